Source: an optimization exercise on an open RTL-to-GDS flow (aim: small area, a short achievable clock period and few clock cycles). Production flows keep margins and buffers that such runs may drop. In this exercise RTL edits were held to simulation tests only and were not proved equivalent to the original. Runs are listed by start time; runs that overlapped did not see each other's results, and the first one shown may already differ from the original design. Some runs may be left out. An edit can pass the tests and still lose a function that they never use. Power is estimated from default activity; no workload was simulated.

File: run.sh
#!/bin/bash
# synth_recipe.tcl (not shown) runs the flow's synth.tcl, then flattens the netlist and writes it again
# the make line also repeats each setting of config.mk as NAME=value (left out here)
make -C /OpenROAD-flow-scripts/flow DESIGN_CONFIG=/design/flow/config.mk WORK_HOME=/design/flow/orfs CLKGATE_MAP_FILE= SYNTH_SCRIPT=/design/flow/synth_recipe.tcl finish
File: config.mk
export PLATFORM = sky130hd
export DESIGN_NAME = ray_bounce_path_in_box
export DESIGN_NICKNAME = ray_bounce_path_in_box
export VERILOG_FILES = /design/flow/design.v
export SDC_FILE = /design/flow/constraint.sdc
export NUM_CORES = 4
export LEC_CHECK = 0
export CAP_MARGIN = 20
export CORE_MARGIN = 2
export CORE_UTILIZATION = 40
export SLEW_MARGIN = 20
File: constraint.sdc
create_clock -name core_clock -period 12.5 [get_ports {i_clk}]
set_input_delay 2.5000 -clock core_clock [delete_from_list [all_inputs] [get_ports {i_clk}]]
set_output_delay 2.5000 -clock core_clock [all_outputs]
set_load 0.01 [all_outputs]
File: design.v
`timescale 1ns / 1ps
`default_nettype none
package rbp_pkg;
    typedef logic signed [15:0] t_coord16;
    typedef logic        [2:0]  t_cfg_idx;
    typedef logic        [15:0] t_cfg_data;
    typedef logic        [2:0]  t_seg_num;
    localparam t_cfg_idx CFG_RAIL_LEFT   = 3'd0;
    localparam t_cfg_idx CFG_RAIL_RIGHT  = 3'd1;
    localparam t_cfg_idx CFG_RAIL_TOP    = 3'd2;
    localparam t_cfg_idx CFG_RAIL_BOTTOM = 3'd3;
    localparam t_cfg_idx CFG_GAIN        = 3'd4;
    localparam t_cfg_idx CFG_SPEED_LIMIT = 3'd5;
    localparam t_cfg_idx CFG_PREVIEW     = 3'd6;
    localparam logic signed [15:0] RST_RAIL_LEFT   = 16'sd0;
    localparam logic signed [15:0] RST_RAIL_RIGHT  = 16'sd16383;
    localparam logic signed [15:0] RST_RAIL_TOP    = 16'sd0;
    localparam logic signed [15:0] RST_RAIL_BOTTOM = 16'sd8191;
    localparam logic        [11:0] RST_GAIN        = 12'd256;
    localparam logic        [15:0] RST_SPEED_LIMIT = 16'd16000;
    typedef logic [2:0] t_hit;
    localparam t_hit HIT_NONE   = 3'd0;
    localparam t_hit HIT_LEFT   = 3'd1;
    localparam t_hit HIT_RIGHT  = 3'd2;
    localparam t_hit HIT_TOP    = 3'd3;
    localparam t_hit HIT_BOTTOM = 3'd4;
    typedef logic [1:0] t_dst;
    localparam t_dst DST_CX = 2'd2;
    localparam t_dst DST_CY = 2'd3;
endpackage
`default_nettype wire
`timescale 1ns / 1ps
`default_nettype none
module ray_bounce_path_in_box #(
    parameter int MAX_SEGMENTS = 8,
    parameter int COORD_BITS   = 16
) (
    input  wire                 i_clk,
    input  wire                 i_rst_n,
    input  wire                 i_cfg_we,
    input  rbp_pkg::t_cfg_idx   i_cfg_idx,
    input  rbp_pkg::t_cfg_data  i_cfg_data,
    input  wire                 i_in_valid,
    output logic                o_in_stall,
    input  rbp_pkg::t_coord16   i_start_x,
    input  rbp_pkg::t_coord16   i_start_y,
    input  rbp_pkg::t_coord16   i_aim_x,
    input  rbp_pkg::t_coord16   i_aim_y,
    output logic                o_out_valid,
    input  wire                 i_out_stall,
    output rbp_pkg::t_coord16   o_seg_start_x,
    output rbp_pkg::t_coord16   o_seg_start_y,
    output rbp_pkg::t_coord16   o_seg_end_x,
    output rbp_pkg::t_coord16   o_seg_end_y,
    output rbp_pkg::t_seg_num   o_segment_number,
    output logic                o_over_speed,
    output logic                o_last_segment
);
    localparam int IW  = (COORD_BITS < 12) ? 12 : ((COORD_BITS > 30) ? 30 : COORD_BITS);
    localparam int SEG_LIMIT = (MAX_SEGMENTS < 1) ? 1 : ((MAX_SEGMENTS > 8) ? 8 : MAX_SEGMENTS);
    localparam int DW  = IW + 1;
    localparam int MW  = (DW > 25) ? DW : 25;
    localparam int PW  = 2 * MW;
    localparam int NW  = PW + 1;
    localparam int QW  = IW + 3;
    localparam int SW  = QW + 2;
    localparam int CW  = $clog2(QW + 1);
    localparam int OVW = 60;
    localparam int OW  = ((IW > 16) ? IW : 16) + 1;
    localparam logic signed [SW-1:0] W_HI = SW'((64'sd1 <<< (IW - 1)) - 64'sd1);
    localparam logic signed [SW-1:0] W_LO = -W_HI - SW'(1);
    localparam logic signed [OW-1:0] O_HI = OW'(32767);
    localparam logic signed [OW-1:0] O_LO = -O_HI - OW'(1);
    localparam logic [2:0] LAST_K = 3'(SEG_LIMIT - 1);
    localparam logic [4:0] S_IDLE = 5'd0;
    localparam logic [4:0] S_PX2  = 5'd1;
    localparam logic [4:0] S_PY2  = 5'd2;
    localparam logic [4:0] S_G2   = 5'd3;
    localparam logic [4:0] S_GLO  = 5'd4;
    localparam logic [4:0] S_GHI  = 5'd5;
    localparam logic [4:0] S_LIM  = 5'd6;
    localparam logic [4:0] S_OVC  = 5'd7;
    localparam logic [4:0] S_EXM  = 5'd8;
    localparam logic [4:0] S_EYM  = 5'd9;
    localparam logic [4:0] S_CLS  = 5'd10;
    localparam logic [4:0] S_CP   = 5'd11;
    localparam logic [4:0] S_CQL  = 5'd12;
    localparam logic [4:0] S_CCL  = 5'd13;
    localparam logic [4:0] S_CCR  = 5'd14;
    localparam logic [4:0] S_CLIP = 5'd15;
    localparam logic [4:0] S_DIVI = 5'd16;
    localparam logic [4:0] S_DIVR = 5'd17;
    localparam logic [4:0] S_DIVD = 5'd18;
    localparam logic [4:0] S_EMIT = 5'd19;
    localparam logic [4:0] S_WAIT = 5'd20;
    localparam logic [4:0] S_EXD  = 5'd21;
    localparam logic [4:0] S_EYD  = 5'd22;
    function automatic logic signed [IW-1:0] sat_w(input logic signed [SW-1:0] v);
        if (v > W_HI) begin
            sat_w = W_HI[IW-1:0];
        end else if (v < W_LO) begin
            sat_w = W_LO[IW-1:0];
        end else begin
            sat_w = v[IW-1:0];
        end
    endfunction
    function automatic logic signed [15:0] sat16(input logic signed [IW-1:0] v);
        logic signed [OW-1:0] e;
        e = OW'(v);
        if (e > O_HI) begin
            sat16 = O_HI[15:0];
        end else if (e < O_LO) begin
            sat16 = O_LO[15:0];
        end else begin
            sat16 = e[15:0];
        end
    endfunction
    logic signed [15:0] r_rail_left, r_rail_right, r_rail_top, r_rail_bottom;
    logic [11:0]        r_gain;
    logic [15:0]        r_speed_limit;
    logic               r_preview;
    always_ff @(posedge i_clk) begin
        if (!i_rst_n) begin
            r_rail_left   <= rbp_pkg::RST_RAIL_LEFT;
            r_rail_right  <= rbp_pkg::RST_RAIL_RIGHT;
            r_rail_top    <= rbp_pkg::RST_RAIL_TOP;
            r_rail_bottom <= rbp_pkg::RST_RAIL_BOTTOM;
            r_gain        <= rbp_pkg::RST_GAIN;
            r_speed_limit <= rbp_pkg::RST_SPEED_LIMIT;
            r_preview     <= 1'b1;
        end else if (i_cfg_we) begin
            case (i_cfg_idx)
                rbp_pkg::CFG_RAIL_LEFT:   r_rail_left   <= i_cfg_data;
                rbp_pkg::CFG_RAIL_RIGHT:  r_rail_right  <= i_cfg_data;
                rbp_pkg::CFG_RAIL_TOP:    r_rail_top    <= i_cfg_data;
                rbp_pkg::CFG_RAIL_BOTTOM: r_rail_bottom <= i_cfg_data;
                rbp_pkg::CFG_GAIN:        r_gain        <= i_cfg_data[11:0];
                rbp_pkg::CFG_SPEED_LIMIT: r_speed_limit <= i_cfg_data;
                rbp_pkg::CFG_PREVIEW:     r_preview     <= i_cfg_data[0];
                default: ;
            endcase
        end
    end
    logic signed [IW-1:0] c_l, c_r, c_t, c_b;
    assign c_l = sat_w(SW'(r_rail_left));
    assign c_r = sat_w(SW'(r_rail_right));
    assign c_t = sat_w(SW'(r_rail_top));
    assign c_b = sat_w(SW'(r_rail_bottom));
    logic [4:0]           r_state;
    logic signed [IW-1:0] r_sx, r_sy, r_ex, r_ey, r_cx, r_cy, r_rx, r_ry;
    logic signed [IW-1:0] r_rail_tb;
    logic signed [DW-1:0] r_dx, r_dy;
    logic signed [16:0]   r_px, r_py;
    logic signed [PW-1:0] r_prod, r_p;
    logic [OVW-1:0]       r_acc;
    logic [33:0]          r_len2;
    logic [23:0]          r_g2;
    logic                 r_over, r_last;
    logic [2:0]           r_k;
    rbp_pkg::t_hit                 r_hit;
    rbp_pkg::t_dst                 r_dst;
    logic [DW-1:0]        r_dud, r_drem;
    logic [QW-1:0]        r_dlow, r_dq;
    logic [CW-1:0]        r_dcnt;
    logic                 r_dneg, r_dovf;
    logic                 r_ovalid;
    logic signed [15:0]   r_osx, r_osy, r_oex, r_oey;
    logic [2:0]           r_ok;
    logic                 r_oover, r_olast;
    logic signed [DW-1:0] w_tb_sy, w_l_sx, w_r_sx, w_rs_sx;
    logic signed [DW-1:0] w_dx, w_dy;
    logic signed [IW-1:0] w_rail_s;
    assign w_rail_s = (r_hit == rbp_pkg::HIT_LEFT) ? c_l : c_r;
    assign w_tb_sy  = DW'(r_rail_tb) - DW'(r_sy);
    assign w_l_sx   = DW'(c_l) - DW'(r_sx);
    assign w_r_sx   = DW'(c_r) - DW'(r_sx);
    assign w_rs_sx  = DW'(w_rail_s) - DW'(r_sx);
    assign w_dx     = DW'(r_ex) - DW'(r_sx);
    assign w_dy     = DW'(r_ey) - DW'(r_sy);
    logic signed [MW-1:0] m_a, m_b;
    logic signed [PW-1:0] w_prod;
    logic                 w_side;
    assign w_side = (r_hit == rbp_pkg::HIT_LEFT) || (r_hit == rbp_pkg::HIT_RIGHT);
    always_comb begin
        m_a = '0;
        m_b = '0;
        case (r_state)
            S_PX2: begin m_a = MW'(r_px); m_b = MW'(r_px); end
            S_PY2: begin m_a = MW'(r_py); m_b = MW'(r_py); end
            S_G2:  begin m_a = MW'(r_gain); m_b = MW'(r_gain); end
            S_GLO: begin m_a = MW'(r_prod[23:0]); m_b = MW'(r_len2[16:0]); end
            S_GHI: begin m_a = MW'(r_g2); m_b = MW'(r_len2[33:17]); end
            S_LIM: begin
                m_a = MW'({r_speed_limit, 8'd0});
                m_b = MW'({r_speed_limit, 8'd0});
            end
            S_EXM: begin m_a = MW'(r_gain); m_b = MW'(r_px); end
            S_EYM: begin m_a = MW'(r_gain); m_b = MW'(r_py); end
            S_CP:  begin m_a = MW'(w_tb_sy); m_b = MW'(r_dx); end
            S_CQL: begin m_a = MW'(w_l_sx); m_b = MW'(r_dy); end
            S_CCL: begin m_a = MW'(w_r_sx); m_b = MW'(r_dy); end
            S_CLIP: begin
                if (w_side) begin
                    m_a = MW'(w_rs_sx);
                    m_b = MW'(r_dy);
                end else begin
                    m_a = MW'(w_tb_sy);
                    m_b = MW'(r_dx);
                end
            end
            default: ;
        endcase
    end
    assign w_prod = m_a * m_b;
    logic w_top, w_bot, w_lft, w_rgt;
    assign w_top = r_ey < c_t;
    assign w_bot = r_ey > c_b;
    assign w_lft = r_ex < c_l;
    assign w_rgt = r_ex > c_r;
    logic w_cross_l, w_cross_r;
    assign w_cross_l = r_dy[DW-1] ? (r_prod < r_p) : (r_p < r_prod);
    assign w_cross_r = r_dy[DW-1] ? (r_p < r_prod) : (r_prod < r_p);
    logic signed [DW-1:0] w_den;
    logic [PW-1:0]        w_un;
    logic [DW-1:0]        w_ud;
    logic [NW-1:0]        w_n;
    always_comb begin
        case (r_dst)
            rbp_pkg::DST_CY:  w_den = r_dx;
            default: w_den = r_dy;
        endcase
    end
    assign w_un = r_prod[PW-1] ? PW'(-r_prod) : PW'(r_prod);
    assign w_ud = w_den[DW-1] ? DW'(-w_den) : DW'(w_den);
    assign w_n  = NW'(w_un) + NW'(w_ud >> 1);
    logic [PW-1:0]        w_scl;
    logic [QW-1:0]        w_smag;
    logic signed [QW:0]   w_sq;
    logic signed [IW-1:0] w_gbase, w_gupd;
    assign w_scl   = (w_un + PW'(128)) >> 8;
    assign w_smag  = ((w_scl >> QW) != '0) ? '1 : w_scl[QW-1:0];
    assign w_sq    = r_prod[PW-1] ? -$signed({1'b0, w_smag}) : $signed({1'b0, w_smag});
    assign w_gbase = (r_state == S_EYD) ? r_sy : r_sx;
    assign w_gupd  = sat_w(SW'(w_gbase) + SW'(w_sq));
    logic [DW:0] w_rem2;
    logic        w_ge;
    assign w_rem2 = {r_drem, r_dlow[QW-1]};
    assign w_ge   = w_rem2 >= {1'b0, r_dud};
    logic [QW-1:0]        w_qmag;
    logic signed [QW:0]   w_q;
    logic signed [IW-1:0] w_base, w_upd;
    assign w_qmag = r_dovf ? '1 : r_dq;
    assign w_q    = r_dneg ? -$signed({1'b0, w_qmag}) : $signed({1'b0, w_qmag});
    assign w_base = (r_dst == rbp_pkg::DST_CX) ? r_sx : r_sy;
    assign w_upd  = sat_w(SW'(w_base) + SW'(w_q));
    always_ff @(posedge i_clk) begin
        r_prod <= w_prod;
        if (!i_rst_n) begin
            r_state  <= S_IDLE;
            r_ovalid <= 1'b0;
        end else begin
            case (r_state)
                S_IDLE: begin
                    if (i_in_valid) begin
                        r_sx  <= sat_w(SW'(i_start_x));
                        r_sy  <= sat_w(SW'(i_start_y));
                        r_px  <= 17'(i_start_x) - 17'(i_aim_x);
                        r_py  <= 17'(i_start_y) - 17'(i_aim_y);
                        r_k   <= '0;
                        if (r_preview) begin
                            r_state <= S_PX2;
                        end
                    end
                end
                S_PX2: r_state <= S_PY2;
                S_PY2: begin
                    r_acc   <= OVW'(r_prod);
                    r_state <= S_G2;
                end
                S_G2: begin
                    r_len2  <= 34'(r_acc + OVW'(r_prod));
                    r_state <= S_GLO;
                end
                S_GLO: begin
                    r_g2    <= r_prod[23:0];
                    r_state <= S_GHI;
                end
                S_GHI: begin
                    r_acc   <= OVW'(r_prod);
                    r_state <= S_LIM;
                end
                S_LIM: begin
                    r_acc   <= r_acc + (OVW'(r_prod) << 17);
                    r_state <= S_OVC;
                end
                S_OVC: begin
                    r_over  <= r_acc >= OVW'(r_prod);
                    r_state <= S_EXM;
                end
                S_EXM: r_state <= S_EXD;
                S_EXD: begin
                    r_ex    <= w_gupd;
                    r_state <= S_EYM;
                end
                S_EYM: r_state <= S_EYD;
                S_EYD: begin
                    r_ey    <= w_gupd;
                    r_state <= S_CLS;
                end
                S_CLS: begin
                    r_dx <= w_dx;
                    r_dy <= w_dy;
                    r_rail_tb <= w_top ? c_t : c_b;
                    if (w_top || w_bot) begin
                        if (w_dy != '0) begin
                            r_hit   <= w_top ? rbp_pkg::HIT_TOP : rbp_pkg::HIT_BOTTOM;
                            r_state <= S_CP;
                        end else begin
                            if (w_lft) begin
                                r_hit <= rbp_pkg::HIT_LEFT;
                            end else if (w_rgt) begin
                                r_hit <= rbp_pkg::HIT_RIGHT;
                            end else begin
                                r_hit <= w_top ? rbp_pkg::HIT_TOP : rbp_pkg::HIT_BOTTOM;
                            end
                            r_state <= S_CLIP;
                        end
                    end else if (w_lft || w_rgt) begin
                        r_hit   <= w_lft ? rbp_pkg::HIT_LEFT : rbp_pkg::HIT_RIGHT;
                        r_state <= S_CLIP;
                    end else begin
                        r_hit   <= rbp_pkg::HIT_NONE;
                        r_cx    <= r_ex;
                        r_cy    <= r_ey;
                        r_last  <= 1'b1;
                        r_state <= S_EMIT;
                    end
                end
                S_CP:  r_state <= S_CQL;
                S_CQL: begin
                    r_p     <= r_prod;
                    r_state <= S_CCL;
                end
                S_CCL: begin
                    if (w_cross_l) begin
                        r_hit   <= rbp_pkg::HIT_LEFT;
                        r_state <= S_CLIP;
                    end else begin
                        r_state <= S_CCR;
                    end
                end
                S_CCR: begin
                    if (w_cross_r) begin
                        r_hit <= rbp_pkg::HIT_RIGHT;
                    end
                    r_state <= S_CLIP;
                end
                S_CLIP: begin
                    r_last <= (r_k == LAST_K);
                    if (w_side) begin
                        r_cx <= w_rail_s;
                        r_rx <= sat_w((SW'(w_rail_s) <<< 1) - SW'(r_ex));
                        r_ry <= r_ey;
                        if (r_dx != '0) begin
                            r_dst   <= rbp_pkg::DST_CY;
                            r_state <= S_DIVI;
                        end else begin
                            r_cy    <= r_ey;
                            r_state <= S_EMIT;
                        end
                    end else begin
                        r_cy <= r_rail_tb;
                        r_rx <= r_ex;
                        r_ry <= sat_w((SW'(r_rail_tb) <<< 1) - SW'(r_ey));
                        if (r_dy != '0) begin
                            r_dst   <= rbp_pkg::DST_CX;
                            r_state <= S_DIVI;
                        end else begin
                            r_cx    <= r_ex;
                            r_state <= S_EMIT;
                        end
                    end
                end
                S_DIVI: begin
                    r_dneg  <= r_prod[PW-1] ^ w_den[DW-1];
                    r_dud   <= w_ud;
                    r_dovf  <= (w_n >> QW) >= NW'(w_ud);
                    r_drem  <= DW'(w_n >> QW);
                    r_dlow  <= w_n[QW-1:0];
                    r_dq    <= '0;
                    r_dcnt  <= '0;
                    r_state <= S_DIVR;
                end
                S_DIVR: begin
                    r_drem <= w_ge ? DW'(w_rem2 - {1'b0, r_dud}) : DW'(w_rem2);
                    r_dq   <= {r_dq[QW-2:0], w_ge};
                    r_dlow <= r_dlow << 1;
                    r_dcnt <= r_dcnt + 1'b1;
                    if (r_dcnt == CW'(QW - 1)) begin
                        r_state <= S_DIVD;
                    end
                end
                S_DIVD: begin
                    case (r_dst)
                        rbp_pkg::DST_CX: begin
                            r_cx    <= w_upd;
                            r_state <= S_EMIT;
                        end
                        default: begin
                            r_cy    <= w_upd;
                            r_state <= S_EMIT;
                        end
                    endcase
                end
                S_EMIT: begin
                    r_osx    <= sat16(r_sx);
                    r_osy    <= sat16(r_sy);
                    r_oex    <= sat16(r_cx);
                    r_oey    <= sat16(r_cy);
                    r_ok     <= r_k;
                    r_oover  <= r_over;
                    r_olast  <= r_last;
                    r_ovalid <= 1'b1;
                    r_state  <= S_WAIT;
                end
                S_WAIT: begin
                    if (!i_out_stall) begin
                        r_ovalid <= 1'b0;
                        if (r_olast) begin
                            r_state <= S_IDLE;
                        end else begin
                            r_sx    <= r_cx;
                            r_sy    <= r_cy;
                            r_ex    <= r_rx;
                            r_ey    <= r_ry;
                            r_k     <= r_k + 1'b1;
                            r_state <= S_CLS;
                        end
                    end
                end
                default: r_state <= S_IDLE;
            endcase
        end
    end
    assign o_in_stall       = (r_state != S_IDLE) || !i_rst_n;
    assign o_out_valid      = r_ovalid;
    assign o_seg_start_x    = r_osx;
    assign o_seg_start_y    = r_osy;
    assign o_seg_end_x      = r_oex;
    assign o_seg_end_y      = r_oey;
    assign o_segment_number = r_ok;
    assign o_over_speed     = r_oover;
    assign o_last_segment   = r_olast;
endmodule
`default_nettype wire
==> results of run 1 <==
[cells in the mapped netlist, types with 101 or more instances]
cell	number
ha_1	647
a21oi_1	407
dfxtp_1	149
xnor2_1	276
a21o_1	178
fa_1	674
nand2b_1	101
clkbuf_1	354
edfxtp_1	537
inv_1	1232
nand3_1	140
nor3_1	165
o21ai_0	386
nor2_1	665
xor2_1	132
nand2_1	1000
[cell families after synthesis]
group | count (synthesis) | share of synthesized area [%]
flip-flops | 686 | 25.8
adder cells (fa/ha/maj) | 1321 | 29.2
multiplexers | 61 | 0.857
buffers and inverters | 1633 | 8.35
AO/OA/AOI/OAI | 1667 | 14.9
AND/OR/NAND/NOR | 2577 | 16.1
XOR/XNOR | 408 | 4.83
[power groups by stage]
| stage | combinational, mW | clock (mW) | sequential, mW |
|---|---|---|---|
| floorplan | 6.76 | 0 | 2.99 |
| global placement | 9.82 | 0 | 3.16 |
| detailed placement | 9.92 | 0 | 3.16 |
| CTS | 10.0 | 2.60 | 3.11 |
| global route | 11.1 | 2.68 | 3.13 |
| finish | 10.1 | 2.58 | 3.13 |
[layer usage]
metal	GRT usage, %	vias to the layer above	wire (um)	part of all wire (%)
met3	5.94	546	27800	10
met2	41.9	3016	114000	42
met1	41.5	31300	119000	43
met4	12.8	6	14000	5.1
li1	-	28300	-	-
met5	0	-	41	0.015
[state kept, by name, summed over array words and instances, names as in the netlist, 19 cells and up]
name,cells
r_len2,34
r_dlow,19
r_prod,50
r_g2,24
r_acc,60
r_p,50
r_dq,19
[worst max-delay path, delay by kind of cell, from the launching register on]
| kind | cells | cell delay (ps) |
|---|---|---|
| adder cells (fa/ha/maj) | 9 | 4290 |
| AO/OA/AOI/OAI | 17 | 4020 |
| AND/OR/NAND/NOR | 8 | 2060 |
| buffers and inverters | 6 | 810 |
| flip-flops | 1 | 400 |
| XOR/XNOR | 1 | 150 |
[layout make-up]
cell class,instances,area share (%)
Antenna cell,5,0.0153
Timing Repair Buffer,354,3.76
Multi-Input combinational cell,6034,59.9
Sequential cell,686,23.4
Clock buffer,116,2.91
Tap cell,2464,3.77
Clock inverter,39,0.590
Inverter,1236,5.67
[stage by stage]
step	hold slack, ps	setup slack [ps]	std cells	instance area, um2
floorplan	400	2040	8353	74000
global placement	407	657	10800	78900
detailed placement	407	663	10800	78900
CTS	422	579	10900	81800
global route	431	9.19	10900	81800
finish	421	636	10900	81800
[worst max-delay path by stage]
| stage | end | from |
|---|---|---|
| after CTS | r_prod[48]$_DFF_P_ | r_hit[1]$_DFFE_PP_ |
| after floorplan | r_prod[48]$_DFF_P_ | r_hit[1]$_DFFE_PP_ |
| after global placement | r_prod[48]$_DFF_P_ | r_hit[1]$_DFFE_PP_ |
| final | r_prod[47]$_DFF_P_ | r_hit[0]$_DFFE_PP_ |
| after detailed placement | r_prod[48]$_DFF_P_ | r_hit[1]$_DFFE_PP_ |
| after global routing | r_prod[48]$_DFF_P_ | r_hit[1]$_DFFE_PP_ |
[repair_timing]
item | in CTS | in global routing
setup buffers | 0 | 4
gates resized for setup | 0 | 4
setup endpoints to repair | 0 | 7
==> summary.txt, run 1 <==
Finish
  • Fillcell total: between 15k and 20k
  • Most frequent cells in the layout: 1229 x inv_1, 999 x nand2_1, 673 x fa_1
  • Nets@finish: 9804
  • Layout Area Growth over Synthesis: 10.6%
  • Most common cell after layout, fill and taps aside: inv_1
  • Final design utilization: ~45%
  • Footprint of the multi-input gates: approximately 49000 um2
  • Share of cells above drive strength 1: 5.60%
  • Seq. cell area: 19100 um2

Yosys
  • Syn avg cell area: 8.86 um2
  • Post-synth top flop: edfxtp_1
  • Cell Area, Synth: between 70000 and 80000 um2
  • Post-synth EDFFs: 537
  • Synthesized Nets: 9762
  • Netlist cell types: 97
  • Yosys top cell by area: edfxtp_1
  • Ys Warns: 1
  • Share of the synthesized area in the top cell type: 21.8%
  • Post-synthesis instance total: about 8.4k
  • Seq/Total Area, Yosys: 25.8%
  • Register bit total from synthesis: 686
  • Post-synth ARST share: 0%
  • Ranking of synthesized cells by area: edfxtp_1 22%, fa_1 18%, ha_1 11%, inv_1 6.2%, nand2_1 5.1%

Run
  • Max_cap viols: 0

STA
  • Setup TNS: 0 ps
  • Final hold vios: 0
  • Upper clock frequency limit: 84.3 MHz
  • Skew final: 46.9 ps
  • Slew Viols, Final: 0
  • Final min period: 11860 ps
  • Final Cycle Share: 94.9%
  • Endpoints failing setup: 0
  • Tightest Pin Transition: 1140 ps
  • Worst slew margin: about a quarter
  • RSZ-0062 raised after global routing: false

Power and ir drop
  • Tot Pwr: 15.8 mW
  • Comb pwr share: 63.9%
  • P_int: 7.91 mW
  • Switching share of total power: between 50% and 60%
  • Power Density: 193 nW/um2
  • Clock power share: 16.3%
  • LEAKAGE: 36.4 nW
  • P_sw: 7.92 mW
  • Worst VDD drop: 0.153 mV
  • Flop pwr share: 19.8%

Setup path
  • Critical Path Fanout Max: 32
  • Crit start category: flop
  • Critical Path RT: 13130 ps
  • Worst Setup End Kind: flop
  • Max stage delay on crit path: 660 ps
  • Crit Path Class: flop to flop
  • CP max stage cell: and4_1
  • Worst reg2reg path depth: between 40 and 50
  • Worst path arrival time: roughly 12000 ps
  • R2R Setup Slk: roughly 640 ps
  • CP dominant cell by count: fa_1
  • Reg2reg end: r_prod[47]$_DFF_P_
  • Reg-to-reg critical path startpoint: r_hit[0]$_DFFE_PP_

Floorplanning
  • Total die area: 188000 um2
  • DIE HEIGHT: roughly 430 um
  • Die Wd: 434 um
  • Starting density of the core: between 40% and 50%
  • I/O pins: 159
  • Core area: approximately 180000 um2
  • FP Rows: 157

Clock network
  • CTS max path bufs: 3
  • Total clock sinks: 686
  • Clock Tree Root: clkbuf_16
  • Post-CTS Hold Buffers: 0
  • Worst-skew pair later-pin latency: roughly 720 ps
  • Num CTS Buffers: 83
  • Htree depth: 3
  • Clk pin slew, worst setup/hold paths: 60 ps
  • CTS tree: done

GRT
  • Tot GR Track Use: 29.0%
  • Antenna violations before repair: 6
  • Gr ovfl total: 0
  • Pin count of the biggest net entering global routing: 67
  • Vias in the first global route: slightly above 60k
  • First-pass GRT wire length: ~400000 um

Outcome
  • Status: finished clean

Drt
  • Via count: around 63k
  • DRC: 0
  • Initial DRC Count: 7520
  • Average routed wire per standard cell: about 25 um
  • Routed WL: 276000 um
  • Vias per inst: 5.78
  • Drt first pass iters: 7
  • ANT nets after route: 0

Hold path
  • Type of the worst min-delay path: flop to flop
  • Hold path depth: 0
  • Hold Crit Start: r_over$_DFFE_PP_
  • WHS Endpoint: r_oover$_DFFE_PP_

Place
  • Hpwl dp: 219000 um
  • PortBufs: roughly 160
  • Routability congestion estimate: 1.02
Testbench counts, summed over its fixed seeds: cycles 64,237.
==> inputs of run 2 (changes only) <==
==> design.v (replaced) <==
`timescale 1ns / 1ps
`default_nettype none
package rbp_pkg;
    typedef logic signed [15:0] t_coord16;
    typedef logic        [2:0]  t_cfg_idx;
    typedef logic        [15:0] t_cfg_data;
    typedef logic        [2:0]  t_seg_num;
    localparam t_cfg_idx CFG_RAIL_LEFT   = 3'd0;
    localparam t_cfg_idx CFG_RAIL_RIGHT  = 3'd1;
    localparam t_cfg_idx CFG_RAIL_TOP    = 3'd2;
    localparam t_cfg_idx CFG_RAIL_BOTTOM = 3'd3;
    localparam t_cfg_idx CFG_GAIN        = 3'd4;
    localparam t_cfg_idx CFG_SPEED_LIMIT = 3'd5;
    localparam t_cfg_idx CFG_PREVIEW     = 3'd6;
    localparam logic signed [15:0] RST_RAIL_LEFT   = 16'sd0;
    localparam logic signed [15:0] RST_RAIL_RIGHT  = 16'sd16383;
    localparam logic signed [15:0] RST_RAIL_TOP    = 16'sd0;
    localparam logic signed [15:0] RST_RAIL_BOTTOM = 16'sd8191;
    localparam logic        [11:0] RST_GAIN        = 12'd256;
    localparam logic        [15:0] RST_SPEED_LIMIT = 16'd16000;
    typedef logic [2:0] t_hit;
    localparam t_hit HIT_NONE   = 3'd0;
    localparam t_hit HIT_LEFT   = 3'd1;
    localparam t_hit HIT_RIGHT  = 3'd2;
    localparam t_hit HIT_TOP    = 3'd3;
    localparam t_hit HIT_BOTTOM = 3'd4;
    typedef logic [1:0] t_dst;
    localparam t_dst DST_CX = 2'd2;
    localparam t_dst DST_CY = 2'd3;
endpackage
`default_nettype wire
`timescale 1ns / 1ps
`default_nettype none
module ray_bounce_path_in_box (
    input  wire                 i_clk,
    input  wire                 i_rst_n,
    input  wire                 i_cfg_we,
    input  rbp_pkg::t_cfg_idx   i_cfg_idx,
    input  rbp_pkg::t_cfg_data  i_cfg_data,
    input  wire                 i_in_valid,
    output logic                o_in_stall,
    input  rbp_pkg::t_coord16   i_start_x,
    input  rbp_pkg::t_coord16   i_start_y,
    input  rbp_pkg::t_coord16   i_aim_x,
    input  rbp_pkg::t_coord16   i_aim_y,
    output logic                o_out_valid,
    input  wire                 i_out_stall,
    output rbp_pkg::t_coord16   o_seg_start_x,
    output rbp_pkg::t_coord16   o_seg_start_y,
    output rbp_pkg::t_coord16   o_seg_end_x,
    output rbp_pkg::t_coord16   o_seg_end_y,
    output rbp_pkg::t_seg_num   o_segment_number,
    output logic                o_over_speed,
    output logic                o_last_segment
);
    localparam logic [33:0] K_RST = 34'd255999999;   
    localparam logic [4:0] S_IDLE = 5'd0;
    localparam logic [4:0] S_SQ1  = 5'd1;
    localparam logic [4:0] S_SQ2  = 5'd2;
    localparam logic [4:0] S_SQ3  = 5'd3;
    localparam logic [4:0] S_SQ4  = 5'd4;
    localparam logic [4:0] S_PREP = 5'd5;
    localparam logic [4:0] S_MUL  = 5'd6;
    localparam logic [4:0] S_XM1  = 5'd7;
    localparam logic [4:0] S_XM2  = 5'd8;
    localparam logic [4:0] S_XM3  = 5'd9;
    localparam logic [4:0] S_XCMP = 5'd10;
    localparam logic [4:0] S_DIV  = 5'd11;
    localparam logic [4:0] S_FIN  = 5'd12;
    localparam logic [4:0] S_REFL = 5'd13;
    localparam logic [4:0] S_RW   = 5'd14;
    localparam logic [4:0] S_KA   = 5'd15;
    localparam logic [4:0] S_KB   = 5'd16;
    localparam logic [4:0] S_KC   = 5'd17;
    localparam logic [4:0] S_KD1  = 5'd18;
    localparam logic [4:0] S_KE1  = 5'd19;
    localparam logic [4:0] S_KD2  = 5'd20;
    localparam logic [4:0] S_KE2  = 5'd21;
    function automatic logic signed [15:0] sat16(input logic signed [21:0] v);
        if (v > 22'sd32767) begin
            sat16 = 16'sh7fff;
        end else if (v < -22'sd32768) begin
            sat16 = 16'sh8000;
        end else begin
            sat16 = v[15:0];
        end
    endfunction
    function automatic logic [15:0] mag17(input logic signed [16:0] v);
        mag17 = v[16] ? 16'(-v) : v[15:0];
    endfunction
    function automatic logic [1:0] rank17(input logic signed [16:0] v);
        rank17 = v[16] ? 2'd0 : ((v == 17'sd0) ? 2'd1 : 2'd2);
    endfunction
    logic signed [15:0] r_cl, r_cr, r_ct, r_cb;
    logic [11:0]        r_gain;
    logic [15:0]        r_lim;
    logic               r_prev;
    always_ff @(posedge i_clk) begin
        if (!i_rst_n) begin
            r_cl   <= rbp_pkg::RST_RAIL_LEFT;
            r_cr   <= rbp_pkg::RST_RAIL_RIGHT;
            r_ct   <= rbp_pkg::RST_RAIL_TOP;
            r_cb   <= rbp_pkg::RST_RAIL_BOTTOM;
            r_gain <= rbp_pkg::RST_GAIN;
            r_lim  <= rbp_pkg::RST_SPEED_LIMIT;
            r_prev <= 1'b1;
        end else if (i_cfg_we) begin
            case (i_cfg_idx)
                rbp_pkg::CFG_RAIL_LEFT:   r_cl   <= i_cfg_data;
                rbp_pkg::CFG_RAIL_RIGHT:  r_cr   <= i_cfg_data;
                rbp_pkg::CFG_RAIL_TOP:    r_ct   <= i_cfg_data;
                rbp_pkg::CFG_RAIL_BOTTOM: r_cb   <= i_cfg_data;
                rbp_pkg::CFG_GAIN:        r_gain <= i_cfg_data[11:0];
                rbp_pkg::CFG_SPEED_LIMIT: r_lim  <= i_cfg_data;
                rbp_pkg::CFG_PREVIEW:     r_prev <= i_cfg_data[0];
                default: ;
            endcase
        end
    end
    logic w_kwrite;
    assign w_kwrite = i_cfg_we && ((i_cfg_idx == rbp_pkg::CFG_GAIN) ||
                                   (i_cfg_idx == rbp_pkg::CFG_SPEED_LIMIT));
    logic [4:0]         r_st;
    logic               r_stall;
    logic               r_finacc;            
    logic               r_pend;              
    logic signed [15:0] r_sx, r_sy, r_ex, r_ey;
    logic               r_pxn, r_pyn;        
    logic [2:0]         r_k;
    logic               r_over;
    logic [1:0]         r_ovs;               
    logic [15:0]        r_ma, r_mb;          
    logic [1:0]         r_mc;                
    logic [32:0]        r_prod;              
    logic [32:0]        r_p1;                
    logic [15:0]        r_dd;                
    logic [17:0]        r_dd3;               
    logic               r_qneg;              
    logic               r_ovf;               
    logic [1:0]         r_cnt;
    logic               r_side;              
    logic               r_xright;            
    logic               r_ybot;              
    logic               r_p1neg, r_p2neg;    
    logic               r_testr;             
    logic               r_rdet, r_rval;      
    logic               r_ftop, r_fbot, r_flft, r_frgt;   
    logic [33:0]        r_kth;
    logic               r_kalw, r_kdirty, r_ksat;
    logic [1:0]         r_kchunk;
    logic               r_ov;
    logic signed [15:0] r_osx, r_osy, r_oex, r_oey;
    logic [2:0]         r_ok;
    logic               r_oover, r_olast;
    logic [32:0] w_add, w_mul;
    always_comb begin
        case (r_mc)
            2'd1:    w_add = 33'd128;
            2'd2:    w_add = r_p1;
            2'd3:    w_add = '1;
            default: w_add = '0;
        endcase
    end
    assign w_mul = 33'(r_ma * r_mb) + w_add;
    logic [31:0] w_dstep;
    always_comb begin
        logic [15:0] rr, zz;
        logic [17:0] x;
        logic [18:0] t1, t2, t3;
        rr = r_prod[31:16];
        zz = r_prod[15:0];
        for (int j = 0; j < 2; j++) begin
            x  = {rr, zz[15:14]};
            t1 = {1'b0, x} - {3'b0, r_dd};
            t2 = {1'b0, x} - {2'b0, r_dd, 1'b0};
            t3 = {1'b0, x} - {1'b0, r_dd3};
            zz = {zz[13:0], 2'b00};
            if (!t3[18]) begin
                rr = t3[15:0];
                zz[1:0] = 2'd3;
            end else if (!t2[18]) begin
                rr = t2[15:0];
                zz[1:0] = 2'd2;
            end else if (!t1[18]) begin
                rr = t1[15:0];
                zz[1:0] = 2'd1;
            end else begin
                rr = x[15:0];
            end
        end
        w_dstep = {rr, zz};
    end
    logic w_top, w_bot, w_lft, w_rgt, w_tbo;
    logic signed [15:0] w_y;
    logic signed [16:0] w_dx, w_dy, w_ysy, w_tsy, w_bsy, w_lsx, w_rsx;
    logic [15:0] w_adx, w_ady;
    logic [1:0]  w_rkp, w_rkl, w_rkr;
    logic        w_ldet, w_lval, w_rdet, w_rval;
    logic        w_dxz, w_dyz;
    always_ff @(posedge i_clk) begin
        r_ftop <= r_ey < r_ct;
        r_fbot <= r_ey > r_cb;
        r_flft <= r_ex < r_cl;
        r_frgt <= r_ex > r_cr;
    end
    assign w_top = r_ftop;
    assign w_bot = r_fbot;
    assign w_lft = r_flft;
    assign w_rgt = r_frgt;
    assign w_tbo = w_top || w_bot;
    assign w_y   = w_top ? r_ct : r_cb;
    assign w_dx  = 17'(r_ex) - 17'(r_sx);
    assign w_dy  = 17'(r_ey) - 17'(r_sy);
    assign w_adx = mag17(w_dx);
    assign w_ady = mag17(w_dy);
    assign w_dxz = (w_dx == 17'sd0);
    assign w_dyz = (w_dy == 17'sd0);
    assign w_tsy = 17'(r_ct) - 17'(r_sy);
    assign w_bsy = 17'(r_cb) - 17'(r_sy);
    assign w_ysy = w_top ? w_tsy : w_bsy;
    assign w_lsx = 17'(r_cl) - 17'(r_sx);
    assign w_rsx = 17'(r_cr) - 17'(r_sx);
    assign w_rkp = (w_ysy == 17'sd0 || w_dxz) ? 2'd1 :
                   ((w_ysy[16] ^ w_dx[16] ^ w_dy[16]) ? 2'd0 : 2'd2);
    assign w_rkl = rank17(w_lsx);
    assign w_rkr = rank17(w_rsx);
    assign w_ldet = !((w_rkp == w_rkl) && (w_rkp != 2'd1));
    assign w_lval = w_rkp < w_rkl;
    assign w_rdet = !((w_rkp == w_rkr) && (w_rkp != 2'd1));
    assign w_rval = w_rkp > w_rkr;
    logic [1:0] w_hk;
    logic       w_hright;       
    always_comb begin
        w_hright = 1'b0;
        if (!w_tbo) begin
            w_hk     = (w_lft || w_rgt) ? 2'd1 : 2'd0;
            w_hright = !w_lft;
        end else if (w_dyz) begin
            w_hk     = (w_lft || w_rgt) ? 2'd1 : 2'd2;
            w_hright = !w_lft;
        end else if (w_ldet && w_lval) begin
            w_hk = 2'd1;
        end else if (w_ldet && w_rdet) begin
            w_hk     = w_rval ? 2'd1 : 2'd2;
            w_hright = 1'b1;
        end else begin
            w_hk = 2'd3;
        end
    end
    logic w_mlt, w_mgt, w_lt, w_gt, w_sidehit;
    assign w_mlt = r_p1 < r_prod;
    assign w_mgt = r_p1 > r_prod;
    assign w_lt  = r_p1neg ? w_mgt : w_mlt;
    assign w_gt  = r_p1neg ? w_mlt : w_mgt;
    assign w_sidehit = r_testr ? w_gt : w_lt;
    logic [15:0] w_alsx, w_arsx, w_aysy, w_amsel;
    logic        w_nmsel;
    assign w_alsx = mag17(w_lsx);
    assign w_arsx = mag17(w_rsx);
    assign w_aysy = mag17(w_ysy);
    always_comb begin
        case (r_st)
            S_PREP: begin
                w_amsel = (w_hk == 2'd1) ? (w_hright ? w_arsx : w_alsx) : w_aysy;
                w_nmsel = (w_hk == 2'd1) ? (w_hright ? w_rsx[16] : w_lsx[16]) : w_ysy[16];
            end
            S_XM1: begin
                w_amsel = r_testr ? w_arsx : w_alsx;
                w_nmsel = r_testr ? w_rsx[16] : w_lsx[16];
            end
            default: begin
                w_amsel = w_arsx;
                w_nmsel = w_rsx[16];
            end
        endcase
    end
    logic [15:0] w_d3src;
    logic [17:0] w_d3;
    always_comb begin
        case (r_st)
            S_MUL:   w_d3src = r_dd;
            S_XM2:   w_d3src = w_adx;
            S_KC:    w_d3src = 16'(r_gain);
            default: w_d3src = w_ady;
        endcase
    end
    assign w_d3 = {2'b0, w_d3src} + {1'b0, w_d3src, 1'b0};
    logic signed [15:0] w_xc, w_yr;
    assign w_xc = r_xright ? r_cr : r_cl;
    assign w_yr = r_ybot ? r_cb : r_ct;
    logic signed [15:0] w_rfx, w_rfl;
    assign w_rfx = w_hright ? r_cr : r_cl;
    assign w_rfl = sat16(22'((18'(r_side ? w_xc : w_yr) <<< 1) -
                             18'(r_side ? r_ex : r_ey)));
    logic               w_fin, w_rb, w_aneg;
    logic [19:0]        w_av;
    logic signed [15:0] w_abase, w_res;
    logic signed [21:0] w_asum;
    assign w_fin   = (r_st == S_FIN);
    assign w_rb    = w_fin && ({r_prod[31:16], 1'b0} >= {1'b0, r_dd});
    assign w_av    = w_fin ? {4'b0, r_prod[15:0]} : r_prod[27:8];
    assign w_aneg  = w_fin ? r_qneg : ((r_st == S_SQ2) ? r_pxn : r_pyn);
    assign w_abase = (w_fin ? r_side : (r_st != S_SQ2)) ? r_sy : r_sx;
    logic signed [21:0] w_asum0, w_asum1;
    assign w_asum0 = 22'(w_abase) + (w_aneg ? ~{2'b0, w_av} : {2'b0, w_av});
    assign w_asum1 = 22'(w_abase) + (w_aneg ? ~{2'b0, w_av} : {2'b0, w_av}) + 22'sd1;
    assign w_asum  = (w_aneg ^ w_rb) ? w_asum1 : w_asum0;
    assign w_res   = (w_fin && r_ovf) ? (r_qneg ? 16'sh8000 : 16'sh7fff) : sat16(w_asum);
    logic w_ovnow;
    assign w_ovnow = (r_ovs == 2'd0) ? r_over : (r_kalw || ({1'b0, r_p1} > r_kth));
    logic signed [16:0] w_px, w_py;
    assign w_px = 17'(i_start_x) - 17'(i_aim_x);
    assign w_py = 17'(i_start_y) - 17'(i_aim_y);
    logic w_ofree;
    assign w_ofree = !r_ov || !i_out_stall;
    logic w_acc;
    assign w_acc = i_in_valid && !o_in_stall;
    logic w_none_comb;
    assign w_none_comb = !(r_ey < r_ct) && !(r_ey > r_cb) && !(r_ex < r_cl) && !(r_ex > r_cr);
    logic w_lastnext;
    assign w_lastnext = (r_k == 3'd7) || !(r_ftop || r_fbot || r_flft || r_frgt);
    always_ff @(posedge i_clk) begin : seq
        logic [4:0] nst;
        logic       nkdirty;
        if (!i_rst_n) begin
            r_st     <= S_IDLE;
            r_stall  <= 1'b0;
            r_finacc <= 1'b0;
            r_pend   <= 1'b0;
            r_ov     <= 1'b0;
            r_ovs    <= 2'd0;
            r_kth    <= K_RST;
            r_kalw   <= 1'b0;
            r_kdirty <= 1'b0;
        end else begin
            nst     = r_st;
            nkdirty = r_kdirty || w_kwrite;
            if (r_ov && !i_out_stall) begin
                r_ov <= 1'b0;
            end
            if (r_ovs == 2'd1) begin
                r_over <= w_ovnow;
                r_ovs  <= 2'd0;
            end
            case (r_st)
                S_IDLE: begin
                    if (r_kdirty) begin
                        nst = S_KA;
                    end else if (w_acc && r_prev) begin
                        r_k <= 3'd0;
                        nst = S_SQ1;
                    end
                end
                S_SQ1: begin
                    r_prod <= w_mul;
                    if (r_pend) begin
                        if (w_ofree) begin
                            r_ov    <= 1'b1;
                            r_osx   <= r_oex;
                            r_osy   <= r_oey;
                            r_oex   <= r_ex;
                            r_oey   <= r_ey;
                            r_ok    <= r_k;
                            r_oover <= r_over;
                            r_olast <= 1'b1;
                            r_pend  <= 1'b0;
                            r_k     <= 3'd0;
                        end
                    end
                    if (!r_pend || w_ofree) begin
                        r_mb <= r_p1[15:0];
                        nst  = S_SQ2;
                    end
                end
                S_SQ2: begin
                    r_ex   <= w_res;
                    r_prod <= w_mul;
                    r_ma   <= r_p1[31:16];
                    r_mb   <= r_p1[31:16];
                    r_mc   <= 2'd0;
                    nst    = S_SQ3;
                end
                S_SQ3: begin
                    r_ey   <= w_res;
                    r_p1   <= w_mul;
                    r_ma   <= r_p1[15:0];
                    r_mb   <= r_p1[15:0];
                    r_mc   <= 2'd2;
                    nst    = S_SQ4;
                end
                S_SQ4: begin
                    r_p1  <= w_mul;
                    r_ovs <= 2'd1;
                    r_mc  <= 2'd0;
                    nst   = S_PREP;
                end
                S_PREP: begin
                    r_ybot <= !w_top;
                    case (w_hk)
                        2'd0: begin
                            if (w_ofree) begin
                                r_ov    <= 1'b1;
                                r_osx   <= r_sx;
                                r_osy   <= r_sy;
                                r_oex   <= r_ex;
                                r_oey   <= r_ey;
                                r_ok    <= r_k;
                                r_oover <= w_ovnow;
                                r_olast <= 1'b1;
                                nst     = S_IDLE;
                                if (w_acc && r_prev) begin
                                    r_k <= 3'd0;
                                    nst = S_SQ1;
                                end
                            end
                        end
                        2'd1: begin
                            if (w_dxz) begin
                                if (w_ofree) begin
                                    r_ov    <= 1'b1;
                                    r_osx   <= r_sx;
                                    r_osy   <= r_sy;
                                    r_oex   <= w_rfx;
                                    r_oey   <= r_ey;
                                    r_ok    <= r_k;
                                    r_oover <= w_ovnow;
                                    r_olast <= (r_k == 3'd7);
                                    r_sx    <= w_rfx;
                                    r_sy    <= r_ey;
                                    r_side  <= 1'b1;
                                    r_xright <= w_hright;
                                    r_k     <= r_k + 3'd1;
                                    nst     = (r_k == 3'd7) ? S_IDLE : S_REFL;
                                end
                            end else begin
                                r_side   <= 1'b1;
                                r_xright <= w_hright;
                                r_ma     <= w_amsel;
                                r_mb     <= w_ady;
                                r_dd     <= w_adx;
                                r_qneg   <= w_nmsel ^ w_dy[16] ^ w_dx[16];
                                nst      = S_MUL;
                            end
                        end
                        2'd2: begin
                            if (w_dyz) begin
                                if (w_ofree) begin
                                    r_ov    <= 1'b1;
                                    r_osx   <= r_sx;
                                    r_osy   <= r_sy;
                                    r_oex   <= r_ex;
                                    r_oey   <= w_y;
                                    r_ok    <= r_k;
                                    r_oover <= w_ovnow;
                                    r_olast <= (r_k == 3'd7);
                                    r_sx    <= r_ex;
                                    r_sy    <= w_y;
                                    r_side  <= 1'b0;
                                    r_k     <= r_k + 3'd1;
                                    nst     = (r_k == 3'd7) ? S_IDLE : S_REFL;
                                end
                            end else begin
                                r_side <= 1'b0;
                                r_ma   <= w_amsel;
                                r_mb   <= w_adx;
                                r_dd   <= w_ady;
                                r_qneg <= w_nmsel ^ w_dx[16] ^ w_dy[16];
                                nst    = S_MUL;
                            end
                        end
                        default: begin
                            r_ma    <= w_amsel;
                            r_mb    <= w_adx;
                            r_p1neg <= (w_rkp == 2'd0);
                            r_testr <= w_ldet;     
                            r_rdet  <= w_rdet;
                            r_rval  <= w_rval;
                            nst     = S_XM1;
                        end
                    endcase
                end
                S_MUL: begin
                    r_prod <= w_mul;
                    r_dd3  <= w_d3;
                    r_cnt  <= '0;
                    nst    = S_DIV;
                end
                S_XM1: begin
                    r_prod  <= w_mul;
                    r_ma    <= w_amsel;
                    r_mb    <= w_ady;
                    r_p2neg <= w_nmsel;
                    nst     = S_XM2;
                end
                S_XM2: begin
                    r_p1   <= r_prod;
                    r_prod <= w_mul;
                    r_dd   <= w_adx;
                    r_dd3  <= w_d3;
                    nst    = S_XCMP;
                end
                S_XM3: begin
                    r_prod <= w_mul;
                    nst    = S_XCMP;
                end
                S_XCMP: begin
                    r_cnt <= '0;
                    if (w_sidehit) begin
                        r_side       <= 1'b1;
                        r_xright     <= r_testr;
                        r_qneg       <= r_p2neg ^ w_dy[16] ^ w_dx[16];
                        r_ovf        <= r_prod[31:16] >= r_dd;
                        r_prod[31:0] <= w_dstep;
                        r_cnt        <= 2'd1;
                        nst          = S_DIV;
                    end else if (!r_testr && !r_rdet) begin
                        r_testr <= 1'b1;
                        r_ma    <= w_amsel;
                        r_mb    <= w_ady;
                        r_p2neg <= w_nmsel;
                        nst     = S_XM3;
                    end else if (!r_testr && r_rval) begin
                        r_side   <= 1'b1;
                        r_xright <= 1'b1;
                        r_ma     <= w_amsel;
                        r_mb     <= w_ady;
                        r_qneg   <= w_nmsel ^ w_dy[16] ^ w_dx[16];
                        nst      = S_MUL;
                    end else begin
                        r_side <= 1'b0;
                        r_prod <= r_p1;
                        r_dd   <= w_ady;
                        r_dd3  <= w_d3;
                        r_qneg <= r_p1neg;
                        nst    = S_DIV;
                    end
                end
                S_DIV: begin
                    if (r_cnt == 2'd0) begin
                        r_ovf <= r_prod[31:16] >= r_dd;
                    end
                    if (r_cnt == 2'd1) begin
                        if (r_side) begin
                            r_ex <= w_rfl;
                        end else begin
                            r_ey <= w_rfl;
                        end
                    end
                    r_prod[31:0] <= w_dstep;
                    r_cnt        <= r_cnt + 2'd1;
                    if (r_cnt == 2'd3) begin
                        nst = S_FIN;
                    end
                end
                S_FIN: begin
                    if (w_ofree) begin
                        r_ov    <= 1'b1;
                        r_osx   <= r_sx;
                        r_osy   <= r_sy;
                        r_oex   <= r_side ? w_xc : w_res;
                        r_oey   <= r_side ? w_res : w_yr;
                        r_ok    <= r_k;
                        r_oover <= w_ovnow;
                        r_olast <= (r_k == 3'd7);
                        r_sx    <= r_side ? w_xc : w_res;
                        r_sy    <= r_side ? w_res : w_yr;
                        r_k     <= r_k + 3'd1;
                        nst     = (r_k == 3'd7) ? S_IDLE : S_PREP;
                        if (w_acc && r_prev) begin
                            r_pend <= (r_k != 3'd7);
                            nst    = S_SQ1;
                        end
                    end
                end
                S_REFL: begin
                    if (r_side) begin
                        r_ex <= w_rfl;
                    end else begin
                        r_ey <= w_rfl;
                    end
                    nst = S_RW;
                end
                S_RW: nst = S_PREP;
                S_KA: begin
                    r_ma  <= r_lim;
                    r_mb  <= r_lim;
                    r_mc  <= 2'd3;
                    nst   = S_KB;
                end
                S_KB: begin
                    r_prod <= w_mul;
                    r_mc   <= 2'd0;
                    nst    = S_KC;
                end
                S_KC: begin
                    if (r_lim == 16'd0) begin
                        r_kalw  <= 1'b1;
                        nkdirty = 1'b0;
                        nst     = S_IDLE;
                    end else begin
                        r_kalw   <= 1'b0;
                        r_ex     <= r_prod[31:16];
                        r_ey     <= r_prod[15:0];
                        r_dd     <= 16'(r_gain);
                        r_dd3    <= w_d3;
                        r_sx     <= '0;
                        r_sy     <= '0;
                        r_ksat   <= 1'b0;
                        r_kchunk <= 2'd0;
                        r_prod   <= {17'd0, r_prod[31:16]};
                        r_cnt    <= '0;
                        nst      = S_KD1;
                    end
                end
                S_KD1, S_KD2: begin
                    r_prod[31:0] <= w_dstep;
                    r_cnt        <= r_cnt + 2'd1;
                    if (r_cnt == 2'd3) begin
                        nst = (r_st == S_KD1) ? S_KE1 : S_KE2;
                    end
                end
                S_KE1: begin
                    r_sx   <= r_prod[31:16];
                    r_prod <= {1'b0, r_sy, r_prod[15:0]};
                    nst    = S_KD2;
                end
                S_KE2: begin
                    r_sy     <= r_prod[31:16];
                    r_kth    <= {r_kth[17:0], r_prod[15:0]};
                    r_kchunk <= r_kchunk + 2'd1;
                    if (r_kchunk == 2'd0 && r_prod[15:2] != 14'd0) begin
                        r_ksat <= 1'b1;
                    end
                    if (r_kchunk == 2'd2) begin
                        if (r_ksat) begin
                            r_kth <= '1;
                        end
                        nkdirty = 1'b0;
                        nst     = S_IDLE;
                    end else begin
                        r_prod <= {1'b0, r_sx, (r_kchunk == 2'd0) ? r_ey : 16'hffff};
                        nst    = S_KD1;
                    end
                end
                default: nst = S_IDLE;
            endcase
            if (w_acc && r_prev) begin
                r_sx  <= i_start_x;
                r_sy  <= i_start_y;
                r_p1  <= {1'b0, mag17(w_px), mag17(w_py)};
                r_pxn <= w_px[16];
                r_pyn <= w_py[16];
                r_ma  <= 16'(r_gain);
                r_mb  <= mag17(w_px);
                r_mc  <= 2'd1;
                r_ovs <= 2'd2;
            end
            if (w_kwrite) begin
                nkdirty = 1'b1;
                if (r_st >= S_KA) begin
                    nst = S_KA;
                end
            end
            r_st     <= nst;
            r_kdirty <= nkdirty;
            r_finacc <= ((nst == S_FIN) && w_lastnext) || ((nst == S_PREP) && w_none_comb);
            r_stall  <= !((nst == S_IDLE) || ((nst == S_FIN) && w_lastnext) ||
                          ((nst == S_PREP) && w_none_comb)) || nkdirty;
        end
    end
    assign o_in_stall       = r_stall || (r_finacc && r_ov);
    assign o_out_valid      = r_ov;
    assign o_seg_start_x    = r_osx;
    assign o_seg_start_y    = r_osy;
    assign o_seg_end_x      = r_oex;
    assign o_seg_end_y      = r_oey;
    assign o_segment_number = r_ok;
    assign o_over_speed     = r_oover;
    assign o_last_segment   = r_olast;
endmodule
`default_nettype wire
==> run 2 against run 1 <==
Register-to-register slack gained 2900 ps. Final cell count down 21%. Die area decreased by 27%. Sequential share of layout area fell by 4.1 points. Global-route usage increased by 11 points. Critical path type unchanged. Synthesized cell count shrank 19%. Non-clock buffer count is 30 lower. Count of clock-buffer cells in the layout decreased by 54. Largest cell class unchanged. Fmax grew 33%. Highest routed layer unchanged. Utilization rose by 0.28 points. First-iteration DRC count is 3.1% higher. Design area is 27% lower.
==> summary.txt, run 2 <==
Outcome
  • Status: finished clean

Setup path
  • Crit Path Class: flop to flop
  • Critical Path RT: 12920 ps (-210 ps)
  • Worst reg2reg path depth: 30 (-27%)
  • CP startpoint: r_ftop$_DFF_P_
  • R2R Setup Slk: 3550 ps (+2920 ps)
  • CP max stage cell: a21oi_1
  • Reg-to-reg critical path startpoint: r_ftop$_DFF_P_
  • Crit start category: flop
  • Reg2reg end: r_oex[5]$_DFFE_PP_
  • Critical Path Sink: r_oex[5]$_DFFE_PP_
  • Critical Path Fanout Max: 33 (+3.1%)
  • CP dominant cell by count: o21ai_0
  • Worst path arrival time: 9360 ps (-3130 ps)
  • Max stage delay on crit path: 760 ps (+100 ps)
  • Worst Setup End Kind: flop

Finish
  • Reg with most FFs: r_kth
  • Biggest regs: r_kth x34, r_p1 x33, r_prod x33
  • Most frequent cells in the layout: 838 x nand2_1, 614 x inv_1, 538 x ha_1
  • Max reg flops: 34 (-43%)
  • Fillcell total: 13.3k (-25%)
  • Final design utilization: 44.9% (+0.28 points)
  • Nets@finish: 7701 (-21%)
  • Share of cells above drive strength 1: 5.48% (-0.12 points)
  • Layout Area Growth over Synthesis: 11.3%
  • Most common cell after layout, fill and taps aside: nand2_1

STA
  • Final min period: 8950 ps (-2920 ps)
  • Slew Viols, Final: 0 (unchanged)
  • Worst slew margin: 5.92% (-18 points)
  • PnR worst setup slack: 3550 ps (+2920 ps)
  • Skew final: 55.8 ps (+8.94 ps)
  • Setup TNS: 0 ps (unchanged)
  • Upper clock frequency limit: 112 MHz (+33%)
  • Endpoints failing setup: 0 (unchanged)
  • RSZ-0062 raised after global routing: false
  • Tightest Pin Transition: 1410 ps (+269 ps)
  • Final hold vios: 0 (unchanged)
  • Final Cycle Share: 71.6% (-23 points)

GRT
  • First-pass GRT wire length: 393000 um (-2.5%)
  • Tot GR Track Use: 40.1% (+11 points)
  • Vias in the first global route: 52.3k (-14%)
  • Gr ovfl total: 0 (unchanged)
  • Pin count of the biggest net entering global routing: 130 (+94%)
  • Antenna violations before repair: 36 (+30)

Yosys
  • Post-synth EDFFs: 288 (-46%)
  • Post-synth ARST share: 0% (unchanged)
  • Count leader, synth: nand2_1
  • Synthesized Nets: 7624 (-22%)
  • Post-synthesis instance total: 6756 (-19%)
  • Ranking of synthesized cells by area: edfxtp_1 16%, ha_1 12%, fa_1 9.0%, nand2_1 5.8%, dfxtp_1 5.4%
  • Xor/xnor share of the synthesized area: 5.15% (+0.33 points)
  • Syn avg cell area: 7.97 um2 (-10%)
  • Post-synth top flop: edfxtp_1
  • Compound-Gate Fraction of Synth Area: 23.9% (+9.1 points)
  • Yosys top cell by area: edfxtp_1
  • Register bit total from synthesis: 432 (-37%)
  • Commonest cells in the netlist: 839 x nand2_1, 615 x inv_1, 538 x ha_1
  • Proportion of synthesized area in mux cells: 2.34% (+1.5 points)
  • Share of the synthesized area in the top cell type: 16.1% (-5.7 points)
  • Cell Area, Synth: 53900 um2 (-27%)
  • Netlist cell types: 110 (+13%)
  • Ys Warns: 1 (unchanged)
  • Largest family of logic cells by synthesized area: compound AO/OA/AOI/OAI gates
  • Simple-Gate Fraction of Synth Area: 19.2% (+3.0 points)
  • Post-synthesis adder-cell area fraction: 21.5% (-7.7 points)
  • Seq/Total Area, Yosys: 21.4% (-4.4 points)

Floorplanning
  • Core area: 134000 um2 (-27%)
  • I/O pins: 159 (unchanged)
  • FP Rows: 134 (-15%)
  • Die Wd: 371 um (-15%)
  • DIE HEIGHT: 371 um (-15%)
  • Starting density of the core: 40.3% (about the same)
  • Total die area: 138000 um2 (-27%)

Hold path
  • Type of the worst min-delay path: flop to flop

Clock network
  • Post-cts sizing count: 0 (unchanged)
  • Htree depth: 2 (-1)
  • Clk pin slew, worst setup/hold paths: 60 ps (about the same)
  • CTS tree: done
  • Worst-skew pair later-pin latency: 720 ps (about the same)
  • Post-CTS Hold Buffers: 0 (unchanged)
  • Setup bufs post-CTS: 0 (unchanged)
  • Total clock sinks: 432 (-37%)
  • Num CTS Buffers: 55 (-34%)
  • Clock Tree Root: clkbuf_16
  • CTS max path bufs: 3 (unchanged)

Drt
  • ANT nets after route: 0 (unchanged)
  • Average routed wire per standard cell: 32.5 um (+29%)
  • Drt first pass iters: 9 (+2)
  • Initial DRC Count: 7754 (+3.1%)
  • Routed WL: 282000 um (+2.3%)
  • DRC: 0 (unchanged)
  • Via count: 56.1k (-11%)
  • Vias per inst: 6.47 (+12%)

Place
  • Routability congestion estimate: 1.10 (+7.4%)
  • PortBufs: 158 (unchanged)
  • Hpwl dp: 225000 um (+2.8%)
  • Setup WS pre-CTS: 3830 ps (+3170 ps)

Run
  • Max_cap viols: 0 (unchanged)
==> run 2: cell count changes after synthesis, sizes merged, moves of 109 or more <==
cell    delta
fa       -432
nand2    -160
edfxtp   -249
inv      -617
ha       -109
nor2     -137
==> run 2: worst min path at each step <==
stage,to,startpoint,slack (ps),depth (start not counted)
4_1_cts,r_kth[31]$_SDFFE_PN0P_,r_kth[31]$_SDFFE_PN0P_,470,2
3_5_place_dp,r_kth[31]$_SDFFE_PN0P_,r_kth[31]$_SDFFE_PN0P_,460,2
5_1_grt,r_kth[31]$_SDFFE_PN0P_,r_kth[31]$_SDFFE_PN0P_,500,2
3_3_place_gp,r_kth[30]$_SDFFE_PN0P_,r_kth[30]$_SDFFE_PN0P_,460,2
6_report,r_kth[31]$_SDFFE_PN0P_,r_kth[31]$_SDFFE_PN0P_,480,2
2_1_floorplan,r_kalw$_SDFFE_PN0P_,r_kalw$_SDFFE_PN0P_,440,2
==> run 2: worst max-delay path: cells and delay by family (launching register included) <==
family	cells	cell delay (ps)
AO/OA/AOI/OAI	14	4280
adder cells (fa/ha/maj)	3	1090
buffers and inverters	5	1210
AND/OR/NAND/NOR	8	1740
flip-flops	1	300
==> run 2: cell families (layout without fill, tap and decap cells) <==
family / Yosys count / after routing
flip-flops: 432 / 432
multiplexers: 123 / 123
AO/OA/AOI/OAI: 1948 / 1948
buffers and inverters: 924 / 1048
AND/OR/NAND/NOR: 2232 / 2232
adder cells (fa/ha/maj): 780 / 780
XOR/XNOR: 317 / 317
other: 0 / 18
==> run 2: metrics by stage <==
step / hold WS [ps] / cell area, um2 / std cells
after CTS: 474 / 59900 / 8646
after global placement: 463 / 57800 / 8535
final: 475 / 60000 / 8666
after detailed placement: 462 / 57900 / 8542
after floorplan: 437 / 53900 / 6756
after global routing: 501 / 59900 / 8648
==> run 2: layout make-up <==
| cell class | count | area, um2 | area share (%) |
|---|---|---|---|
| well taps | 1768 | 2210 | 3.69 |
| clock buffers | 62 | 1450 | 2.42 |
| flip-flops and latches | 432 | 11500 | 19.2 |
| diodes | 18 | 45.0 | 0.0751 |
| multi-input cells | 5400 | 39000 | 65.0 |
| clock inverters | 42 | 568 | 0.947 |
| repair buffers | 324 | 2840 | 4.74 |
| inverters | 620 | 2330 | 3.88 |
==> run 2: per-layer routing <==
metal / vias to the layer above / wire length, um / global-route usage, %
met1: 27200 / 107000 / 49.6
met5: - / 198 / 0
met3: 921 / 32100 / 11.8
met4: 22 / 25100 / 29.2
li1: 24400 / - / -
met2: 3459 / 118000 / 59.2
Testbench counts for the RTL of run 2, summed over its fixed seeds: cycles 19,135.
Power of run 2 is not shown: default switching activity piles up to over one toggle a cycle in this logic, so the estimate is an artifact.
==> inputs of run 3 (changes only) <==
--- a/design.v
+++ b/design.v
@@ -53,12 +53,12 @@
     output logic                o_over_speed,
     output logic                o_last_segment
 );
-    localparam logic [33:0] K_RST = 34'd255999999;   
+    localparam logic [33:0] K_RST = 34'd256000000;   
     localparam logic [4:0] S_IDLE = 5'd0;
     localparam logic [4:0] S_SQ1  = 5'd1;
     localparam logic [4:0] S_SQ2  = 5'd2;
     localparam logic [4:0] S_SQ3  = 5'd3;
-    localparam logic [4:0] S_SQ4  = 5'd4;
+    localparam logic [4:0] S_NODV = 5'd4;
     localparam logic [4:0] S_PREP = 5'd5;
     localparam logic [4:0] S_MUL  = 5'd6;
     localparam logic [4:0] S_XM1  = 5'd7;
@@ -124,13 +124,17 @@
     logic               r_stall;
     logic               r_finacc;            
     logic               r_pend;              
+    logic               r_c_fin, r_c_sq2;    
+    logic               r_c_sq3, r_c_nodv;
+    logic               r_c_pmul;            
+    logic               r_c_pdiv;            
     logic signed [15:0] r_sx, r_sy, r_ex, r_ey;
     logic               r_pxn, r_pyn;        
     logic [2:0]         r_k;
     logic               r_over;
     logic [1:0]         r_ovs;               
     logic [15:0]        r_ma, r_mb;          
-    logic [1:0]         r_mc;                
+    logic               r_macc;              
     logic [32:0]        r_prod;              
     logic [32:0]        r_p1;                
     logic [15:0]        r_dd;                
@@ -146,22 +150,14 @@
     logic               r_rdet, r_rval;      
     logic               r_ftop, r_fbot, r_flft, r_frgt;   
     logic [33:0]        r_kth;
-    logic               r_kalw, r_kdirty, r_ksat;
+    logic               r_kexact, r_kdirty, r_ksat;
     logic [1:0]         r_kchunk;
     logic               r_ov;
     logic signed [15:0] r_osx, r_osy, r_oex, r_oey;
     logic [2:0]         r_ok;
     logic               r_oover, r_olast;
-    logic [32:0] w_add, w_mul;
-    always_comb begin
-        case (r_mc)
-            2'd1:    w_add = 33'd128;
-            2'd2:    w_add = r_p1;
-            2'd3:    w_add = '1;
-            default: w_add = '0;
-        endcase
-    end
-    assign w_mul = 33'(r_ma * r_mb) + w_add;
+    logic [32:0] w_mul;
+    assign w_mul = 33'(r_ma * r_mb) + (r_macc ? r_p1 : 33'd0);
     logic [31:0] w_dstep;
     always_comb begin
         logic [15:0] rr, zz;
@@ -197,9 +193,13 @@
     logic [1:0]  w_rkp, w_rkl, w_rkr;
     logic        w_ldet, w_lval, w_rdet, w_rval;
     logic        w_dxz, w_dyz;
+    logic signed [21:0] w_asum;
+    logic w_q3top, w_q3bot;
+    assign w_q3top = (r_ct != 16'sh8000) && (w_asum < 22'(r_ct));
+    assign w_q3bot = (r_cb != 16'sh7fff) && (w_asum > 22'(r_cb));
     always_ff @(posedge i_clk) begin
-        r_ftop <= r_ey < r_ct;
-        r_fbot <= r_ey > r_cb;
+        r_ftop <= r_c_sq3 ? w_q3top : (r_ey < r_ct);
+        r_fbot <= r_c_sq3 ? w_q3bot : (r_ey > r_cb);
         r_flft <= r_ex < r_cl;
         r_frgt <= r_ex > r_cr;
     end
@@ -213,17 +213,29 @@
     assign w_dy  = 17'(r_ey) - 17'(r_sy);
     assign w_adx = mag17(w_dx);
     assign w_ady = mag17(w_dy);
-    assign w_dxz = (w_dx == 17'sd0);
-    assign w_dyz = (w_dy == 17'sd0);
+    assign w_dxz = (r_ex == r_sx);
+    assign w_dyz = (r_ey == r_sy);
     assign w_tsy = 17'(r_ct) - 17'(r_sy);
     assign w_bsy = 17'(r_cb) - 17'(r_sy);
     assign w_ysy = w_top ? w_tsy : w_bsy;
     assign w_lsx = 17'(r_cl) - 17'(r_sx);
     assign w_rsx = 17'(r_cr) - 17'(r_sx);
-    assign w_rkp = (w_ysy == 17'sd0 || w_dxz) ? 2'd1 :
-                   ((w_ysy[16] ^ w_dx[16] ^ w_dy[16]) ? 2'd0 : 2'd2);
-    assign w_rkl = rank17(w_lsx);
-    assign w_rkr = rank17(w_rsx);
+    logic w_dxn, w_dyn, w_ysn, w_ysz, w_tsn, w_tsz, w_bsn, w_bsz, w_lsn, w_lsz, w_rsn, w_rsz;
+    assign w_dxn = r_ex < r_sx;
+    assign w_dyn = r_ey < r_sy;
+    assign w_tsn = r_ct < r_sy;
+    assign w_tsz = r_ct == r_sy;
+    assign w_bsn = r_cb < r_sy;
+    assign w_bsz = r_cb == r_sy;
+    assign w_ysn = w_top ? w_tsn : w_bsn;
+    assign w_ysz = w_top ? w_tsz : w_bsz;
+    assign w_lsn = r_cl < r_sx;
+    assign w_lsz = r_cl == r_sx;
+    assign w_rsn = r_cr < r_sx;
+    assign w_rsz = r_cr == r_sx;
+    assign w_rkp = (w_ysz || w_dxz) ? 2'd1 : ((w_ysn ^ w_dxn ^ w_dyn) ? 2'd0 : 2'd2);
+    assign w_rkl = w_lsn ? 2'd0 : (w_lsz ? 2'd1 : 2'd2);
+    assign w_rkr = w_rsn ? 2'd0 : (w_rsz ? 2'd1 : 2'd2);
     assign w_ldet = !((w_rkp == w_rkl) && (w_rkp != 2'd1));
     assign w_lval = w_rkp < w_rkl;
     assign w_rdet = !((w_rkp == w_rkr) && (w_rkp != 2'd1));
@@ -295,19 +307,19 @@
     logic               w_fin, w_rb, w_aneg;
     logic [19:0]        w_av;
     logic signed [15:0] w_abase, w_res;
-    logic signed [21:0] w_asum;
-    assign w_fin   = (r_st == S_FIN);
-    assign w_rb    = w_fin && ({r_prod[31:16], 1'b0} >= {1'b0, r_dd});
+    assign w_fin   = r_c_fin;
+    assign w_rb    = w_fin ? ({r_prod[31:16], 1'b0} >= {1'b0, r_dd}) : r_prod[7];
     assign w_av    = w_fin ? {4'b0, r_prod[15:0]} : r_prod[27:8];
-    assign w_aneg  = w_fin ? r_qneg : ((r_st == S_SQ2) ? r_pxn : r_pyn);
-    assign w_abase = (w_fin ? r_side : (r_st != S_SQ2)) ? r_sy : r_sx;
+    assign w_aneg  = w_fin ? r_qneg : (r_c_sq2 ? r_pxn : r_pyn);
+    assign w_abase = (w_fin ? r_side : !r_c_sq2) ? r_sy : r_sx;
     logic signed [21:0] w_asum0, w_asum1;
     assign w_asum0 = 22'(w_abase) + (w_aneg ? ~{2'b0, w_av} : {2'b0, w_av});
     assign w_asum1 = 22'(w_abase) + (w_aneg ? ~{2'b0, w_av} : {2'b0, w_av}) + 22'sd1;
     assign w_asum  = (w_aneg ^ w_rb) ? w_asum1 : w_asum0;
     assign w_res   = (w_fin && r_ovf) ? (r_qneg ? 16'sh8000 : 16'sh7fff) : sat16(w_asum);
     logic w_ovnow;
-    assign w_ovnow = (r_ovs == 2'd0) ? r_over : (r_kalw || ({1'b0, r_p1} > r_kth));
+    assign w_ovnow = (r_ovs == 2'd0) ? r_over :
+                     (({1'b0, r_p1} > r_kth) || (r_kexact && ({1'b0, r_p1} == r_kth)));
     logic signed [16:0] w_px, w_py;
     assign w_px = 17'(i_start_x) - 17'(i_aim_x);
     assign w_py = 17'(i_start_y) - 17'(i_aim_y);
@@ -325,12 +337,18 @@
         if (!i_rst_n) begin
             r_st     <= S_IDLE;
             r_stall  <= 1'b0;
+            r_c_fin  <= 1'b0;
+            r_c_sq2  <= 1'b0;
+            r_c_sq3  <= 1'b0;
+            r_c_nodv <= 1'b0;
+            r_c_pmul <= 1'b0;
+            r_c_pdiv <= 1'b0;
             r_finacc <= 1'b0;
             r_pend   <= 1'b0;
             r_ov     <= 1'b0;
             r_ovs    <= 2'd0;
             r_kth    <= K_RST;
-            r_kalw   <= 1'b0;
+            r_kexact <= 1'b1;
             r_kdirty <= 1'b0;
         end else begin
             nst     = r_st;
@@ -352,17 +370,9 @@
                     end
                 end
                 S_SQ1: begin
-                    r_prod <= w_mul;
                     if (r_pend) begin
                         if (w_ofree) begin
                             r_ov    <= 1'b1;
-                            r_osx   <= r_oex;
-                            r_osy   <= r_oey;
-                            r_oex   <= r_ex;
-                            r_oey   <= r_ey;
-                            r_ok    <= r_k;
-                            r_oover <= r_over;
-                            r_olast <= 1'b1;
                             r_pend  <= 1'b0;
                             r_k     <= 3'd0;
                         end
@@ -374,10 +384,9 @@
                 end
                 S_SQ2: begin
                     r_ex   <= w_res;
-                    r_prod <= w_mul;
                     r_ma   <= r_p1[31:16];
                     r_mb   <= r_p1[31:16];
-                    r_mc   <= 2'd0;
+                    r_macc <= 1'b0;
                     nst    = S_SQ3;
                 end
                 S_SQ3: begin
@@ -385,28 +394,20 @@
                     r_p1   <= w_mul;
                     r_ma   <= r_p1[15:0];
                     r_mb   <= r_p1[15:0];
-                    r_mc   <= 2'd2;
-                    nst    = S_SQ4;
-                end
-                S_SQ4: begin
-                    r_p1  <= w_mul;
-                    r_ovs <= 2'd1;
-                    r_mc  <= 2'd0;
-                    nst   = S_PREP;
+                    r_macc <= 1'b1;
+                    nst    = S_PREP;
                 end
                 S_PREP: begin
+                    if (r_ovs == 2'd2) begin
+                        r_p1  <= w_mul;
+                        r_ovs <= 2'd1;
+                    end
+                    r_macc <= 1'b0;
                     r_ybot <= !w_top;
                     case (w_hk)
                         2'd0: begin
-                            if (w_ofree) begin
+                            if (w_ofree && r_ovs != 2'd2) begin
                                 r_ov    <= 1'b1;
-                                r_osx   <= r_sx;
-                                r_osy   <= r_sy;
-                                r_oex   <= r_ex;
-                                r_oey   <= r_ey;
-                                r_ok    <= r_k;
-                                r_oover <= w_ovnow;
-                                r_olast <= 1'b1;
                                 nst     = S_IDLE;
                                 if (w_acc && r_prev) begin
                                     r_k <= 3'd0;
@@ -416,22 +417,9 @@
                         end
                         2'd1: begin
                             if (w_dxz) begin
-                                if (w_ofree) begin
-                                    r_ov    <= 1'b1;
-                                    r_osx   <= r_sx;
-                                    r_osy   <= r_sy;
-                                    r_oex   <= w_rfx;
-                                    r_oey   <= r_ey;
-                                    r_ok    <= r_k;
-                                    r_oover <= w_ovnow;
-                                    r_olast <= (r_k == 3'd7);
-                                    r_sx    <= w_rfx;
-                                    r_sy    <= r_ey;
-                                    r_side  <= 1'b1;
-                                    r_xright <= w_hright;
-                                    r_k     <= r_k + 3'd1;
-                                    nst     = (r_k == 3'd7) ? S_IDLE : S_REFL;
-                                end
+                                r_side   <= 1'b1;
+                                r_xright <= w_hright;
+                                nst      = S_NODV;
                             end else begin
                                 r_side   <= 1'b1;
                                 r_xright <= w_hright;
@@ -444,21 +432,8 @@
                         end
                         2'd2: begin
                             if (w_dyz) begin
-                                if (w_ofree) begin
-                                    r_ov    <= 1'b1;
-                                    r_osx   <= r_sx;
-                                    r_osy   <= r_sy;
-                                    r_oex   <= r_ex;
-                                    r_oey   <= w_y;
-                                    r_ok    <= r_k;
-                                    r_oover <= w_ovnow;
-                                    r_olast <= (r_k == 3'd7);
-                                    r_sx    <= r_ex;
-                                    r_sy    <= w_y;
-                                    r_side  <= 1'b0;
-                                    r_k     <= r_k + 3'd1;
-                                    nst     = (r_k == 3'd7) ? S_IDLE : S_REFL;
-                                end
+                                r_side <= 1'b0;
+                                nst    = S_NODV;
                             end else begin
                                 r_side <= 1'b0;
                                 r_ma   <= w_amsel;
@@ -480,13 +455,11 @@
                     endcase
                 end
                 S_MUL: begin
-                    r_prod <= w_mul;
                     r_dd3  <= w_d3;
                     r_cnt  <= '0;
                     nst    = S_DIV;
                 end
                 S_XM1: begin
-                    r_prod  <= w_mul;
                     r_ma    <= w_amsel;
                     r_mb    <= w_ady;
                     r_p2neg <= w_nmsel;
@@ -494,13 +467,11 @@
                 end
                 S_XM2: begin
                     r_p1   <= r_prod;
-                    r_prod <= w_mul;
                     r_dd   <= w_adx;
                     r_dd3  <= w_d3;
                     nst    = S_XCMP;
                 end
                 S_XM3: begin
-                    r_prod <= w_mul;
                     nst    = S_XCMP;
                 end
                 S_XCMP: begin
@@ -546,7 +517,6 @@
                             r_ey <= w_rfl;
                         end
                     end
-                    r_prod[31:0] <= w_dstep;
                     r_cnt        <= r_cnt + 2'd1;
                     if (r_cnt == 2'd3) begin
                         nst = S_FIN;
@@ -555,13 +525,6 @@
                 S_FIN: begin
                     if (w_ofree) begin
                         r_ov    <= 1'b1;
-                        r_osx   <= r_sx;
-                        r_osy   <= r_sy;
-                        r_oex   <= r_side ? w_xc : w_res;
-                        r_oey   <= r_side ? w_res : w_yr;
-                        r_ok    <= r_k;
-                        r_oover <= w_ovnow;
-                        r_olast <= (r_k == 3'd7);
                         r_sx    <= r_side ? w_xc : w_res;
                         r_sy    <= r_side ? w_res : w_yr;
                         r_k     <= r_k + 3'd1;
@@ -572,6 +535,15 @@
                         end
                     end
                 end
+                S_NODV: begin
+                    if (w_ofree) begin
+                        r_ov  <= 1'b1;
+                        r_sx  <= r_side ? w_xc : r_ex;
+                        r_sy  <= r_side ? r_ey : w_yr;
+                        r_k   <= r_k + 3'd1;
+                        nst   = (r_k == 3'd7) ? S_IDLE : S_REFL;
+                    end
+                end
                 S_REFL: begin
                     if (r_side) begin
                         r_ex <= w_rfl;
@@ -582,38 +554,33 @@
                 end
                 S_RW: nst = S_PREP;
                 S_KA: begin
-                    r_ma  <= r_lim;
-                    r_mb  <= r_lim;
-                    r_mc  <= 2'd3;
-                    nst   = S_KB;
+                    r_ma   <= r_lim;
+                    r_mb   <= r_lim;
+                    r_macc <= 1'b0;
+                    nst    = S_KB;
                 end
                 S_KB: begin
-                    r_prod <= w_mul;
-                    r_mc   <= 2'd0;
-                    nst    = S_KC;
+                    nst = S_KC;
                 end
                 S_KC: begin
                     if (r_lim == 16'd0) begin
-                        r_kalw  <= 1'b1;
-                        nkdirty = 1'b0;
-                        nst     = S_IDLE;
-                    end else begin
-                        r_kalw   <= 1'b0;
-                        r_ex     <= r_prod[31:16];
-                        r_ey     <= r_prod[15:0];
-                        r_dd     <= 16'(r_gain);
-                        r_dd3    <= w_d3;
-                        r_sx     <= '0;
-                        r_sy     <= '0;
-                        r_ksat   <= 1'b0;
-                        r_kchunk <= 2'd0;
-                        r_prod   <= {17'd0, r_prod[31:16]};
-                        r_cnt    <= '0;
-                        nst      = S_KD1;
+                        r_kth     <= '0;
+                        nkdirty   = 1'b0;
                     end
+                    r_kexact <= 1'b1;
+                    r_ex     <= r_prod[31:16];
+                    r_ey     <= r_prod[15:0];
+                    r_dd     <= 16'(r_gain);
+                    r_dd3    <= w_d3;
+                    r_sx     <= '0;
+                    r_sy     <= '0;
+                    r_ksat   <= 1'b0;
+                    r_kchunk <= 2'd0;
+                    r_prod   <= {17'd0, r_prod[31:16]};
+                    r_cnt    <= '0;
+                    nst      = (r_lim == 16'd0) ? S_IDLE : S_KD1;
                 end
                 S_KD1, S_KD2: begin
-                    r_prod[31:0] <= w_dstep;
                     r_cnt        <= r_cnt + 2'd1;
                     if (r_cnt == 2'd3) begin
                         nst = (r_st == S_KD1) ? S_KE1 : S_KE2;
@@ -626,6 +593,9 @@
                 end
                 S_KE2: begin
                     r_sy     <= r_prod[31:16];
+                    if (r_kchunk == 2'd2 && (r_sx != 16'd0 || r_prod[31:16] != 16'd0)) begin
+                        r_kexact <= 1'b0;
+                    end
                     r_kth    <= {r_kth[17:0], r_prod[15:0]};
                     r_kchunk <= r_kchunk + 2'd1;
                     if (r_kchunk == 2'd0 && r_prod[15:2] != 14'd0) begin
@@ -638,7 +608,7 @@
                         nkdirty = 1'b0;
                         nst     = S_IDLE;
                     end else begin
-                        r_prod <= {1'b0, r_sx, (r_kchunk == 2'd0) ? r_ey : 16'hffff};
+                        r_prod <= {1'b0, r_sx, (r_kchunk == 2'd0) ? r_ey : 16'h0000};
                         nst    = S_KD1;
                     end
                 end
@@ -652,7 +622,7 @@
                 r_pyn <= w_py[16];
                 r_ma  <= 16'(r_gain);
                 r_mb  <= mag17(w_px);
-                r_mc  <= 2'd1;
+                r_macc <= 1'b0;
                 r_ovs <= 2'd2;
             end
             if (w_kwrite) begin
@@ -661,11 +631,38 @@
                     nst = S_KA;
                 end
             end
+            if (r_c_pdiv) begin
+                r_prod[31:0] <= w_dstep;
+            end
+            if (r_c_pmul) begin
+                r_prod <= w_mul;
+            end
+            r_c_fin  <= (nst == S_FIN);
+            r_c_sq2  <= (nst == S_SQ2);
+            r_c_sq3  <= (nst == S_SQ3);
+            r_c_nodv <= (nst == S_NODV);
+            r_c_pmul <= (nst == S_SQ1) || (nst == S_SQ2) || (nst == S_MUL) || (nst == S_XM1) ||
+                        (nst == S_XM2) || (nst == S_XM3) || (nst == S_KB);
+            r_c_pdiv <= (nst == S_DIV) || (nst == S_KD1) || (nst == S_KD2);
             r_st     <= nst;
             r_kdirty <= nkdirty;
-            r_finacc <= ((nst == S_FIN) && w_lastnext) || ((nst == S_PREP) && w_none_comb);
+            r_finacc <= ((nst == S_FIN) && w_lastnext) ||
+                        ((nst == S_PREP) && (r_st != S_SQ3) && w_none_comb);
             r_stall  <= !((nst == S_IDLE) || ((nst == S_FIN) && w_lastnext) ||
-                          ((nst == S_PREP) && w_none_comb)) || nkdirty;
+                          ((nst == S_PREP) && (r_st != S_SQ3) && w_none_comb)) || nkdirty;
+        end
+    end
+    always_ff @(posedge i_clk) begin
+        if (w_ofree) begin
+            r_osx   <= r_pend ? r_oex : r_sx;
+            r_osy   <= r_pend ? r_oey : r_sy;
+            r_oex   <= r_pend ? r_ex : (((r_c_fin || r_c_nodv) && r_side) ? w_xc :
+                                        (r_c_fin ? w_res : r_ex));
+            r_oey   <= r_pend ? r_ey : (((r_c_fin || r_c_nodv) && !r_side) ? w_yr :
+                                        (r_c_fin ? w_res : r_ey));
+            r_ok    <= r_k;
+            r_oover <= r_pend ? r_over : w_ovnow;
+            r_olast <= (r_c_fin || r_c_nodv) ? (r_k == 3'd7) : 1'b1;
         end
     end
     assign o_in_stall       = r_stall || (r_finacc && r_ov);
--- a/config.mk
+++ b/config.mk
@@ -8,4 +8,5 @@
 export CAP_MARGIN = 20
 export CORE_MARGIN = 2
 export CORE_UTILIZATION = 40
+export SETUP_SLACK_MARGIN = 5
 export SLEW_MARGIN = 20
==> run 3 against run 2 <==
Global-route usage fell by 0.93 points. Critical path type unchanged. Critical path depth unchanged. Via count grew 5.1%. Non-clock buffer count up 108. Count of clock-buffer cells in the layout is 4 higher. Sequential share of layout area decreased by 0.76 points. Utilization is 0.42 points higher.
==> summary.txt, run 3 <==
Finish
  • Biggest regs: r_kth x34, r_p1 x33, r_prod x33
  • Most frequent cells in the layout: 818 x nand2_1, 629 x inv_1, 595 x ha_1
  • Most common cell after layout, fill and taps aside: nand2_1
  • Layout Area Growth over Synthesis: 12.7%
  • Nets@finish: 8042 (+4.4%)
  • Share of cells above drive strength 1: 7.43% (+2.0 points)
  • Max reg flops: 34 (unchanged)
  • Reg with most FFs: r_kth
  • Finished Cell Area: 63000 um2 (+5.0%)

Drt
  • Metal3 WL: 37100 um (+16%)
  • Vias per inst: 6.51 (+0.66%)
  • Via count: 58.9k (+5.1%)
  • Drt first pass iters: 9 (unchanged)
  • DRC: 0 (unchanged)
  • Top sig layer: met5
  • ANT nets after route: 0 (unchanged)
  • Initial DRC Count: 8776 (+13%)
  • DR WL met2: 114000 um (-2.9%)
  • Routed WL: 288000 um (+1.9%)
  • Met1 WL: 110000 um (+2.9%)
  • Average routed wire per standard cell: 31.8 um (-2.3%)

Clock network
  • Htree depth: 2 (unchanged)
  • Num CTS Buffers: 52 (-5.5%)
  • Clk pin slew, worst setup/hold paths: 70 ps (about the same)
  • Clock Tree Root: clkbuf_16
  • Worst-skew pair later-pin latency: 700 ps (-20 ps)
  • Total clock sinks: 437 (+1.2%)
  • CTS max path bufs: 3 (unchanged)
  • CTS tree: done

Yosys
  • Share of the synthesized area in the top cell type: 15.4% (-0.63 points)
  • Syn avg cell area: 8.04 um2 (+0.80%)
  • Register bit total from synthesis: 437 (+1.2%)
  • Cell Area, Synth: 55900 um2 (+3.7%)
  • Netlist cell types: 116 (+5.5%)
  • Ranking of synthesized cells by area: edfxtp_1 15%, ha_1 13%, fa_1 8.7%, nand2_1 5.5%, dfxtp_1 5.4%
  • Count leader, synth: nand2_1
  • Synthesized Nets: 7877 (+3.3%)
  • Ys Warns: 1 (unchanged)
  • Seq/Total Area, Yosys: 20.8% (-0.60 points)
  • Post-synth EDFFs: 287 (-0.35%)
  • Post-synthesis instance total: 6950 (+2.9%)
  • Commonest cells in the netlist: 819 x nand2_1, 635 x inv_1, 596 x ha_1
  • Post-synth top flop: edfxtp_1
  • Yosys top cell by area: edfxtp_1
  • Post-synth ARST share: 0% (unchanged)

Setup path
  • Worst reg2reg path depth: 30 (unchanged)
  • Crit Path Class: flop to flop
  • CP Depth: 30 (unchanged)
  • CP startpoint: r_sx[8]$_DFFE_PP_
  • Reg-to-reg critical path startpoint: r_sx[8]$_DFFE_PP_
  • R2R Setup Slk: 5150 ps (+1590 ps)
  • Max stage delay on crit path: 690 ps (-70 ps)
  • Worst path arrival time: 7750 ps (-1610 ps)
  • Buffers plus inverters on the worst setup path: 3 (-2)
  • Critical Path Fanout Max: 30 (-9.1%)
  • Delay-heaviest family, CP: compound AO/OA/AOI/OAI gates
  • Worst Setup End Kind: flop
  • Critical Path Sink: r_mb[13]$_DFFE_PP_
  • Critical Path RT: 12890 ps (-30 ps)
  • Reg2reg end: r_mb[13]$_DFFE_PP_
  • Crit start category: flop
  • CP max stage cell: a2bb2oi_1

STA
  • Skew final: 59.0 ps (+3.18 ps)
  • Upper clock frequency limit: 136 MHz (+22%)
  • Final min period: 7350 ps (-1590 ps)
  • Worst slew margin: 18.2% (+12 points)
  • Slew Viols, Final: 0 (unchanged)
  • Final hold vios: 0 (unchanged)
  • Tightest Pin Transition: 1230 ps (-184 ps)
  • Endpoints failing setup: 0 (unchanged)
  • Setup TNS: 0 ps (unchanged)
  • RSZ-0062 raised after global routing: false
  • Final Cycle Share: 58.8% (-13 points)

Place
  • Placed Area: 59800 um2 (+3.4%)
  • Hpwl dp: 222000 um (-1.2%)
  • Routability congestion estimate: 1.08 (-2.3%)
  • PortBufs: 158 (unchanged)

GRT
  • Tot GR Track Use: 39.2% (-0.93 points)
  • Antenna violations before repair: 27 (-25%)
  • First-pass GRT wire length: 401000 um (+2.1%)
  • Vias in the first global route: 54.2k (+3.8%)
  • Gr ovfl total: 0 (unchanged)
  • Pin count of the biggest net entering global routing: 75 (-42%)

Floorplanning
  • DIE HEIGHT: 378 um (+1.8%)
  • Starting density of the core: 40.2% (-0.13 points)
  • Total die area: 143000 um2 (+3.7%)
  • Core area: 139000 um2 (+4.0%)
  • I/O pins: 159 (unchanged)
  • Die Wd: 378 um (+1.8%)
  • FP Rows: 137 (+2.2%)

Run
  • Max_cap viols: 0 (unchanged)

Outcome
  • Status: finished clean

Hold path
  • Type of the worst min-delay path: flop to flop
[run 3: cell types whose count changed in the layout (fill, tap and decap cells not counted), sizes merged, moves of 33 or more]
| cell | before | now |
|---|---|---|
| nor3 | 179 | 124 |
| a21oi | 442 | 558 |
| ha | 538 | 596 |
| buf | 167 | 273 |
| xor2 | 97 | 143 |
| nor4 | 27 | 60 |
| and2 | 116 | 158 |
[run 3: area by class of cell]
type	instances	area, um2
Inverter	639	2420
Antenna cell	11	27.5
Tap cell	1876	2350
Multi-Input combinational cell	5553	40800
Timing Repair Buffer	432	3970
Clock inverter	31	342
Fill cell	13900	76000
Sequential cell	437	11600
Clock buffer	66	1410
[run 3: logic make-up after synthesis]
group,after synthesis,share of synthesized area [%]
multiplexers,146,2.69
XOR/XNOR,353,5.56
flip-flops,437,20.8
adder cells (fa/ha/maj),839,22.1
AND/OR/NAND/NOR,2218,18.9
AO/OA/AOI/OAI,1997,23.3
buffers and inverters,960,6.67
[run 3: metrics by stage]
stage,hold WS [ps],cells,utilization (%),setup slack (ps)
after detailed placement,446,8828,43.0,4030
after global placement,440,8824,43.0,4060
final,451,9045,45.3,5150
after CTS,453,9005,44.9,4770
after floorplan,431,6950,-,5780
after global routing,479,9035,45.3,4900
[run 3: metal layers]
metal | GRT usage (%) | vias to the layer above
li1 | - | 25300
met1 | 50.1 | 28400
met2 | 55.3 | 4119
met3 | 12.4 | 1096
met4 | 28.1 | 20
met5 | 0 | -
[run 3: worst min-delay path by stage]
stage | start | endpoint | slack [ps] | depth (start not counted)
after floorplan | r_k[1]$_SDFFCE_PN0P_ | r_ok[1]$_DFFE_PN_ | 430 | 0
after global placement | r_kth[21]$_SDFFE_PN0P_ | r_kth[21]$_SDFFE_PN0P_ | 440 | 2
after detailed placement | r_kth[21]$_SDFFE_PN0P_ | r_kth[21]$_SDFFE_PN0P_ | 450 | 2
after CTS | r_kth[21]$_SDFFE_PN0P_ | r_kth[21]$_SDFFE_PN0P_ | 450 | 2
after global routing | r_kth[29]$_SDFFE_PN0P_ | r_kth[29]$_SDFFE_PN0P_ | 480 | 2
final | r_kth[21]$_SDFFE_PN0P_ | r_kth[21]$_SDFFE_PN0P_ | 450 | 2
[run 3: timing repair]
action / in CTS / in global routing
setup endpoints to repair: 65 / 163
setup buffers: 80 / 25
hold buffers: 0 / 0
pin swaps: 0 / 2
resized for setup: 7 / 36
[run 3: worst register-to-register path, delay by kind of cell, from the launching register on]
kind / cells / cell delay, ps
AO/OA/AOI/OAI: 12 / 2750
AND/OR/NAND/NOR: 9 / 1480
XOR/XNOR: 2 / 450
multiplexers: 1 / 80
flip-flops: 1 / 510
adder cells (fa/ha/maj): 3 / 970
buffers and inverters: 3 / 800
Testbench counts for the RTL of run 3, summed over its fixed seeds: cycles 18,669.
Power of run 3 is left out for the same reason.
==> inputs of run 4 (changes only) <==
==> flow/run.sh (new file) <==
#!/bin/bash
set -euo pipefail
bash standard.sh SETUP_SLACK_MARGIN=6.5 finish > standard.log 2>&1
==> standard.sh (new file) <==
#!/bin/bash
# synth_recipe.tcl (not shown) runs the flow's synth.tcl, then flattens the netlist and writes it again
# the make line also repeats each setting of config.mk as NAME=value (left out here)
make -C /OpenROAD-flow-scripts/flow DESIGN_CONFIG=/design/flow/config.mk WORK_HOME=/design/flow/orfs CLKGATE_MAP_FILE= SYNTH_SCRIPT=/design/flow/synth_recipe.tcl "${@:-finish}"
--- a/config.mk
+++ b/config.mk
@@ -8,5 +8,4 @@
 export CAP_MARGIN = 20
 export CORE_MARGIN = 2
 export CORE_UTILIZATION = 40
-export SETUP_SLACK_MARGIN = 5
 export SLEW_MARGIN = 20
removed: run.sh
==> run 4 against run 3 <==
Sequential cell count is the same. Worst hold slack gained 2.3 ps. Fmax grew 8.7%. Global-route usage grew 0.94 points. Register-to-register slack gained 590 ps. Final cell count grew 4.0%. First-iteration DRC count grew 6.5%. Setup slack gained 590 ps. Synthesized area is the same. Critical path type unchanged.
==> summary.txt, run 4 <==
Setup path
  • CP startpoint: r_ma[6]$_DFFE_PP_
  • Crit start category: flop
  • Critical Path Fanout Max: 4 (-87%)
  • Reg-to-reg critical path startpoint: r_ma[6]$_DFFE_PP_
  • Critical Path RT: 12940 ps (+50 ps)
  • Crit Path Class: flop to flop
  • Worst path arrival time: 7200 ps (-550 ps)
  • Worst Setup End Kind: flop

Yosys
  • Post-synth top flop: edfxtp_1
  • Post-synth ARST share: 0% (unchanged)
  • Yosys top cell by area: edfxtp_1
  • Share of the synthesized area in the top cell type: 15.4% (unchanged)
  • Post-synthesis adder-cell area fraction: 22.1% (unchanged)
  • Synthesized Nets: 7877 (unchanged)
  • Cell Area, Synth: 55900 um2 (unchanged)
  • Post-synthesis instance total: 6950 (unchanged)
  • Post-synth EDFFs: 287 (unchanged)
  • Ranking of synthesized cells by area: edfxtp_1 15%, ha_1 13%, fa_1 8.7%, nand2_1 5.5%, dfxtp_1 5.4%
  • Count leader, synth: nand2_1
  • Syn avg cell area: 8.04 um2 (unchanged)
  • Seq/Total Area, Yosys: 20.8% (unchanged)
  • Netlist cell types: 116 (unchanged)
  • Proportion of synthesized area in mux cells: 2.69% (unchanged)
  • Commonest cells in the netlist: 819 x nand2_1, 635 x inv_1, 596 x ha_1
  • Largest family of logic cells by synthesized area: compound AO/OA/AOI/OAI gates
  • Simple-Gate Fraction of Synth Area: 18.9% (unchanged)
  • Ys Warns: 1 (unchanged)
  • Register bit total from synthesis: 437 (unchanged)
  • Xor/xnor share of the synthesized area: 5.56% (unchanged)
  • Compound-Gate Fraction of Synth Area: 23.3% (unchanged)

Clock network
  • Num CTS Buffers: 56 (+7.7%)
  • Worst-skew pair later-pin latency: 710 ps (about the same)
  • Post-CTS Hold Buffers: 0 (unchanged)
  • CTS max path bufs: 3 (unchanged)
  • Htree depth: 2 (unchanged)
  • Clock Tree Root: clkbuf_16
  • Total clock sinks: 437 (unchanged)
  • Clk pin slew, worst setup/hold paths: 70 ps (about the same)
  • CTS tree: done

Run
  • Max_cap viols: 0 (unchanged)

Finish
  • Reg with most FFs: r_kth
  • Finished Cell Area: 69300 um2 (+10%)
  • Share of cells above drive strength 1: 18.1% (+11 points)
  • Max reg flops: 34 (unchanged)
  • Biggest regs: r_kth x34, r_p1 x33, r_prod x33
  • Layout Area Growth over Synthesis: 24.1%
  • Most frequent cells in the layout: 791 x nand2_1, 579 x inv_1, 545 x ha_1
  • Nets@finish: 8389 (+4.3%)
  • Most common cell after layout, fill and taps aside: nand2_1
  • Final std cells w/o fill: 9403 (+4.0%)

STA
  • RSZ-0062 raised after global routing: true
  • Setup TNS: 0 ps (unchanged)
  • Final min period: 6760 ps (-590 ps)
  • PnR worst setup slack: 5740 ps (+590 ps)
  • Endpoints failing setup: 0 (unchanged)
  • Slew Viols, Final: 0 (unchanged)
  • Final hold vios: 0 (unchanged)
  • Final Cycle Share: 54.1% (-4.7 points)
  • Skew final: 39.7 ps (-19.3 ps)
  • Upper clock frequency limit: 148 MHz (+8.7%)
  • Worst slew margin: 16.3% (-2.0 points)
  • Tightest Pin Transition: 1250 ps (+24.9 ps)

Floorplanning
  • Starting density of the core: 40.2% (unchanged)
  • FP Rows: 137 (unchanged)
  • Total die area: 143000 um2 (unchanged)
  • I/O pins: 159 (unchanged)
  • DIE HEIGHT: 378 um (unchanged)
  • Die Wd: 378 um (unchanged)
  • Core area: 139000 um2 (unchanged)

Hold path
  • Type of the worst min-delay path: flop to flop
  • Hold Crit Start: r_kth[19]$_SDFFE_PN0P_

GRT
  • Vias in the first global route: 55.8k (+2.9%)
  • Gr ovfl total: 0 (unchanged)
  • Antenna violations before repair: 32 (+19%)
  • First-pass GRT wire length: 412000 um (+2.5%)
  • Tot GR Track Use: 40.1% (+0.94 points)
  • Pin count of the biggest net entering global routing: 131 (+75%)

Drt
  • DRC: 0 (unchanged)
  • Via count: 60.9k (+3.3%)
  • Vias per inst: 6.47 (-0.64%)
  • Drt first pass iters: 11 (+2)
  • Initial DRC Count: 9348 (+6.5%)
  • ANT nets after route: 0 (unchanged)
  • Routed WL: 297000 um (+3.2%)
  • Average routed wire per standard cell: 31.6 um (-0.70%)

Place
  • Routability congestion estimate: 1.11 (+3.6%)
  • Setup WS pre-CTS: 4420 ps (+395 ps)
  • Hpwl dp: 219000 um (-1.5%)
  • PortBufs: 158 (unchanged)
  • Placed Area: 60100 um2 (+0.37%)
  • Placed insts: 8824 (-0.045%)

Outcome
  • Status: finished clean
[run 4: changes by cell type in the layout (fill, tap and decap cells not counted), moves of 27 or more]
cell	delta
buf_4	+260
a21oi_1	-67
a21oi_2	+57
ha_1	-50
inv_1	-50
buf_6	+48
o21ai_0	-44
ha_4	+32
nor2_1	-30
xnor2_1	-29
nand2_1	-27
[run 4: cell families (layout without fill, tap and decap cells)]
family / after synthesis / after routing
adders and majority gates: 839 / 839
and+or+nand+nor: 2218 / 2220
AOI/OAI and AO/OA: 1997 / 1999
other: 0 / 17
buffers and inverters: 960 / 1516
muxes: 146 / 146
xor gates and xnor gates: 353 / 353
DFF: 437 / 437
[run 4: cell type report]
cell class                      count  area [um2]
Antenna cell                       17        42.5
Clock inverter                     36         353
Tap cell                         1876        2350
Timing Repair Buffer              771        7070
Multi-Input combinational cell   5557       43800
Clock buffer                       70        1520
Inverter                          639        2530
Sequential cell                   437       11600
Fill cell                       13300       69700
[run 4: worst paths after layout]
kind | to | slack, ps | depth (start not counted)
max | r_prod[29]$_DFFE_PP_ | 5740 | 23
min | r_kth[19]$_SDFFE_PN0P_ | 450 | 2
max reg2reg | r_prod[29]$_DFFE_PP_ | 5740 | 23
min reg2reg | r_kth[19]$_SDFFE_PN0P_ | 450 | 2
[run 4: layer usage]
layer / vias up / wire, um / global-route usage [%]
met5: - / 117 / 0
met3: 1258 / 42000 / 15.1
met1: 29200 / 109000 / 50.1
met4: 16 / 27100 / 28.2
li1: 26000 / - / -
met2: 4397 / 119000 / 56.6
[run 4: timing repair]
item                       4_1_cts  5_1_grt
resized for setup              422      325
gates cloned                     7        2
setup endpoints to repair      269      297
setup buffers                  275      169
pin swaps                      191      168
[run 4: critical path, cell delays in order, from the launching register on]
cell and delay [ps]:
edfxtp_1 450, buf_6 160, clkbuf_16 140, buf_4 130, and2_4 150, fa_1 460
fa_1 550, fa_1 460, fa_1 580, fa_1 470, fa_1 550, ha_4 220
a21o_1 160, a21o_1 160, a21oi_2 210, nand2_1 80, nand2_1 100, a21o_1 180
a21oi_4 100, a211o_1 320, a211o_1 370, a21oi_4 260, a31o_4 200, a21oi_2 40
[run 4: through the flow]
step / hold slack, ps / utilization, %
after floorplan: 431 / -
after global placement: 440 / 43.2
after detailed placement: 443 / 43.2
after CTS: 452 / 47.7
after global routing: 466 / 49.8
final: 454 / 49.9
Power of run 4 is left out for the same reason.
==> inputs of run 5 (changes only) <==
--- a/design.v
+++ b/design.v
@@ -134,13 +134,13 @@
     logic               r_over;
     logic [1:0]         r_ovs;               
     logic [15:0]        r_ma, r_mb;          
-    logic               r_macc;              
     logic [32:0]        r_prod;              
     logic [32:0]        r_p1;                
     logic [15:0]        r_dd;                
     logic [17:0]        r_dd3;               
     logic               r_qneg;              
     logic               r_ovf;               
+    logic               r_skip;              
     logic [1:0]         r_cnt;
     logic               r_side;              
     logic               r_xright;            
@@ -157,7 +157,7 @@
     logic [2:0]         r_ok;
     logic               r_oover, r_olast;
     logic [32:0] w_mul;
-    assign w_mul = 33'(r_ma * r_mb) + (r_macc ? r_p1 : 33'd0);
+    assign w_mul = 33'(r_ma * r_mb);
     logic [31:0] w_dstep;
     always_comb begin
         logic [15:0] rr, zz;
@@ -259,6 +259,12 @@
             w_hk = 2'd3;
         end
     end
+    logic w_skside, w_sktb, w_tbskip;
+    assign w_skside = (w_ady[15:12] == 4'd0) &&
+                      (w_hright ? (!w_rsn && w_rgt) : ((w_lsn || w_lsz) && w_lft));
+    assign w_sktb   = (w_adx[15:12] == 4'd0) &&
+                      (w_top ? (w_tsn || w_tsz) : (!w_bsn && w_bot));
+    assign w_tbskip = r_p1[31:12] < {4'b0, w_ady};
     logic w_mlt, w_mgt, w_lt, w_gt, w_sidehit;
     assign w_mlt = r_p1 < r_prod;
     assign w_mgt = r_p1 > r_prod;
@@ -318,8 +324,10 @@
     assign w_asum  = (w_aneg ^ w_rb) ? w_asum1 : w_asum0;
     assign w_res   = (w_fin && r_ovf) ? (r_qneg ? 16'sh8000 : 16'sh7fff) : sat16(w_asum);
     logic w_ovnow;
+    logic [33:0] w_psq;
+    assign w_psq   = {1'b0, r_p1} + {1'b0, r_prod};
     assign w_ovnow = (r_ovs == 2'd0) ? r_over :
-                     (({1'b0, r_p1} > r_kth) || (r_kexact && ({1'b0, r_p1} == r_kth)));
+                     ((w_psq > r_kth) || (r_kexact && (w_psq == r_kth)));
     logic signed [16:0] w_px, w_py;
     assign w_px = 17'(i_start_x) - 17'(i_aim_x);
     assign w_py = 17'(i_start_y) - 17'(i_aim_y);
@@ -386,7 +394,6 @@
                     r_ex   <= w_res;
                     r_ma   <= r_p1[31:16];
                     r_mb   <= r_p1[31:16];
-                    r_macc <= 1'b0;
                     nst    = S_SQ3;
                 end
                 S_SQ3: begin
@@ -394,15 +401,12 @@
                     r_p1   <= w_mul;
                     r_ma   <= r_p1[15:0];
                     r_mb   <= r_p1[15:0];
-                    r_macc <= 1'b1;
                     nst    = S_PREP;
                 end
                 S_PREP: begin
                     if (r_ovs == 2'd2) begin
-                        r_p1  <= w_mul;
                         r_ovs <= 2'd1;
                     end
-                    r_macc <= 1'b0;
                     r_ybot <= !w_top;
                     case (w_hk)
                         2'd0: begin
@@ -424,7 +428,8 @@
                                 r_side   <= 1'b1;
                                 r_xright <= w_hright;
                                 r_ma     <= w_amsel;
-                                r_mb     <= w_ady;
+                                r_mb     <= w_skside ? {w_ady[11:0], 4'b0} : w_ady;
+                                r_skip   <= w_skside;
                                 r_dd     <= w_adx;
                                 r_qneg   <= w_nmsel ^ w_dy[16] ^ w_dx[16];
                                 nst      = S_MUL;
@@ -437,7 +442,8 @@
                             end else begin
                                 r_side <= 1'b0;
                                 r_ma   <= w_amsel;
-                                r_mb   <= w_adx;
+                                r_mb   <= w_sktb ? {w_adx[11:0], 4'b0} : w_adx;
+                                r_skip <= w_sktb;
                                 r_dd   <= w_ady;
                                 r_qneg <= w_nmsel ^ w_dx[16] ^ w_dy[16];
                                 nst    = S_MUL;
@@ -456,7 +462,10 @@
                 end
                 S_MUL: begin
                     r_dd3  <= w_d3;
-                    r_cnt  <= '0;
+                    r_cnt  <= r_skip ? 2'd1 : 2'd0;
+                    if (r_skip) begin
+                        r_ovf <= 1'b0;
+                    end
                     nst    = S_DIV;
                 end
                 S_XM1: begin
@@ -495,11 +504,16 @@
                         r_xright <= 1'b1;
                         r_ma     <= w_amsel;
                         r_mb     <= w_ady;
+                        r_skip   <= 1'b0;
                         r_qneg   <= w_nmsel ^ w_dy[16] ^ w_dx[16];
                         nst      = S_MUL;
                     end else begin
                         r_side <= 1'b0;
-                        r_prod <= r_p1;
+                        r_prod <= w_tbskip ? {1'b0, r_p1[27:0], 4'b0} : r_p1;
+                        r_cnt  <= w_tbskip ? 2'd1 : 2'd0;
+                        if (w_tbskip) begin
+                            r_ovf <= 1'b0;
+                        end
                         r_dd   <= w_ady;
                         r_dd3  <= w_d3;
                         r_qneg <= r_p1neg;
@@ -556,7 +570,6 @@
                 S_KA: begin
                     r_ma   <= r_lim;
                     r_mb   <= r_lim;
-                    r_macc <= 1'b0;
                     nst    = S_KB;
                 end
                 S_KB: begin
@@ -622,7 +635,6 @@
                 r_pyn <= w_py[16];
                 r_ma  <= 16'(r_gain);
                 r_mb  <= mag17(w_px);
-                r_macc <= 1'b0;
                 r_ovs <= 2'd2;
             end
             if (w_kwrite) begin
@@ -642,6 +654,7 @@
             r_c_sq3  <= (nst == S_SQ3);
             r_c_nodv <= (nst == S_NODV);
             r_c_pmul <= (nst == S_SQ1) || (nst == S_SQ2) || (nst == S_MUL) || (nst == S_XM1) ||
+                        ((nst == S_PREP) && (r_st == S_SQ3)) ||
                         (nst == S_XM2) || (nst == S_XM3) || (nst == S_KB);
             r_c_pdiv <= (nst == S_DIV) || (nst == S_KD1) || (nst == S_KD2);
             r_st     <= nst;
==> run.sh (new file) <==
#!/bin/bash
# synth_recipe.tcl (not shown) runs the flow's synth.tcl, then flattens the netlist and writes it again
# the make line also repeats each setting of config.mk as NAME=value (left out here)
make -C /OpenROAD-flow-scripts/flow DESIGN_CONFIG=/design/flow/config.mk WORK_HOME=/design/flow/orfs CLKGATE_MAP_FILE= SYNTH_SCRIPT=/design/flow/synth_recipe.tcl finish
--- a/config.mk
+++ b/config.mk
@@ -8,4 +8,5 @@
 export CAP_MARGIN = 20
 export CORE_MARGIN = 2
 export CORE_UTILIZATION = 40
+export SETUP_SLACK_MARGIN = 5
 export SLEW_MARGIN = 20
removed: flow/run.sh
removed: standard.sh
==> run 5 against run 4 <==
Synthesized area grew 1.8%. Sequential share of layout area grew 1.2 points. Highest routed layer unchanged. Die area up 1.7%. Register-to-register slack got worse by 590 ps. First-iteration DRC count down 14%. Critical path depth shrank 7. Critical endpoint is now r_ex[11]$_DFFE_PP_. Utilization decreased by 4.0 points. Design area shrank 6.6%.
==> summary.txt, run 5 <==
Outcome
  • Status: finished clean

Setup path
  • Crit-path cells: buf_4, mux2i_1, xor2_1, ha_1, or4_1, o32ai_1, xor2_1, nor4b_2, nand3_1, nor2_1, nand3_1, xnor2_2, a31o_4, a21boi_1, o221ai_1, a21o_1
  • Buffers plus inverters on the worst setup path: 1 (-2)
  • Delay-heaviest family, CP: compound AO/OA/AOI/OAI gates
  • Crit start category: flop
  • Critical Path Fanout Max: 25 (+21)
  • R2R Setup Slk: 5150 ps (-590 ps)
  • Max stage delay on crit path: 820 ps (+240 ps)
  • Worst Setup End Kind: flop
  • Critical Path RT: 12950 ps (about the same)
  • Crit Path Class: flop to flop
  • CP max stage cell: mux2i_1
  • Worst path arrival time: 7800 ps (+600 ps)

Drt
  • Initial DRC Count: 8078 (-14%)
  • Drt first pass iters: 8 (-3)
  • Routed WL: 314000 um (+5.8%)
  • Via count: 59.7k (-1.8%)
  • DRC: 0 (unchanged)
  • Vias per inst: 6.47 (about the same)
  • Average routed wire per standard cell: 34.0 um (+7.8%)
  • ANT nets after route: 0 (unchanged)

Clock network
  • Num CTS Buffers: 59 (+5.4%)
  • Clock Tree Root: clkbuf_16
  • Worst-skew pair later-pin latency: 740 ps (+30 ps)
  • Htree depth: 2 (unchanged)
  • CTS max path bufs: 3 (unchanged)
  • Total clock sinks: 437 (unchanged)
  • Clk pin slew, worst setup/hold paths: 60 ps (about the same)
  • CTS tree: done

GRT
  • Vias in the first global route: 55.5k (-0.54%)
  • Pin count of the biggest net entering global routing: 70 (-47%)
  • Tot GR Track Use: 41.8% (+1.7 points)
  • Antenna violations before repair: 39 (+22%)
  • First-pass GRT wire length: 431000 um (+4.8%)
  • Gr ovfl total: 0 (unchanged)

Floorplanning
  • Total die area: 145000 um2 (+1.7%)
  • Die Wd: 381 um (+0.86%)
  • I/O pins: 159 (unchanged)
  • FP Rows: 138 (+0.73%)
  • Starting density of the core: 40.2% (+0.062 points)
  • DIE HEIGHT: 381 um (+0.86%)
  • Core area: 141000 um2 (+1.6%)

Finish
  • Nets@finish: 8223 (-2.0%)
  • Share of cells above drive strength 1: 8.67% (-9.5 points)
  • Final design utilization: 45.8% (-4.0 points)
  • Max reg flops: 34 (unchanged)
  • Layout Area Growth over Synthesis: 13.9%
  • Most frequent cells in the layout: 801 x nand2_1, 646 x ha_1, 634 x inv_1
  • Biggest regs: r_kth x34, r_p1 x33, r_prod x33
  • Most common cell after layout, fill and taps aside: nand2_1
  • Reg with most FFs: r_kth

Yosys
  • Commonest cells in the netlist: 803 x nand2_1, 647 x ha_1, 638 x inv_1
  • Count leader, synth: nand2_1
  • Post-synth ARST share: 0% (unchanged)
  • Share of the synthesized area in the top cell type: 15.2% (-0.27 points)
  • Ranking of synthesized cells by area: edfxtp_1 15%, ha_1 14%, fa_1 7.5%, nand2_1 5.3%, dfxtp_1 5.3%
  • Cell Area, Synth: 56800 um2 (+1.8%)
  • Syn avg cell area: 8.05 um2 (+0.20%)
  • Post-synth top flop: edfxtp_1
  • Register bit total from synthesis: 437 (unchanged)
  • Synthesized Nets: 8005 (+1.6%)
  • Post-synthesis instance total: 7058 (+1.6%)
  • Ys Warns: 1 (unchanged)
  • Seq/Total Area, Yosys: 20.4% (-0.36 points)
  • Post-synth EDFFs: 287 (unchanged)
  • Yosys top cell by area: edfxtp_1
  • Netlist cell types: 110 (-5.2%)

STA
  • Skew final: 73.9 ps (+34.2 ps)
  • Hold Slack: 469 ps (+15.1 ps)
  • Setup TNS: 0 ps (unchanged)
  • Final hold vios: 0 (unchanged)
  • Upper clock frequency limit: 136 MHz (-8.1%)
  • Endpoints failing setup: 0 (unchanged)
  • Final min period: 7350 ps (+593 ps)
  • Tightest Pin Transition: 1290 ps (+35.8 ps)
  • Slew Viols, Final: 0 (unchanged)
  • Worst slew margin: 13.6% (-2.7 points)
  • RSZ-0062 raised after global routing: true
  • Final Cycle Share: 58.8% (+4.7 points)

Run
  • Max_cap viols: 0 (unchanged)

Hold path
  • Type of the worst min-delay path: flop to flop

Place
  • Hpwl dp: 250000 um (+14%)
  • Routability congestion estimate: 1.11 (-0.70%)
  • PortBufs: 158 (unchanged)
==> run 5: changes by cell type in the layout (fill, tap and decap cells not counted), sizes merged, moves of 20 or more <==
cell	before	now
buf	604	318
a21boi	29	138
a21oi	558	454
ha	596	647
fa	243	212
a21o	139	169
inv	617	642
nor2	498	473
a211o	16	38
and2	158	137
clkinvlp	28	8
nand4	67	87
==> run 5: cell families after synthesis <==
kind of cell / Yosys count / synth area share, %
xor+xnor: 373 / 5.77
compound gates: 2076 / 24.5
mux: 144 / 2.60
buf+inv: 961 / 6.42
flops: 437 / 20.4
simple gates: 2208 / 18.6
fa+ha+maj: 859 / 21.7
==> run 5: worst paths after layout <==
path,startpoint,endpoint,cells after the start
max,r_c_fin$_SDFF_PN0_,r_ex[11]$_DFFE_PP_,16
max reg2reg,r_c_fin$_SDFF_PN0_,r_ex[11]$_DFFE_PP_,16
min,r_kth[28]$_SDFFE_PN0P_,r_kth[28]$_SDFFE_PN0P_,2
min reg2reg,r_kth[28]$_SDFFE_PN0P_,r_kth[28]$_SDFFE_PN0P_,2
==> run 5: timing repair <==
item / in CTS / in global routing
gates resized for setup: 15 / 38
endpoints found under the setup margin: 162 / 199
pin swaps: 2 / 4
hold endpoints to repair: 0 / 0
hold buffers: 0 / 0
setup buffers: 4 / 106
==> run 5: area by class of cell <==
cell class,instances,area (um2)
Sequential cell,437,11600
Multi-Input combinational cell,5660,41900
Tap cell,1890,2360
Antenna cell,17,42.5
Fill cell,14200,76500
Timing Repair Buffer,476,4240
Clock buffer,72,1610
Inverter,642,2420
Clock inverter,40,524
==> run 5: worst reg2reg max path, cell delays in order, from the launching register on <==
cell,delay [ps]
dfxtp_2,670
buf_4,600
mux2i_1,830
xor2_1,190
ha_1,300
or4_1,540
o32ai_1,400
xor2_1,240
nor4b_2,470
nand3_1,260
nor2_1,410
nand3_1,210
xnor2_2,370
a31o_4,440
a21boi_1,510
o221ai_1,370
a21o_1,270
==> run 5: stage by stage <==
| step | instance area (um2) | setup WS [ps] | cells |
|---|---|---|---|
| after floorplan | 56800 | 5640 | 7058 |
| after global placement | 61200 | 4280 | 8990 |
| after global routing | 64700 | 4900 | 9217 |
| after detailed placement | 61200 | 4220 | 8991 |
| after CTS | 63500 | 4940 | 9107 |
| final | 64800 | 5150 | 9234 |
==> run 5: layer usage <==
metal,track usage [%],vias to the layer above,wire length [um]
met4,21.9,14,20200
met2,59.1,3706,125000
met5,0,-,94
li1,-,25900,-
met3,12.6,829,37700
met1,57.0,29300,131000
Testbench counts for the RTL of run 5, summed over its fixed seeds: cycles 17,728.
Power of run 5 is left out for the same reason.
==> inputs of run 6 (changes only) <==
--- a/config.mk
+++ b/config.mk
@@ -5,6 +5,7 @@
 export SDC_FILE = /design/flow/constraint.sdc
 export NUM_CORES = 4
 export LEC_CHECK = 0
+export ABC_AREA = 1
 export CAP_MARGIN = 20
 export CORE_MARGIN = 2
 export CORE_UTILIZATION = 40
==> run 6 against run 5 <==
Clock skew decreased by 1.8 ps. Non-clock buffer count decreased by 135. Routed wire length rose by 7.6%. Critical endpoint is now r_prod[5]$_DFFE_PP_. Largest cell class unchanged.
==> summary.txt, run 6 <==
Outcome
  • Status: finished clean

Clock network
  • Htree depth: 2 (unchanged)
  • Total clock sinks: 437 (unchanged)
  • Clock Tree Root: clkbuf_16
  • Post-CTS Hold Buffers: 0 (unchanged)
  • CTS tree: done
  • Clk pin slew, worst setup/hold paths: 70 ps (about the same)
  • Worst-skew pair later-pin latency: 770 ps (+30 ps)
  • Num CTS Buffers: 61 (+3.4%)
  • CTS max path bufs: 3 (unchanged)

Place
  • PortBufs: 158 (unchanged)
  • Hpwl dp: 273000 um (+9.4%)
  • Routability congestion estimate: 1.11 (+0.32%)

Finish
  • Layout Area Growth over Synthesis: 10.8%
  • Max reg flops: 34 (unchanged)
  • Share of cells above drive strength 1: 5.64% (-3.0 points)
  • Nets@finish: 9897 (+20%)
  • Most common cell after layout, fill and taps aside: nand2_1
  • Most frequent cells in the layout: 2210 x nand2_1, 1311 x inv_1, 761 x o21ai_0
  • Fillcell total: 15.6k (+10%)
  • Reg with most FFs: r_kth
  • Biggest regs: r_kth x34, r_p1 x33, r_prod x33

Drt
  • Via count: 66.6k (+11%)
  • Routed WL: 338000 um (+7.6%)
  • ANT nets after route: 0 (unchanged)
  • DRC: 0 (unchanged)
  • Average routed wire per standard cell: 30.9 um (-9.3%)
  • Initial DRC Count: 10.3k (+28%)
  • Vias per inst: 6.08 (-6.1%)
  • Drt first pass iters: 8 (unchanged)

GRT
  • Pin count of the biggest net entering global routing: 87 (+24%)
  • Vias in the first global route: 60.2k (+8.6%)
  • Gr ovfl total: 0 (unchanged)
  • Antenna violations before repair: 45 (+15%)
  • Tot GR Track Use: 43.1% (+1.2 points)
  • First-pass GRT wire length: 465000 um (+7.7%)

Setup path
  • Worst path arrival time: 7860 ps (+60 ps)
  • Worst Setup End Kind: flop
  • Reg-to-reg critical path startpoint: r_ey[0]$_DFFE_PP_
  • Critical Path Fanout Max: 33 (+32%)
  • Crit Path Class: flop to flop
  • CP dominant cell by count: nand2_1
  • CP max stage cell: clkinvlp_2
  • Crit start category: flop
  • CP startpoint: r_ey[0]$_DFFE_PP_
  • Max stage delay on crit path: 760 ps (-60 ps)
  • Critical Path RT: 12930 ps (-20 ps)
  • Worst reg2reg path depth: 30 (+14)
  • R2R Setup Slk: 5070 ps (-70 ps)
  • Critical Path Sink: r_prod[5]$_DFFE_PP_
  • Reg2reg end: r_prod[5]$_DFFE_PP_

Floorplanning
  • Die Wd: 390 um (+2.4%)
  • I/O pins: 159 (unchanged)
  • Total die area: 152000 um2 (+4.9%)
  • FP Rows: 141 (+2.2%)
  • Starting density of the core: 40.4% (+0.11 points)
  • DIE HEIGHT: 390 um (+2.4%)
  • Core area: 148000 um2 (+4.7%)

Yosys
  • Seq/Total Area, Yosys: 19.5% (-0.97 points)
  • Cell Area, Synth: 59700 um2 (+5.0%)
  • Netlist cell types: 78 (-29%)
  • Commonest cells in the netlist: 2211 x nand2_1, 1313 x inv_1, 774 x o21ai_0
  • Post-synth top flop: edfxtp_1
  • Count leader, synth: nand2_1
  • Ranking of synthesized cells by area: edfxtp_1 14%, nand2_1 14%, ha_1 14%, inv_1 8.3%, fa_1 7.1%
  • Yosys top cell by area: edfxtp_1
  • Syn avg cell area: 6.73 um2 (-16%)
  • Post-synth EDFFs: 287 (unchanged)
  • Synthesized Nets: 9811 (+23%)
  • Share of the synthesized area in the top cell type: 14.4% (-0.72 points)
  • Register bit total from synthesis: 437 (unchanged)
  • Post-synthesis instance total: 8864 (+26%)
  • Post-synth ARST share: 0% (unchanged)
  • Ys Warns: 1 (unchanged)

STA
  • Tightest Pin Transition: 1350 ps (+60.2 ps)
  • Final Cycle Share: 59.4% (+0.56 points)
  • Final hold vios: 0 (unchanged)
  • Setup TNS: 0 ps (unchanged)
  • Skew final: 72.1 ps (-1.84 ps)
  • Slew Viols, Final: 0 (unchanged)
  • RSZ-0062 raised after global routing: true
  • Final min period: 7430 ps (+70.1 ps)
  • Upper clock frequency limit: 135 MHz (-0.94%)
  • Endpoints failing setup: 0 (unchanged)
  • Worst slew margin: 9.86% (-3.7 points)

Hold path
  • Hold Crit Start: r_kth[20]$_SDFFE_PN0P_
  • Type of the worst min-delay path: flop to flop

Run
  • Max_cap viols: 0 (unchanged)
==> run 6: cell count changes in the layout (fill, tap and decap cells not counted), sizes merged, moves of 134 or more <==
cell and delta:
a21oi +297, nand3 +298, a21o -139, o21ai +341, inv +694, and2 -134
nand2 +1481, buf -134, xnor2 -137
==> run 6: worst max-delay path: cells and delay by family (launching register included) <==
kind | cells | cell delay, ps
flops | 1 | 430
xor+xnor | 1 | 230
compound gates | 5 | 670
buf+inv | 6 | 1910
fa+ha+maj | 3 | 1020
simple gates | 15 | 2780
==> run 6: how the worst min path moves through the flow <==
stage,cells past startpoint,end,slack (ps)
after global placement,2,r_kth[25]$_SDFFE_PN1P_,450
after detailed placement,2,r_kth[24]$_SDFFE_PN1P_,450
final,2,r_kth[20]$_SDFFE_PN0P_,460
after CTS,2,r_kth[24]$_SDFFE_PN1P_,460
after floorplan,2,r_kexact$_SDFFE_PN1P_,420
after global routing,2,r_kth[28]$_SDFFE_PN0P_,490
==> run 6: final cells by class <==
cell class	count	area (um2)	share of cell area (%)
Clock inverter	43	587	0.887
Timing Repair Buffer	341	3100	4.69
Inverter	1347	5080	7.69
Antenna cell	23	57.6	0.0870
Sequential cell	437	11600	17.6
Tap cell	1930	2410	3.65
Multi-Input combinational cell	6761	41600	62.9
Clock buffer	73	1630	2.47
Timing Repair inverter	1	5.00	0.00757
==> run 6: logic make-up after synthesis <==
family | Yosys count | share of synthesized area, %
buffers and inverters | 1666 | 11.1
muxes | 1 | 0.0189
adders and majority gates | 859 | 20.7
xor gates and xnor gates | 310 | 4.63
DFF | 437 | 19.5
AOI/OAI and AO/OA | 1979 | 18.5
and+or+nand+nor | 3612 | 25.5
==> run 6: timing repair <==
| action | 4_1_cts | 5_1_grt |
|---|---|---|
| endpoints found under the hold margin | 0 | 0 |
| cloned | 0 | 1 |
| endpoints found under the setup margin | 16 | 71 |
| gates resized for setup | 0 | 16 |
| pin swaps | 1 | 0 |
| setup buffers | 1 | 22 |
==> run 6: metal layers <==
metal / routed length [um] / GRT usage (%) / up-vias / share of wire (%)
li1: - / - / 29600 / -
met1: 143000 / 60.7 / 32000 / 42
met2: 128000 / 57.4 / 4220 / 38
met3: 45000 / 13.9 / 761 / 13
met4: 21300 / 23.2 / 30 / 6.3
met5: 189 / 0 / - / 0.056
==> run 6: through the flow <==
step                hold slack [ps]  util (%)  instances  instance area (um2)  setup slack, ps
global placement                446      42.9      10800                63400             5250
CTS                             460      44.4      10900                65700             5020
finish                          464      44.7      11000                66100             5070
global route                    487      44.7      10900                66100             4990
floorplan                       424         -       8864                59700             5240
detailed placement              446      42.9      10800                63400             5050
Power of run 6 is left out for the same reason.
==> inputs of run 7 (changes only) <==
--- a/design.v
+++ b/design.v
@@ -398,13 +398,13 @@
                 end
                 S_SQ3: begin
                     r_ey   <= w_res;
-                    r_p1   <= w_mul;
                     r_ma   <= r_p1[15:0];
                     r_mb   <= r_p1[15:0];
                     nst    = S_PREP;
                 end
                 S_PREP: begin
                     if (r_ovs == 2'd2) begin
+                        r_p1  <= r_prod;
                         r_ovs <= 2'd1;
                     end
                     r_ybot <= !w_top;
@@ -653,7 +653,7 @@
             r_c_sq2  <= (nst == S_SQ2);
             r_c_sq3  <= (nst == S_SQ3);
             r_c_nodv <= (nst == S_NODV);
-            r_c_pmul <= (nst == S_SQ1) || (nst == S_SQ2) || (nst == S_MUL) || (nst == S_XM1) ||
+            r_c_pmul <= (nst == S_SQ1) || (nst == S_SQ2) || (nst == S_SQ3) || (nst == S_MUL) || (nst == S_XM1) ||
                         ((nst == S_PREP) && (r_st == S_SQ3)) ||
                         (nst == S_XM2) || (nst == S_XM3) || (nst == S_KB);
             r_c_pdiv <= (nst == S_DIV) || (nst == S_KD1) || (nst == S_KD2);
--- a/config.mk
+++ b/config.mk
@@ -5,7 +5,6 @@
 export SDC_FILE = /design/flow/constraint.sdc
 export NUM_CORES = 4
 export LEC_CHECK = 0
-export ABC_AREA = 1
 export CAP_MARGIN = 20
 export CORE_MARGIN = 2
 export CORE_UTILIZATION = 40
==> run 7 against run 6 <==
Register-to-register slack lost 80 ps. Clock skew is 10 ps higher. Critical path depth shrank 13. First-iteration DRC count down 21%. Worst hold slack lost 2.8 ps. Synthesized area shrank 5.1%.
==> summary.txt, run 7 <==
Outcome
  • Status: finished clean

Clock network
  • Htree depth: 2 (unchanged)
  • CTS max path bufs: 3 (unchanged)
  • Total clock sinks: 437 (unchanged)
  • Clk pin slew, worst setup/hold paths: 60 ps (about the same)
  • CTS tree: done
  • Num CTS Buffers: 58 (-4.9%)
  • Post-CTS Hold Buffers: 0 (unchanged)
  • Clock Tree Root: clkbuf_16
  • Worst-skew pair later-pin latency: 750 ps (-20 ps)

Finish
  • Layout Area Growth over Synthesis: 13.5%
  • Final design utilization: 45.5% (+0.79 points)
  • Biggest regs: r_kth x34, r_p1 x33, r_prod x33
  • Fillcell total: 14.0k (-10%)
  • Nets@finish: 8183 (-17%)
  • Most common cell after layout, fill and taps aside: nand2_1
  • Most frequent cells in the layout: 832 x nand2_1, 646 x ha_1, 637 x inv_1
  • Share of cells above drive strength 1: 8.00% (+2.4 points)
  • Max reg flops: 34 (unchanged)
  • Reg with most FFs: r_kth

STA
  • Tightest Pin Transition: 1320 ps (-28.7 ps)
  • PnR worst setup slack: 4990 ps (-81.8 ps)
  • Worst slew margin: 11.7% (+1.8 points)
  • RSZ-0062 raised after global routing: true
  • Final min period: 7510 ps (+81.8 ps)
  • Endpoints failing setup: 0 (unchanged)
  • Hold Slack: 461 ps (-2.76 ps)
  • Slew Viols, Final: 0 (unchanged)
  • Final hold vios: 0 (unchanged)
  • Final Cycle Share: 60.1% (+0.65 points)
  • Skew final: 82.4 ps (+10.3 ps)
  • Upper clock frequency limit: 133 MHz (-1.1%)
  • Setup TNS: 0 ps (unchanged)

GRT
  • Tot GR Track Use: 39.7% (-3.3 points)
  • Antenna violations before repair: 33 (-27%)
  • Pin count of the biggest net entering global routing: 75 (-14%)
  • Vias in the first global route: 55.3k (-8.2%)
  • Gr ovfl total: 0 (unchanged)
  • First-pass GRT wire length: 414000 um (-11%)

Run
  • Max_cap viols: 0 (unchanged)

Yosys
  • Seq/Total Area, Yosys: 20.5% (+1.1 points)
  • Yosys top cell by area: edfxtp_1
  • Register bit total from synthesis: 437 (unchanged)
  • Cell Area, Synth: 56600 um2 (-5.1%)
  • Netlist cell types: 99 (+27%)
  • Share of the synthesized area in the top cell type: 15.2% (+0.78 points)
  • Synthesized Nets: 7988 (-19%)
  • Ys Warns: 1 (unchanged)
  • Post-synth EDFFs: 287 (unchanged)
  • Commonest cells in the netlist: 832 x nand2_1, 647 x ha_1, 644 x inv_1
  • Ranking of synthesized cells by area: edfxtp_1 15%, ha_1 14%, fa_1 7.5%, nand2_1 5.5%, dfxtp_1 5.3%
  • Post-synthesis instance total: 7041 (-21%)
  • Count leader, synth: nand2_1
  • Post-synth top flop: edfxtp_1
  • Syn avg cell area: 8.04 um2 (+19%)
  • Post-synth ARST share: 0% (unchanged)

Setup path
  • Worst reg2reg path depth: 17 (-43%)
  • Worst path arrival time: 7850 ps (about the same)
  • Worst Setup End Kind: flop
  • Crit Path Class: flop to flop
  • Critical Path RT: 12840 ps (-90 ps)
  • Critical Path Fanout Max: 16 (-52%)
  • Crit start category: flop

Hold path
  • Hold path depth: 2 (unchanged)
  • Type of the worst min-delay path: flop to flop

Drt
  • Vias per inst: 6.48 (+6.7%)
  • Via count: 59.6k (-10%)
  • Drt first pass iters: 9 (+1)
  • Metal3 WL: 34200 um (-24%)
  • Initial DRC Count: 8144 (-21%)
  • Top sig layer: met5
  • DR WL met2: 123000 um (-4.3%)
  • DRC: 0 (unchanged)
  • Routed WL: 298000 um (-12%)
  • Met1 WL: 114000 um (-21%)
  • ANT nets after route: 0 (unchanged)
  • Average routed wire per standard cell: 32.4 um (+5.0%)

Floorplanning
  • I/O pins: 159 (unchanged)
  • Total die area: 145000 um2 (-5.1%)
  • Starting density of the core: 40.1% (-0.23 points)
  • Die Wd: 380 um (-2.6%)
  • Core area: 141000 um2 (-4.6%)
  • DIE HEIGHT: 380 um (-2.6%)
  • FP Rows: 138 (-2.1%)

Place
  • PortBufs: 158 (unchanged)
  • Hpwl dp: 235000 um (-14%)
  • Setup WS pre-CTS: 4160 ps (-891 ps)
  • Routability congestion estimate: 1.07 (-3.2%)
## run 7: changes by cell type after synthesis, sizes merged, moves of 113 or more
cell	before	now
a21boi	7	120
a21o	30	156
a21oi	751	491
and2	3	144
inv	1334	644
mux2i	0	116
nand2	2290	832
nand3	422	105
nor2	584	433
o21ai	791	500
xnor2	88	242
## run 7: worst max-delay path, stage by stage (launching register included)
cell	delay, ps
edfxtp_1	970
mux2i_1	440
and2_1	330
a21oi_1	130
fa_1	500
a21o_1	190
a21o_1	220
a2111o_1	450
nand2_1	110
a211o_1	140
a41oi_1	170
or4b_2	640
or4_1	510
o211ai_1	110
o31ai_1	210
and2_1	480
a31oi_1	1060
o221ai_1	400
## run 7: path summary, 6_finish.rpt
kind	slack (ps)	endpoint	start
max reg2reg	4990	r_ex[11]$_DFFE_PP_	r_ybot$_DFFE_PP_
max	4990	r_ex[11]$_DFFE_PP_	r_ybot$_DFFE_PP_
min reg2reg	460	r_kth[19]$_SDFFE_PN0P_	r_kth[19]$_SDFFE_PN0P_
min	460	r_kth[19]$_SDFFE_PN0P_	r_kth[19]$_SDFFE_PN0P_
## run 7: layout make-up
| cell class | instances | area (um2) | area share [%] |
|---|---|---|---|
| clock inverter | 25 | 280 | 0.436 |
| inverter | 647 | 2460 | 3.82 |
| sequential | 437 | 11600 | 18.1 |
| multi-input combinational | 5638 | 41800 | 65.1 |
| clock buffer | 85 | 1690 | 2.63 |
| antenna | 15 | 37.5 | 0.0585 |
| tap | 1890 | 2360 | 3.68 |
| timing repair buffer | 454 | 3940 | 6.14 |
## run 7: cells by family (layout without fill, tap and decap cells)
kind of cell | after synthesis | in the layout | share of synthesized area, %
other | 0 | 15 | 0
multiplexers | 147 | 147 | 2.67
XOR/XNOR | 370 | 370 | 5.75
buffers and inverters | 966 | 1211 | 6.45
AO/OA/AOI/OAI | 2094 | 2094 | 24.6
AND/OR/NAND/NOR | 2167 | 2167 | 18.2
flip-flops | 437 | 437 | 20.5
adder cells (fa/ha/maj) | 860 | 860 | 21.8
## run 7: metrics by stage
stage	cell area [um2]	cells
finish	64200	9191
floorplan	56600	7041
global placement	61000	8966
detailed placement	61000	8967
CTS	63600	9132
global route	64200	9176
## run 7: routing by layer
metal / GRT usage (%) / up-vias
met5: 0.728 / -
met2: 58.2 / 3849
met4: 29.4 / 26
met3: 10.7 / 1051
li1: - / 25800
met1: 49.9 / 28900
## run 7: what timing repair did
item	CTS	global route
setup buffers	55	39
pin swaps	1	5
gates resized for setup	18	49
setup endpoints to repair	131	145
Testbench counts for the RTL of run 7, summed over its fixed seeds: cycles 17,728.
Power of run 7 is left out for the same reason.

## separate check: timing with driven ports
The flow's constraints put no driver on any port. The routed layouts listed below were extracted and timed again, unchanged, in two steps.
Step 1: set_driving_cell puts a clkbuf_16 on i_clk and a buf_2 on each other input, an assumption about the parent block.
Step 2, shift: input delay + t, output delay - t, t = (earliest + latest rising clock arrival at the registers) / 2. This alone moves slack from input paths to output paths.
a / b / c = ideal ports / drivers / drivers and shift; a / b = the first two.
run	t (ns)	setup WS [ns]	worst setup path at the end	slew at the worst register clock pin (ns)
run 1	0.769	0.636 / 0.636 / 0.636	register to register	0.07 / 0.07
run 2	0.772	3.554 / 3.553 / 3.553	register to register	0.07 / 0.07
run 3	0.750	5.148 / 5.148 / 4.925	input to register	0.07 / 0.07
run 4	0.771	5.738 / 5.738 / 5.464	input to register	0.07 / 0.07
run 5	0.789	5.145 / 5.145 / 4.524	input to register	0.08 / 0.08
run 6	0.821	5.075 / 5.075 / 5.075	register to register	0.08 / 0.08
run 7	0.793	4.993 / 4.993 / 4.988	input to register	0.07 / 0.07
After both steps setup and hold are still met in every run listed. For run 5, which loses most, drivers alone change the setup slack by 0.000 ns; drivers and shift together by -0.621 ns.
